Background: an optimization exercise with open tools, aiming at small area and a short achievable clock period. Do not read the settings as production practice. RTL that was checked went through simulation tests only; none was proved equivalent to the original. Runs are listed by start time; runs that overlapped did not see each other's results, and the first one shown may already differ from the original design. The series may have gaps, and a smaller design here may also do less where the tests do not look. Function not checked in runs 2 to 4: the RTL went through the layout flow alone. Power is estimated from default activity; no workload was simulated.

==> flow/design.v <==
package data_mem_resp_pkg;
  localparam logic [2:0] IDLE   = 3'd0;
  localparam logic [2:0] RWAIT  = 3'd1;
  localparam logic [2:0] RDRIVE = 3'd2;
  localparam logic [2:0] WWAIT  = 3'd3;
  localparam logic [2:0] WDONE  = 3'd4;
  localparam logic [4:0] OP_STA = 5'b01100;
  localparam logic [4:0] OP_LDA = 5'b01110;
endpackage
module dmem_ram #(
  parameter int AW = 8,
  parameter int DW = 8
) (
  input  logic          clk,
  input  logic          we,
  input  logic [AW-1:0] addr,
  input  logic [DW-1:0] wdata,
  output logic [DW-1:0] rdata
);
  logic [DW-1:0] mem [2**AW];
  always_ff @(posedge clk) begin
    if (we) mem[addr] <= wdata;
    rdata <= mem[addr];
  end
endmodule
module data_mem_resp #(
  parameter int AW          = 8,
  parameter int DW          = 8,
  parameter int WAIT_CYCLES = 1
) (
  input  logic          clk,
  input  logic          rst,
  input  logic          nDRD,
  input  logic          nDWR,
  input  logic [AW-1:0] addr,
  input  logic [DW-1:0] din,
  output logic [DW-1:0] dout,
  output logic          doe,
  output logic          rdy,
  output logic          err
);
  localparam logic [3:0] CNT_INIT = 4'(WAIT_CYCLES);
  logic [2:0]    state;
  logic [3:0]    cnt;
  logic          prevRd, prevWr, armed;
  logic [AW-1:0] addrQ;
  logic [DW-1:0] dinQ;
  logic          rdFall, wrFall;
  logic          ramWe;
  logic [AW-1:0] ramAddr;
  logic [DW-1:0] ramRdata;
  assign rdFall = armed & prevRd & ~nDRD;
  assign wrFall = armed & prevWr & ~nDWR;
  always_comb begin
    ramWe   = rst && (state == data_mem_resp_pkg::WWAIT) && (cnt == '0);
    ramAddr = (state == data_mem_resp_pkg::IDLE) ? addr : addrQ;
  end
  dmem_ram #(.AW(AW), .DW(DW)) u_ram (
    .clk  (clk),
    .we   (ramWe),
    .addr (ramAddr),
    .wdata(dinQ),
    .rdata(ramRdata)
  );
  always_ff @(posedge clk) begin
    if (state == data_mem_resp_pkg::IDLE && !(!nDRD && !nDWR) && (rdFall || wrFall)) begin
      addrQ <= addr;
      if (!rdFall) dinQ <= din;
    end
  end
  always_ff @(posedge clk) begin
    if (!rst) begin
      state  <= data_mem_resp_pkg::IDLE;
      cnt    <= '0;
      prevRd <= 1'b1;
      prevWr <= 1'b1;
      armed  <= 1'b0;
      dout   <= '0;
      doe    <= 1'b0;
      rdy    <= 1'b0;
      err    <= 1'b0;
    end else begin
      prevRd <= nDRD;
      prevWr <= nDWR;
      armed  <= 1'b1;
      case (state)
        data_mem_resp_pkg::IDLE: begin
          if (!nDRD && !nDWR) begin
            err <= 1'b1;
          end else if (rdFall) begin
            cnt   <= CNT_INIT;
            state <= data_mem_resp_pkg::RWAIT;
          end else if (wrFall) begin
            cnt   <= CNT_INIT;
            state <= data_mem_resp_pkg::WWAIT;
          end
        end
        data_mem_resp_pkg::RWAIT: begin
          if (wrFall) err <= 1'b1;
          if (nDRD) begin
            state <= data_mem_resp_pkg::IDLE;
          end else if (cnt != '0) begin
            cnt <= cnt - 4'd1;
          end else begin
            dout  <= ramRdata;
            doe   <= 1'b1;
            rdy   <= 1'b1;
            state <= data_mem_resp_pkg::RDRIVE;
          end
        end
        data_mem_resp_pkg::RDRIVE: begin
          if (wrFall) err <= 1'b1;
          if (nDRD) begin
            doe   <= 1'b0;
            rdy   <= 1'b0;
            state <= data_mem_resp_pkg::IDLE;
          end
        end
        data_mem_resp_pkg::WWAIT: begin
          if (rdFall) err <= 1'b1;
          if (cnt != '0) begin
            cnt <= cnt - 4'd1;
          end else begin
            rdy   <= 1'b1;
            state <= data_mem_resp_pkg::WDONE;
          end
        end
        data_mem_resp_pkg::WDONE: begin
          if (rdFall) err <= 1'b1;
          if (nDWR) begin
            rdy   <= 1'b0;
            state <= data_mem_resp_pkg::IDLE;
          end
        end
        default: state <= data_mem_resp_pkg::IDLE;
      endcase
    end
  end
endmodule
==> flow/run.sh <==
#!/bin/bash
# synth_recipe.tcl (not shown) runs the flow's synth.tcl, then flattens the netlist and writes it again
# the make line also repeats each setting of config.mk as NAME=value (left out here)
make -C /OpenROAD-flow-scripts/flow DESIGN_CONFIG=/design/flow/config.mk WORK_HOME=/design/flow/orfs CLKGATE_MAP_FILE= SYNTH_SCRIPT=/design/flow/synth_recipe.tcl finish
==> flow/config.mk <==
export PLATFORM = sky130hd
export DESIGN_NAME = data_mem_resp
export DESIGN_NICKNAME = data_mem_resp
export VERILOG_FILES = /design/flow/design.v
export SDC_FILE = /design/flow/constraint.sdc
export NUM_CORES = 4
export LEC_CHECK = 0
export CAP_MARGIN = 20
export CORE_MARGIN = 2
export CORE_UTILIZATION = 40
export SLEW_MARGIN = 20
==> flow/constraint.sdc <==
create_clock -name core_clock -period 5.5 [get_ports {clk}]
set_input_delay 1.1000 -clock core_clock [delete_from_list [all_inputs] [get_ports {clk}]]
set_output_delay 1.1000 -clock core_clock [all_outputs]
set_load 0.01 [all_outputs]
==> results of run 1 <==
## sequential cells by signal, indices dropped and copies added (netlist names), 3 cells and up
| register | cells |
|---|---|
| cnt | 4 |
| addrQ | 8 |
| state | 3 |
| dinQ | 8 |
| u_ram.rdata | 8 |
| dout | 8 |
| u_ram.mem | 2048 |
## area by class of cell
cell class / instances / area share
multi-input combinational: 3408 / 0.1933
timing repair buffer: 296 / 0.03004
inverter: 6 / 0.0002412
sequential: 2093 / 0.6700
clock inverter: 105 / 0.01163
clock buffer: 274 / 0.05871
antenna: 1 / 0.00002680
tap: 2688 / 0.03602
## through the flow
step	hold WS (ns)	utilization	area, um2	std cells	total power [uW]
2_1_floorplan	0.4365	-	82200	5919	20620
3_5_place_dp	0.4565	0.4247	86800	8491	22380
6_report	0.4760	0.4569	93370	8871	35980
3_3_place_gp	0.4496	0.4245	86760	8490	22340
4_1_cts	0.4676	0.4568	93370	8870	36100
5_1_grt	0.5013	0.4569	93370	8871	37070
## worst max-delay path: cells and delay by family (launching register included)
kind / cells / cell delay (ns)
AND/OR/NAND/NOR: 4 / 2.66
flip-flops: 1 / 1.05
multiplexers: 1 / 0.55
## power groups by stage
stage               clock network [uW]  registers, uW  logic, uW
floorplan                            0          18100       2510
global placement                     0          18000       4310
finish                           13900          17700       4400
CTS                              14000          17700       4380
global route                     14700          17700       4710
detailed placement                   0          18000       4360
## synth_stat cells, drive strengths merged (29+ instances only)
master and count:
edfxtp 2064, nand2 1334, a21oi 577, nor2 307, nand3 268, clkbuf 221
buf 191, a22oi 143, mux2i 129, a31oi 92, a221oi 86, a32oi 86
nand4 70, and3 48, a211oi 37, dfxtp 29
## kinds of logic after synthesis
logic type,synth area share
DFF,0.7611
and+or+nand+nor,0.1050
AOI/OAI and AO/OA,0.09154
buffers and inverters,0.02134
muxes,0.02055
xor gates and xnor gates,0.0002131
adders and majority gates,0.0003044
## routing by layer
| layer | up-vias | routed length [um] |
|---|---|---|
| met3 | 398 | 18880 |
| met4 | 4 | 7845 |
| li1 | 22580 | - |
| met5 | - | 30 |
| met1 | 25900 | 96430 |
| met2 | 2326 | 107200 |
## worst paths after layout
kind / startpoint / end / slack, ns / depth (start not counted)
max: state[2]$_SDFFE_PN0P_ / u_ram.mem[34][1]$_DFFE_PP_ / 0.78 / 5
min: doe$_SDFFE_PN0P_ / doe$_SDFFE_PN0P_ / 0.48 / 2
max reg2reg: state[2]$_SDFFE_PN0P_ / u_ram.mem[34][1]$_DFFE_PP_ / 0.78 / 5
min reg2reg: doe$_SDFFE_PN0P_ / doe$_SDFFE_PN0P_ / 0.48 / 2
==> summary.txt, run 1 <==
combinational share of power=0.122; GRT met1 Usage=0.3061; vias in the first global route=just under 50000; clock buffer count from CTS=slightly above 200; sequential power share=0.492; Gate Count Post-Synth=5919; routed wire length per instance=~26 um; post-synthesis net count=a little under 6000; # fillers=approximately 18000; Sequential Area=around 63000 um2; Clock Sinks=between 2000 and 2500; CP Launch Type=register; Critical Path RT=approximately 5.9 ns; Mapped Area=just over 80000 um2; most frequent cells in the layout=edfxtp_1, nand2_1, a21oi_1; Hold Crit Class=register to register; worst skew pair latency=roughly 0.85 ns; vias per inst=between 5 and 6; sw frac=0.2598; Peak VDD IR=about 0.36 mV; Ys Warns=2; pin count of the biggest net entering global routing=about 200; Die Ht=457.3 um; # DRC=0; Clock Skews=around 0.067 ns; max-cap viol count=0; Cell Chain, Critical Path=or3_1, mux2_2, and2_1, nand2_1, nor2_1; Remaining Overflow, GRT=0; ys async rst share=0; Distinct cells, synth=63; WS Path Type=register to register; final wirelength=230400 um; Clock transition at path regs=around 0.060 ns; Final Slew Violations=0; Final Net Count=between 6000 and 7000; CTS tree=done; Final Wtd Congestion=slightly below 0.9; maximum root-to-sink buffer count=3; GRT Util Overall=0.2158; Post-CTS Setup Bufs=0; antenna-violating nets left=0; Placement Setup Slack=approximately 0.086 ns; sequential cell area fraction in the yosys report=0.7611; P_sw=~9300 uW; die width=around 460 um; final hold vios=0; first-pass GRT wire length=~340000 um; # IOs=31; port bufs=30; Post-synth EDFFs=approximately 2100; root buffer cell=clkbuf_16; Internal=about 27000 uW; full die area=209100 um2; unrepaired setup endpoints after global routing=no; GR met3 Demand/Resource=0.03568; Synth area leader=edfxtp_1; area delta synth->final=13.59%; ys flop type=edfxtp_1; initial cell density of the core=0.4022; initial antenna violation count=5; met2 GRT Util=0.3375; PD cells=between 300 and 400 nW/um2; crit path capture type=register; final setup fails=0; Leak=0.03032 uW; drt pass-1 iters=6; Fmax=0.2118 GHz; measured slew at the worst slew-check pin=about 1.3 ns; floorplan row count=between 150 and 200; final setup margin=slightly below 0.8 ns; Relative slew margins=0.1416; Period minus WS final=approximately 4.7 ns; Multi-input gate area=approximately 18000 um2; most area-consuming cells after synthesis=edfxtp_1, nand2_1, a21oi_1; core footprint=204400 um2; commonest non-fill, non-tap cell in the layout=edfxtp_1; Post-Syn Area per Cell=13.89 um2; H-tree Lvls=4; 1st-iter DRT viols=between 6000 and 7000; DR vias=51210; fin crit share=0.8585; share of cells above drive strength 1=0.09350; status=finished clean; CP peak stage delay=around 1.1 ns; Post-CTS Resized=0; crit path DAT=between 5 and 6 ns; #FFs+latches synth=~2100; final setup TNS=0 ns; Crit Path Max Fanout=27; dpl hpwl=between 100000 and 150000 um; cts-stage hold buffer count=0; clock power share=0.386; slowest CP cell=dfxtp_1; proportion of netlist area held by the largest area contributor=0.7540; grt peak-use layer=met2
==> run 2: changes to the inputs <==
==> flow/design.v (replaced) <==
package data_mem_resp_pkg;
  localparam int LO_W  = 8;
  localparam int MID_W = 8;
  localparam int HI_W  = 4;
  localparam int BANK  = 64;
  localparam logic [4:0] OP_STA = 5'b01100;
  localparam logic [4:0] OP_LDA = 5'b01110;
endpackage
module dmem_ram #(
  parameter int DW = 8
) (
  input  logic          clk,
  input  logic          we,       
  input  logic [7:0]    lo,       
  input  logic [7:0]    mid,      
  input  logic [3:0]    hi,       
  input  logic [DW-1:0] wdata,
  output logic [DW-1:0] rdata     
);
  logic [DW-1:0] mem  [256];
  logic [63:0]   wl;
  logic [DW-1:0] cand [4];
  always_comb begin
    for (int j = 0; j < 64; j++) wl[j] = mid[j / 8] & lo[j % 8];
  end
  always_ff @(posedge clk) begin
    for (int r = 0; r < 256; r++)
      if (we && hi[r / 64] && wl[r % 64]) mem[r] <= wdata;
  end
  always_ff @(posedge clk) begin
    for (int g = 0; g < 4; g++) begin
      logic [DW-1:0] acc;
      acc = '0;
      for (int j = 0; j < 64; j++) acc = acc | (mem[g * 64 + j] & {DW{wl[j]}});
      cand[g] <= acc;
    end
  end
  always_comb begin
    rdata = '0;
    for (int g = 0; g < 4; g++) rdata = rdata | (cand[g] & {DW{hi[g]}});
  end
endmodule
module data_mem_resp #(
  parameter int AW          = 8,
  parameter int DW          = 8,
  parameter int WAIT_CYCLES = 1
) (
  input  logic          clk,
  input  logic          rst,
  input  logic          nDRD,
  input  logic          nDWR,
  input  logic [AW-1:0] addr,
  input  logic [DW-1:0] din,
  output logic [DW-1:0] dout,
  output logic          doe,
  output logic          rdy,
  output logic          err
);
  logic          idle, r1, r2, w1, w2;
  logic          prevRd, prevWr, armed;
  logic          rdFall, wrFall, wd;
  logic [7:0]    lo, mid;
  logic [3:0]    hi;
  logic [DW-1:0] dinQ;
  logic [DW-1:0] ramRdata;
  assign rdFall = armed & prevRd & ~nDRD;
  assign wrFall = armed & prevWr & ~nDWR;
  assign wd     = rdy & ~doe;
  always_ff @(posedge clk) begin
    if (idle) begin
      for (int i = 0; i < 8; i++) lo[i]  <= (addr[2:0] == 3'(i));
      for (int i = 0; i < 8; i++) mid[i] <= (addr[5:3] == 3'(i));
      for (int i = 0; i < 4; i++) hi[i]  <= (addr[7:6] == 2'(i));
      dinQ <= din;
    end
  end
  dmem_ram #(.DW(DW)) u_ram (
    .clk  (clk),
    .we   (rst & w2),
    .lo   (lo),
    .mid  (mid),
    .hi   (hi),
    .wdata(dinQ),
    .rdata(ramRdata)
  );
  always_ff @(posedge clk) begin
    if (!rst) begin
      idle   <= 1'b1;
      r1     <= 1'b0;
      r2     <= 1'b0;
      w1     <= 1'b0;
      w2     <= 1'b0;
      prevRd <= 1'b1;
      prevWr <= 1'b1;
      armed  <= 1'b0;
      dout   <= '0;
      doe    <= 1'b0;
      rdy    <= 1'b0;
      err    <= 1'b0;
    end else begin
      prevRd <= nDRD;
      prevWr <= nDWR;
      armed  <= 1'b1;
      if ((idle && !nDRD && !nDWR) ||
          ((r1 || r2 || doe) && wrFall) ||
          ((w1 || w2 || wd) && rdFall))
        err <= 1'b1;
      idle <= (idle && !(nDWR ? rdFall : (nDRD && wrFall))) ||
              ((r1 || r2 || doe) && nDRD) ||
              (wd && nDWR);
      r1   <= idle && nDWR && rdFall;
      r2   <= r1 && !nDRD;
      w1   <= idle && nDRD && wrFall;
      w2   <= w1;
      if (r2 && !nDRD) dout <= ramRdata;
      doe  <= (r2 || doe) && !nDRD;
      rdy  <= ((r2 || doe) && !nDRD) || w2 || (wd && !nDWR);
    end
  end
endmodule
==> run 2 against run 1 <==
  * Still clean
  * Die area is 4.0% lower
  * Non-clock buffer count is 175 lower
  * Sequential share of layout area is 4.2 points higher
  * Register-to-register slack better by 1.4 ns
  * Combinational power is 37% lower
  * Core utilization is 0.16 points lower
  * Synthesized area is 4.0% lower
  * First-iteration DRC count is 5.6% lower
  * Count of clock-buffer cells in the layout is 22 lower
  * Design area is 4.7% lower
  * Worst setup slack better by 1.3 ns
  * Worst hold slack worse by 0.017 ns
  * Critical path type is now primary input to register
  * Highest routed layer unchanged
==> summary.txt, run 2 <==
most area-consuming cells after synthesis=edfxtp_1, a22oi_1, a22o_1; PD cells=396.3 nW/um2 (+2.8%); Remaining Overflow, GRT=0 (unchanged); Synth area leader=edfxtp_1; max-cap viol count=0 (unchanged); post-synthesis net count=4592 (-23%); # DRC=0 (unchanged); Period minus WS final=3.438 ns (-1.284 ns); status=finished clean; Critical path origin=rst; Post-Syn Area per Cell=17.25 um2 (+24%); final setup TNS=0 ns (unchanged); port bufs=30 (unchanged); Post-CTS Resized=0 (unchanged); GRT Util Overall=0.2198 (+0.003983); worst skew pair latency=0.85 ns (about the same); Cell Chain, Critical Path=clkdlybuf4s50_1, nand3_4, buf_4, nor2_1; initial antenna violation count=6 (+1); initial cell density of the core=0.4036 (+0.001448); Hold Crit Class=register to register; Clock transition at path regs=0.06 ns (about the same); Distinct cells, synth=38 (-40%); clock buffer count from CTS=205 (unchanged); 1st-iter DRT viols=6472 (-5.6%); ys flop type=edfxtp_1; Die Ht=448.0 um (-2.0%); reg-to-reg endpoint=u_ram.cand[2][6]$_DFF_P_; Post-synth EDFFs=2076 (+0.58%); minimum hold slack=0.4591 ns (-0.01694 ns); #FFs+latches synth=2127 (+1.6%); Peak VDD IR=0.2723 mV (-24%); DR vias=44650 (-13%); die width=448.0 um (-2.0%); ys async rst share=0 (unchanged); full die area=200700 um2 (-4.0%); root buffer cell=clkbuf_16; crit path DAT=3.90 ns (-1.24 ns); Final Wtd Congestion=0.8849 (+0.27%); Worst path depth=4 (-1); WS Path Type=primary input to register; core footprint=195400 um2 (-4.4%); Leak=0.02756 uW (-9.1%); Cells after DPL=6961 (-18%); final hold vios=0 (unchanged); Post-CTS Setup Bufs=0 (unchanged); drt pass-1 iters=8 (+2); cells on worst reg2reg path=5 (unchanged); final wirelength=224400 um (-2.6%); antenna-violating nets left=0 (unchanged); Post-Route Utilization=0.4552 (-0.001630); Fmax=0.2909 GHz (+37%); Non-Filler Instances=7347 (-17%); Commonest cells post-synth=edfxtp_1, a22oi_1, nor2_1; CTS tree=done; CP Launch Type=primary input; CP bufs+invs=2 (+2); Biggest register=u_ram.mem; # IOs=31 (unchanged); fin crit share=0.6250 (-0.2335); first-pass GRT wire length=316900 um (-6.3%); cts-stage hold buffer count=0 (unchanged); share of cells above drive strength 1=0.09301 (-0.0004888); CP peak stage delay=0.87 ns (-0.18 ns); crit path capture type=register; Largest regs=u_ram.mem: 2048 flops, u_ram.cand: 32 flops; dpl hpwl=134000 um (-3.3%); vias in the first global route=42950 (-12%); Critical Path RT=5.96 ns (+0.04 ns); max FFs per register=2048 (unchanged); final setup fails=0 (unchanged); Clock Skews=0.04916 ns (-0.01834 ns); H-tree Lvls=4 (unchanged); R2R Setup Slk=2.22 ns (+1.44 ns); most frequent cells in the layout=edfxtp_1, a22oi_1, nor2_1; Final Slew Violations=0 (unchanged); measured slew at the worst slew-check pin=1.147 ns (-0.1407 ns); commonest non-fill, non-tap cell in the layout=edfxtp_1; area delta synth->final=12.78%; most frequent cell after synthesis=edfxtp_1; Crit Path Max Fanout=41 (+52%); Worst setup endpoint=u_ram.mem[144][1]$_DFFE_PP_; Ys Warns=4 (+2); routed wire length per instance=30.54 um (+18%); sequential cell area fraction in the yosys report=0.8034 (+0.04227); Clock Sinks=2127 (+1.6%); proportion of netlist area held by the largest area contributor=0.7904 (+0.03639); R2R Path Start=lo[4]$_DFFE_PP_; vias per inst=6.077 (+5.3%); floorplan row count=162 (-2.4%); Relative slew margins=0.2354 (+0.09380); pin count of the biggest net entering global routing=155 (-23%); Gate Count Post-Synth=4572 (-23%); Final Net Count=4564 (-24%); unrepaired setup endpoints after global routing=no; slowest CP cell=clkdlybuf4s50_1; Mapped Area=78870 um2 (-4.0%); family with the most delay on the worst path=buffers and inverters; maximum root-to-sink buffer count=3 (unchanged)
run 2: cell families (layout without fill, tap and decap cells):
family / count (synthesis) / after routing / synth area share
compound gates: 1222 / 1222 / 0.1293
buf+inv: 367 / 515 / 0.01918
flops: 2127 / 2127 / 0.8034
mux: 1 / 1 / 0.0001269
other cells: 0 / 3 / 0
simple gates: 855 / 855 / 0.04805
run 2: worst min-delay path by stage:
stage / depth (start not counted) / slack, ns / end / start
after global routing: 1 / 0.50 / w2$_SDFF_PN0_ / w1$_SDFF_PN0_
after floorplan: 1 / 0.44 / w2$_SDFF_PN0_ / w1$_SDFF_PN0_
after detailed placement: 1 / 0.46 / w2$_SDFF_PN0_ / w1$_SDFF_PN0_
after CTS: 1 / 0.47 / w2$_SDFF_PN0_ / w1$_SDFF_PN0_
final: 1 / 0.46 / w2$_SDFF_PN0_ / w1$_SDFF_PN0_
after global placement: 1 / 0.46 / w2$_SDFF_PN0_ / w1$_SDFF_PN0_
run 2: through the flow:
step	worst slack, ns	power (uW)	cell area (um2)
2_1_floorplan	1.454	19960	78870
3_3_place_gp	1.349	21250	82050
3_5_place_dp	1.271	21260	82050
4_1_cts	2.161	35380	88940
5_1_grt	2.032	36170	88950
6_report	2.062	35250	88950
run 2: worst register-to-register path, stage by stage (launching register included):
cell and delay, ns:
edfxtp_1 0.81, buf_12 0.44, a222oi_1 0.75, nor2_1 0.08, a211oi_1 0.89, nand4_1 0.16
run 2: final cells by class:
| cell class | count | area [um2] |
|---|---|---|
| Multi-Input combinational cell | 2078 | 14060 |
| Fill cell | 16630 | 106400 |
| Timing Repair Buffer | 121 | 1309 |
| Inverter | 11 | 41.29 |
| Antenna cell | 3 | 7.507 |
| Clock buffer | 252 | 5434 |
| Sequential cell | 2127 | 63360 |
| Tap cell | 2624 | 3283 |
| Clock inverter | 131 | 1456 |
run 2: report_power, final:
part	internal [uW]	total, uW	switching [uW]	leakage (uW)
clock network	8240	14300	6070	0.00331
registers	18000	18200	120	0.0191
logic	709	2790	2080	0.00511
run 2: routing by layer:
metal  GRT usage  up-vias  part of all wire
li1            -    18910                 -
met1      0.2988    22780              0.40
met2      0.3425     2569              0.47
met3     0.05291      381              0.10
met4     0.08482        6             0.038
met5           0        -           0.00017
==> run 3: changes to the inputs <==
--- a/flow/design.v
+++ b/flow/design.v
@@ -11,5 +11,5 @@
 ) (
   input  logic          clk,
-  input  logic          we,       
+  input  logic          wact,     
   input  logic [7:0]    lo,       
   input  logic [7:0]    mid,      
@@ -18,13 +18,22 @@
   output logic [DW-1:0] rdata     
 );
-  logic [DW-1:0] mem  [256];
-  logic [63:0]   wl;
-  logic [DW-1:0] cand [4];
+  logic [256*DW-1:0] q;           
+  logic              ph;
+  logic [63:0]       wl;
+  logic [DW-1:0]     col  [4];
+  logic [DW-1:0]     cand [4];
+  always_ff @(posedge clk) begin
+    if (ph) ph <= 1'b0;
+    else    ph <= 1'b1;
+  end
   always_comb begin
     for (int j = 0; j < 64; j++) wl[j] = mid[j / 8] & lo[j % 8];
+    for (int g = 0; g < 4; g++) col[g] = {DW{wact & hi[g]}} & (wdata ^ {DW{ph}});
   end
   always_ff @(posedge clk) begin
     for (int r = 0; r < 256; r++)
-      if (we && hi[r / 64] && wl[r % 64]) mem[r] <= wdata;
+      for (int b = 0; b < DW; b++)
+        if (wl[r % 64] && col[r / 64][b]) q[r*DW+b] <= 1'b0;
+        else                  q[r*DW+b] <= ~q[r*DW+b];
   end
   always_ff @(posedge clk) begin
@@ -32,5 +41,5 @@
       logic [DW-1:0] acc;
       acc = '0;
-      for (int j = 0; j < 64; j++) acc = acc | (mem[g * 64 + j] & {DW{wl[j]}});
+      for (int j = 0; j < 64; j++) acc = acc | (q[(g*64+j)*DW +: DW] & {DW{wl[j]}});
       cand[g] <= acc;
     end
@@ -39,4 +48,5 @@
     rdata = '0;
     for (int g = 0; g < 4; g++) rdata = rdata | (cand[g] & {DW{hi[g]}});
+    rdata = rdata ^ {DW{~ph}};
   end
 endmodule
@@ -64,4 +74,5 @@
   logic [DW-1:0] dinQ;
   logic [DW-1:0] ramRdata;
+  logic          wpA, wpB;      
   assign rdFall = armed & prevRd & ~nDRD;
   assign wrFall = armed & prevWr & ~nDWR;
@@ -77,5 +88,5 @@
   dmem_ram #(.DW(DW)) u_ram (
     .clk  (clk),
-    .we   (rst & w2),
+    .wact (wpA | wpB),
     .lo   (lo),
     .mid  (mid),
@@ -84,4 +95,8 @@
     .rdata(ramRdata)
   );
+  always_ff @(posedge clk) begin
+    wpA <= w2 & rst;
+    wpB <= wpA;
+  end
   always_ff @(posedge clk) begin
     if (!rst) begin
--- a/flow/config.mk
+++ b/flow/config.mk
@@ -8,4 +8,5 @@
 export CAP_MARGIN = 20
 export CORE_MARGIN = 2
-export CORE_UTILIZATION = 40
+export CORE_UTILIZATION = 55
+export SETUP_SLACK_MARGIN = 2.9
 export SLEW_MARGIN = 20
==> run 3 against run 2 <==
  * Global-route usage up 15 points
  * Register-to-register slack improved by 0.57 ns
  * Via count up 29%
  * Power shrank 3.5%
  * Flip-flop and latch count increased by 3
  * Die area shrank 35%
  * Clock power is essentially flat
  * Largest power group unchanged
  * Highest routed layer unchanged
==> summary.txt, run 3 <==
design area=81040 um2 (-8.9%); share of cells above drive strength 1=0.1266 (+0.03359); maximum root-to-sink buffer count=3 (unchanged); commonest non-fill, non-tap cell in the layout=dfxtp_1; cts-stage hold buffer count=0 (unchanged); vias in the first global route=52760 (+23%); # DRC=0 (unchanged); Peak VDD IR=0.3682 mV (+35%); Post-synth EDFFs=28 (-99%); # fillers=10210 (-39%); final wirelength=259400 um (+16%); CTS tree=done; Critical Path RT=6.13 ns (+0.17 ns); final setup TNS=0 ns (unchanged); Final Slew Violations=0 (unchanged); GRT met1 Usage=0.5280 (+0.2292); post-synthesis net count=6823 (+49%); floorplan row count=131 (-19%); proportion of netlist area held by the largest area contributor=0.5990 (-0.1914); Clock Skews=0.02511 ns (-0.02405 ns); H-tree Lvls=4 (unchanged); area post-placement=71460 um2 (-13%); Largest regs=u_ram.q: 2048 flops, u_ram.cand: 32 flops; max-cap viol count=0 (unchanged); Fmax=0.3687 GHz (+27%); full die area=130600 um2 (-35%); Ys Warns=4 (unchanged); final setup fails=0 (unchanged); vias per inst=6.788 (+12%); DR vias=57400 (+29%); most frequent cells in the layout=dfxtp_1, a21oi_1, a22oi_1; total power=34020 uW (-3.5%); 1st-iter DRT viols=8718 (+35%); Synth area leader=dfxtp_1; Leak=0.03520 uW (+28%); crit path DAT=3.34 ns (-0.56 ns); Clock Sinks=2130 (+0.14%); initial cell density of the core=0.5523 (+0.1487); # IOs=31 (unchanged); ys async rst share=0 (unchanged); pin count of the biggest net entering global routing=114 (-26%); Die Ht=361.4 um (-19%); Final Net Count=6641 (+46%); Hold Crit Class=register to register; Distinct cells, synth=41 (+7.9%); fin crit share=0.4931 (-0.1320); Mapped Area=70250 um2 (-11%); max FFs per register=2048 (unchanged); first-pass GRT wire length=364400 um (+15%); sequential cell area fraction in the yosys report=0.6110 (-0.1924); area delta synth->final=15.37%; Biggest register=u_ram.q; met2 GRT Util=0.5638 (+0.2213); grt peak-use layer=met2; core footprint=127200 um2 (-35%); PD cells=419.8 nW/um2 (+6.0%); GR met3 Demand/Resource=0.07009 (+0.01719); Clock transition at path regs=0.06 ns (about the same); Relative slew margins=0.1581 (-0.07735); Final Wtd Congestion=0.8392 (-5.2%); clock buffer count from CTS=207 (+0.98%); antenna-violating nets left=0 (unchanged); unrepaired setup endpoints after global routing=yes; Gate Count Post-Synth=6803 (+49%); WS Path Type=register to register; worst skew pair latency=0.84 ns (about the same); #FFs+latches synth=2130 (+0.14%); drt pass-1 iters=10 (+2); crit path capture type=register; most frequent cell after synthesis=dfxtp_1; port bufs=30 (unchanged); final hold vios=0 (unchanged); measured slew at the worst slew-check pin=1.262 ns (+0.1147 ns); Post-Route Utilization=0.6372 (+0.1819); initial antenna violation count=15 (+9); dpl hpwl=136400 um (+1.8%); die width=361.4 um (-19%); root buffer cell=clkbuf_16; ys flop type=dfxtp_1; GRT Util Overall=0.3739 (+0.1541); Crit Path Max Fanout=12 (-71%); routed wire length per instance=30.67 um (+0.43%); Commonest cells post-synth=dfxtp_1, a21oi_1, clkbuf_1; Remaining Overflow, GRT=0 (unchanged); Period minus WS final=2.712 ns (-0.7257 ns); status=finished clean; CP Launch Type=register; most area-consuming cells after synthesis=dfxtp_1, a21oi_1, a22o_1; Post-Syn Area per Cell=10.33 um2 (-40%)
run 3: critical path: stages, from the launching register on:
cell and delay (ns):
edfxtp_1 0.39, buf_6 0.16, buf_12 0.12, buf_4 0.20
a22o_1 0.22, o21ai_1 0.37, o21ai_0 0.34, nor4_4 0.40
nand4_1 0.27
run 3: cell type report:
cell class	instances	area, um2	area share
well taps	1662	2079	0.02566
repair buffers	336	3506	0.04326
clock buffers	318	6352	0.07838
flip-flops and latches	2130	42920	0.5296
inverters	6	27.53	0.0003397
diodes	1	2.502	0.00003088
clock inverters	63	678.2	0.008368
multi-input cells	3940	25470	0.3143
run 3: timing repair:
item | 4_1_cts | 5_1_grt
setup buffers | 56 | 48
pin swaps | 53 | 50
resized for setup | 159 | 84
endpoints found under the setup margin | 1399 | 293
cloned | 33 | 15
run 3: kinds of logic (layout without fill, tap and decap cells):
logic type / Yosys count / in the layout / share of synthesized area
other cells: 0 / 1 / 0
flops: 2130 / 2130 / 0.6110
buf+inv: 766 / 723 / 0.04476
xor+xnor: 16 / 16 / 0.001995
simple gates: 559 / 592 / 0.04177
compound gates: 3332 / 3332 / 0.3005
run 3: worst paths after layout:
kind                                   end  cells after the start  slack (ns)               startpoint
hold / removal     u_ram.q[503]$_SDFF_PP0_                      1        0.40  u_ram.q[503]$_SDFF_PP0_
hold reg to reg    u_ram.q[503]$_SDFF_PP0_                      1        0.40  u_ram.q[503]$_SDFF_PP0_
setup reg to reg  u_ram.cand[0][2]$_DFF_P_                      8        2.79          lo[6]$_DFFE_PP_
setup / recovery  u_ram.cand[0][2]$_DFF_P_                      8        2.79          lo[6]$_DFFE_PP_
run 3: power breakdown:
part / total [uW] / switching (uW) / internal, uW
logic: 3760 / 2440 / 1320
clock network: 14600 / 6060 / 8530
registers: 15700 / 87.8 / 15600
run 3: routing by layer:
metal	vias up	part of all wire
li1	25000	-
met1	28720	0.42
met2	3155	0.43
met3	512	0.11
met4	12	0.044
met5	-	0.00027
run 3: metrics by stage:
step	hold WS, ns	setup WS [ns]	cells
after CTS	0.4007	2.901	8390
after global routing	0.4097	2.796	8455
final	0.4016	2.788	8456
after detailed placement	0.3915	1.905	7920
after floorplan	0.3775	3.519	6803
after global placement	0.3900	1.020	7913
==> run 4: changes to the inputs <==
--- a/flow/config.mk
+++ b/flow/config.mk
@@ -9,4 +9,4 @@
 export CORE_MARGIN = 2
 export CORE_UTILIZATION = 55
-export SETUP_SLACK_MARGIN = 2.9
+export SETUP_SLACK_MARGIN = 3.3
 export SLEW_MARGIN = 20
==> run 4 against run 3 <==
  * The layout now fails its checks (antenna violations)
  * Sequential power about the same
  * Count of clock-buffer cells in the layout unchanged
  * Worst hold slack got worse by 0.0014 ns
  * Via count increased by 4.3%
  * Non-clock buffer count increased by 155
  * Synthesized area unchanged
  * Design area increased by 4.4%
  * Combinational power increased by 15%
  * Clock skew increased by 0.0023 ns
  * Cell count increased by 2.0%
  * Sequential share of layout area decreased by 2.2 points
  * Critical path type unchanged
  * Highest routed layer unchanged
==> summary.txt, run 4 <==
Placement Setup Slack=1.905 ns (unchanged); WS Path Type=register to register; core footprint=127200 um2 (unchanged); DR vias=59890 (+4.3%); first-pass GRT wire length=395300 um (+8.5%); vias in the first global route=54780 (+3.8%); PD cells=409.0 nW/um2 (-2.6%); Crit Path Max Fanout=97 (+85); pin count of the biggest net entering global routing=96 (-16%); Remaining Overflow, GRT=0 (unchanged); Hold Crit Class=register to register; Biggest register=u_ram.q; GRT Util Overall=0.4128 (+0.03884); status=complete, but fails checks; # fillers=9774 (-4.3%); Post-Syn Area per Cell=10.33 um2 (unchanged); Clock Skews=0.02736 ns (+0.002256 ns); proportion of netlist area held by the largest area contributor=0.5990 (unchanged); die width=361.4 um (unchanged); final hold vios=0 (unchanged); mux share of post-synthesis cell area=0 (unchanged); maximum root-to-sink buffer count=3 (unchanged); root buffer cell=clkbuf_16; initial antenna violation count=15 (unchanged); Final Net Count=6805 (+2.5%); max-cap viol count=0 (unchanged); adder-cell share of the synthesized area=0 (unchanged); Leak=0.03687 uW (+4.8%); final setup margin=2.797 ns (+0.008870 ns); Ys Warns=4 (unchanged); largest family of logic cells by synthesized area=compound AO/OA/AOI/OAI gates; Relative slew margins=0.2493 (+0.09120); crit path capture type=register; 1st-iter DRT viols=9879 (+13%); cts-stage hold buffer count=0 (unchanged); Die Ht=361.4 um (unchanged); ys async rst share=0 (unchanged); worst skew pair latency=0.84 ns (about the same); most area-consuming cells after synthesis=dfxtp_1, a21oi_1, a22o_1; Gate Count Post-Synth=6803 (unchanged); vias per inst=6.941 (+2.3%); Largest regs=u_ram.q: 2048 flops, u_ram.cand: 32 flops; antenna-violating nets left=1 (+1); drt pass-1 iters=9 (-1); area delta synth->final=20.50%; Fmax=0.3699 GHz (+0.33%); Post-synth EDFFs=28 (unchanged); port bufs=30 (unchanged); commonest non-fill, non-tap cell in the layout=dfxtp_1; unrepaired setup endpoints after global routing=yes; Simple-Gate Fraction of Synth Area=0.04177 (unchanged); Clock Sinks=2130 (unchanged); most frequent cell after synthesis=dfxtp_1; CP Launch Type=register; dpl hpwl=136400 um (unchanged); ys flop type=dfxtp_1; final setup fails=0 (unchanged); Mapped Area=70250 um2 (unchanged); max FFs per register=2048 (unchanged); full die area=130600 um2 (unchanged); floorplan row count=131 (unchanged); final wirelength=282700 um (+9.0%); Final Wtd Congestion=0.8392 (unchanged); clock buffer count from CTS=207 (unchanged); final setup TNS=0 ns (unchanged); Synth area leader=dfxtp_1; CTS tree=done; Compound-Gate Fraction of Synth Area=0.3005 (unchanged); Clock transition at path regs=0.06 ns (about the same); # IOs=31 (unchanged); routed wire length per instance=32.77 um (+6.8%); fin crit share=0.4915 (-0.001613); Commonest cells post-synth=dfxtp_1, a21oi_1, clkbuf_1; Distinct cells, synth=41 (unchanged); # DRC=0 (unchanged); H-tree Lvls=4 (unchanged); violated checks=antenna violations; measured slew at the worst slew-check pin=1.125 ns (-0.1367 ns); share of cells above drive strength 1=0.1660 (+0.03942); sequential cell area fraction in the yosys report=0.6110 (unchanged); Final Slew Violations=0 (unchanged); #FFs+latches synth=2130 (unchanged); Critical Path RT=6.10 ns (-0.03 ns); Peak VDD IR=0.3778 mV (+2.6%); crit path DAT=3.31 ns (-0.03 ns); initial cell density of the core=0.5523 (unchanged); post-synthesis net count=6823 (unchanged); post-synthesis xor/xnor area fraction=0.001995 (unchanged); Period minus WS final=2.703 ns (-0.008870 ns); most frequent cells in the layout=dfxtp_1, a21oi_1, a22o_1
[run 4: cell types whose count changed in the layout (fill, tap and decap cells not counted), moves of 15 or more]
cell / before / now
a22oi_1: 490 / 434
nand3_2: 14 / 44
o21ai_0: 85 / 62
buf_12: 34 / 53
buf_16: 3 / 34
o21ai_1: 9 / 24
bufbuf_16: 4 / 35
and2_4: 24 / 49
nand3_1: 80 / 51
buf_6: 28 / 60
buf_4: 220 / 273
a22oi_2: 23 / 79
[run 4: stage by stage]
| stage | instance area [um2] | instances | hold slack [ns] | utilization | total power [uW] |
|---|---|---|---|---|---|
| final | 84640 | 8628 | 0.4002 | 0.6655 | 34620 |
| after global routing | 84620 | 8620 | 0.4077 | 0.6653 | 35310 |
| after CTS | 83720 | 8565 | 0.4007 | 0.6582 | 34360 |
| after detailed placement | 71460 | 7920 | 0.3915 | 0.5618 | 19220 |
| after global placement | 71300 | 7913 | 0.3900 | 0.5606 | 19160 |
| after floorplan | 70250 | 6803 | 0.3775 | - | 17810 |
[run 4: power by group]
group	leakage [uW]	switching [uW]	internal, uW
registers	0.0181	78.6	15600
clock network	0.00347	6110	8530
logic	0.0153	2690	1620
total	0.0369	8880	25700
[run 4: worst max-delay path, cell delays in order, from the launching register on]
cell	delay, ns
edfxtp_1	0.39
buf_6	0.15
buf_12	0.18
a22o_1	0.38
o21ai_2	0.31
o21ai_1	0.24
nor4_4	0.34
nand4_1	0.24
[run 4: routing by layer]
layer | vias to the layer above | wire length, um | global-route usage
met1 | 29650 | 112900 | 0.5761
met2 | 4105 | 119600 | 0.6044
met3 | 721 | 34310 | 0.09232
met4 | 14 | 15720 | 0.2020
met5 | - | 184 | 0
li1 | 25400 | - | -
[run 4: cells by family (layout without fill, tap and decap cells)]
kind of cell | after synthesis | in the layout
AOI/OAI and AO/OA | 3332 | 3332
buffers and inverters | 766 | 878
xor gates and xnor gates | 16 | 16
other | 0 | 9
and+or+nand+nor | 559 | 601
DFF | 2130 | 2130
[run 4: layout make-up]
class,instances,area (um2),share of cell area
multi-input cells,3949,26200,0.3095
repair buffers,491,6346,0.07497
clock inverters,63,678.2,0.008012
clock buffers,318,6352,0.07505
flip-flops and latches,2130,42940,0.5073
diodes,9,22.52,0.0002661
inverters,6,27.53,0.0003252
well taps,1662,2079,0.02457
[run 4: timing repair]
item | CTS | global route
setup buffers | 175 | 45
cloned | 89 | 9
pin swaps | 172 | 80
endpoints found under the setup margin | 2089 | 547
resized for setup | 506 | 90
[run 4: path summary, 6_finish.rpt]
kind	startpoint	endpoint	slack [ns]	cells past startpoint
max	lo[6]$_DFFE_PP_	u_ram.cand[0][3]$_DFF_P_	2.80	7
min	u_ram.q[1710]$_SDFF_PP0_	u_ram.q[1710]$_SDFF_PP0_	0.40	1
max reg2reg	lo[6]$_DFFE_PP_	u_ram.cand[0][3]$_DFF_P_	2.80	7
min reg2reg	u_ram.q[1710]$_SDFF_PP0_	u_ram.q[1710]$_SDFF_PP0_	0.40	1
==> run 5: changes to the inputs <==
--- a/flow/design.v
+++ b/flow/design.v
@@ -11,7 +11,6 @@
 ) (
   input  logic          clk,
-  input  logic          wact,     
-  input  logic [7:0]    lo,       
-  input  logic [7:0]    mid,      
+  input  logic          wnext,    
+  input  logic [63:0]   wl,       
   input  logic [3:0]    hi,       
   input  logic [DW-1:0] wdata,
@@ -20,5 +19,4 @@
   logic [256*DW-1:0] q;           
   logic              ph;
-  logic [63:0]       wl;
   logic [DW-1:0]     col  [4];
   logic [DW-1:0]     cand [4];
@@ -27,7 +25,6 @@
     else    ph <= 1'b1;
   end
-  always_comb begin
-    for (int j = 0; j < 64; j++) wl[j] = mid[j / 8] & lo[j % 8];
-    for (int g = 0; g < 4; g++) col[g] = {DW{wact & hi[g]}} & (wdata ^ {DW{ph}});
+  always_ff @(posedge clk) begin
+    for (int g = 0; g < 4; g++) col[g] <= {DW{wnext & hi[g]}} & (wdata ^ {DW{~ph}});
   end
   always_ff @(posedge clk) begin
@@ -37,10 +34,33 @@
         else                  q[r*DW+b] <= ~q[r*DW+b];
   end
-  always_ff @(posedge clk) begin
-    for (int g = 0; g < 4; g++) begin
-      logic [DW-1:0] acc;
-      acc = '0;
-      for (int j = 0; j < 64; j++) acc = acc | (q[(g*64+j)*DW +: DW] & {DW{wl[j]}});
-      cand[g] <= acc;
+  logic [21:0] grp [4][DW];
+  for (genvar g = 0; g < 4; g++) begin : g_bank
+    for (genvar b = 0; b < DW; b++) begin : g_bit
+      for (genvar k = 0; k < 20; k++) begin : g_a3
+        dmem_aoi222 u_aoi (
+          .a0(q[(g*64+3*k  )*DW+b]), .s0(wl[3*k  ]),
+          .a1(q[(g*64+3*k+1)*DW+b]), .s1(wl[3*k+1]),
+          .a2(q[(g*64+3*k+2)*DW+b]), .s2(wl[3*k+2]),
+          .y (grp[g][b][k])
+        );
+      end
+      for (genvar k = 0; k < 2; k++) begin : g_a2
+        dmem_aoi22 u_aoi (
+          .a0(q[(g*64+60+2*k  )*DW+b]), .s0(wl[60+2*k  ]),
+          .a1(q[(g*64+60+2*k+1)*DW+b]), .s1(wl[60+2*k+1]),
+          .y (grp[g][b][20+k])
+        );
+      end
+      logic [5:0] or12;
+      logic [2:0] nor24;
+      for (genvar k = 0; k < 5; k++) begin : g_n4
+        dmem_nand4 u_n4 (.a(grp[g][b][4*k]), .b(grp[g][b][4*k+1]),
+                         .c(grp[g][b][4*k+2]), .d(grp[g][b][4*k+3]), .y(or12[k]));
+      end
+      dmem_nand2 u_n2 (.a(grp[g][b][20]), .b(grp[g][b][21]), .y(or12[5]));
+      for (genvar k = 0; k < 3; k++) begin : g_o2
+        dmem_nor2 u_o2 (.a(or12[2*k]), .b(or12[2*k+1]), .y(nor24[k]));
+      end
+      always_ff @(posedge clk) cand[g][b] <= ~&nor24;
     end
   end
@@ -50,4 +70,34 @@
     rdata = rdata ^ {DW{~ph}};
   end
+endmodule
+module dmem_aoi222 (
+  input  logic a0, s0, a1, s1, a2, s2,
+  output logic y
+);
+  assign y = ~((a0 & s0) | (a1 & s1) | (a2 & s2));
+endmodule
+module dmem_aoi22 (
+  input  logic a0, s0, a1, s1,
+  output logic y
+);
+  assign y = ~((a0 & s0) | (a1 & s1));
+endmodule
+module dmem_nand4 (
+  input  logic a, b, c, d,
+  output logic y
+);
+  assign y = ~(a & b & c & d);
+endmodule
+module dmem_nand2 (
+  input  logic a, b,
+  output logic y
+);
+  assign y = ~(a & b);
+endmodule
+module dmem_nor2 (
+  input  logic a, b,
+  output logic y
+);
+  assign y = ~(a | b);
 endmodule
 module data_mem_resp #(
@@ -70,9 +120,9 @@
   logic          prevRd, prevWr, armed;
   logic          rdFall, wrFall, wd;
-  logic [7:0]    lo, mid;
+  logic [63:0]   wl;
   logic [3:0]    hi;
   logic [DW-1:0] dinQ;
   logic [DW-1:0] ramRdata;
-  logic          wpA, wpB;      
+  logic          wpA;           
   assign rdFall = armed & prevRd & ~nDRD;
   assign wrFall = armed & prevWr & ~nDWR;
@@ -80,6 +130,5 @@
   always_ff @(posedge clk) begin
     if (idle) begin
-      for (int i = 0; i < 8; i++) lo[i]  <= (addr[2:0] == 3'(i));
-      for (int i = 0; i < 8; i++) mid[i] <= (addr[5:3] == 3'(i));
+      for (int i = 0; i < 64; i++) wl[i] <= (addr[5:0] == 6'(i));
       for (int i = 0; i < 4; i++) hi[i]  <= (addr[7:6] == 2'(i));
       dinQ <= din;
@@ -88,15 +137,11 @@
   dmem_ram #(.DW(DW)) u_ram (
     .clk  (clk),
-    .wact (wpA | wpB),
-    .lo   (lo),
-    .mid  (mid),
+    .wnext((w2 & rst) | wpA),
+    .wl   (wl),
     .hi   (hi),
     .wdata(dinQ),
     .rdata(ramRdata)
   );
-  always_ff @(posedge clk) begin
-    wpA <= w2 & rst;
-    wpB <= wpA;
-  end
+  always_ff @(posedge clk) wpA <= w2 & rst;
   always_ff @(posedge clk) begin
     if (!rst) begin
--- a/flow/config.mk
+++ b/flow/config.mk
@@ -9,4 +9,7 @@
 export CORE_MARGIN = 2
 export CORE_UTILIZATION = 55
-export SETUP_SLACK_MARGIN = 3.3
+export CTS_CLUSTER_DIAMETER = 80
+export CTS_CLUSTER_SIZE = 30
+export SETUP_SLACK_MARGIN = 3.1
 export SLEW_MARGIN = 20
+export SYNTH_HIERARCHICAL = 1
==> run 5 against run 4 <==
  * The run now finishes clean
  * Clock skew up 0.0050 ns
  * Combinational power down 44%
  * Synthesized area down 4.7%
  * Worst setup slack better by 0.30 ns
==> summary.txt, run 5 <==
Fmax=0.4154 GHz (+12%); clock buffer count from CTS=86 (-58%); max FFs per register=2048 (unchanged); area delta synth->final=6.298%; DR vias=47830 (-20%); root buffer cell=clkbuf_16; vias per inst=6.481 (-6.6%); #FFs+latches synth=2209 (+3.7%); Die Ht=352.9 um (-2.4%); routed wire length per instance=25.49 um (-22%); initial antenna violation count=13 (-2); # IOs=31 (unchanged); Largest regs=u_ram.q: 2048 flops, wl: 64 flops; final setup TNS=0 ns (unchanged); mux share of post-synthesis cell area=0.001196 (+0.001196); Post-Syn Area per Cell=11.30 um2 (+9.5%); most frequent cell after synthesis=dfxtp_1; first-pass GRT wire length=276700 um (-30%); fin crit share=0.4377 (-0.05377); max-cap viol count=0 (unchanged); cts-stage hold buffer count=0 (unchanged); Cells after DPL=7247 (-8.5%); floorplan row count=127 (-3.1%); design area=71150 um2 (-16%); Commonest cells post-synth=dfxtp_1, a21oi_1, a222oi_1; Remaining Overflow, GRT=0 (unchanged); Biggest register=u_ram.q; commonest non-fill, non-tap cell in the layout=dfxtp_1; die width=352.9 um (-2.4%); Gate Count Post-Synth=5921 (-13%); worst skew pair latency=0.72 ns (-0.12 ns); Period minus WS final=2.407 ns (-0.2957 ns); sequential cell area fraction in the yosys report=0.6721 (+0.06106); Clock Sinks=2209 (+3.7%); final setup fails=0 (unchanged); area post-placement=68470 um2 (-4.2%); Crit Path Max Fanout=64 (-34%); ys flop type=dfxtp_1; dpl hpwl=107200 um (-21%); largest family of logic cells by synthesized area=compound AO/OA/AOI/OAI gates; Final Wtd Congestion=0.8396 (about the same); Non-Filler Instances=7380 (-14%); Distinct cells, synth=32 (-22%); Clock transition at path regs=0.11 ns (+0.05 ns); Simple-Gate Fraction of Synth Area=0.03498 (-0.006792); Compound-Gate Fraction of Synth Area=0.2644 (-0.03610); Critical Path RT=6.08 ns (-0.02 ns); Final Net Count=5761 (-15%); port bufs=30 (unchanged); post-synthesis xor/xnor area fraction=0.002094 (+0.00009878); most frequent cells in the layout=dfxtp_1, a21oi_1, a222oi_1; 1st-iter DRT viols=6953 (-30%); unrepaired setup endpoints after global routing=no; full die area=124500 um2 (-4.7%); Relative slew margins=0.2583 (+0.009018); Final Slew Violations=0 (unchanged); Ys Warns=13 (+9); CP Launch Type=register; initial cell density of the core=0.5564 (+0.004140); maximum root-to-sink buffer count=3 (unchanged); drt pass-1 iters=11 (+2); # fillers=9912 (+1.4%); final hold vios=0 (unchanged); pin count of the biggest net entering global routing=77 (-20%); adder-cell share of the synthesized area=0 (unchanged); Mapped Area=66930 um2 (-4.7%); crit path capture type=register; vias in the first global route=43660 (-20%); CTS tree=done; H-tree Lvls=3 (-1); ys async rst share=0 (unchanged); WS Path Type=register to register; core footprint=120300 um2 (-5.4%); Synth area leader=dfxtp_1; measured slew at the worst slew-check pin=1.113 ns (-0.01232 ns); GRT Util Overall=0.2894 (-0.1233); Leak=0.02959 uW (-20%); Clock Skews=0.03232 ns (+0.004954 ns); most area-consuming cells after synthesis=dfxtp_1, a21oi_1, a222oi_1; final wirelength=188100 um (-33%); # DRC=0 (unchanged); Hold Crit Class=register to register; proportion of netlist area held by the largest area contributor=0.6380 (+0.03894); antenna-violating nets left=0 (-1); crit path DAT=2.98 ns (-0.33 ns); Post-synth EDFFs=76 (+170%); share of cells above drive strength 1=0.06921 (-0.09681); status=finished clean; post-synthesis net count=5941 (-13%); PD cells=376.9 nW/um2 (-7.9%); Peak VDD IR=0.2780 mV (-26%)
[run 5: worst paths after layout]
check | slack [ns] | cells past startpoint | end | startpoint
setup / recovery | 3.09 | 5 | u_ram.cand[1][5]$_DFF_P_ | wl[15]$_DFFE_PP_
hold / removal | 0.41 | 1 | u_ram.q[1297]$_SDFF_PP0_ | u_ram.q[1297]$_SDFF_PP0_
setup reg to reg | 3.09 | 5 | u_ram.cand[1][5]$_DFF_P_ | wl[15]$_DFFE_PP_
hold reg to reg | 0.41 | 1 | u_ram.q[1297]$_SDFF_PP0_ | u_ram.q[1297]$_SDFF_PP0_
[run 5: power breakdown]
part	total, uW	switching (uW)	internal (uW)
registers	16600	210	16400
clock network	7770	4810	2970
logic	2420	1650	776
total	26800	6660	20200
[run 5: layer usage]
metal / wire length [um] / vias up / track usage
met5: 64 / - / 0
met4: 5292 / 10 / 0.08274
met3: 14340 / 207 / 0.04610
met2: 84540 / 1558 / 0.4609
met1: 83870 / 23530 / 0.4085
li1: - / 22520 / -
[run 5: per-stage QoR]
step / utilization / hold WS, ns / power [uW] / worst slack (ns)
floorplan: - / 0.3884 / 18350 / 3.573
global placement: 0.5692 / 0.3960 / 19290 / 2.550
detailed placement: 0.5692 / 0.3985 / 19300 / 2.561
CTS: 0.5911 / 0.4138 / 26930 / 3.069
global route: 0.5914 / 0.4196 / 27700 / 3.097
finish: 0.5915 / 0.4127 / 26810 / 3.093
[run 5: cells by family after synthesis]
logic type | after synthesis
simple gates | 481
flops | 2209
compound gates | 2773
buf+inv | 434
mux | 8
xor+xnor | 16
[run 5: timing repair]
action                     CTS  global route
setup endpoints to repair   43            22
setup buffers               17             1
pin swaps                    1            14
gates resized for setup     91            18
[run 5: area by class of cell]
cell class | instances | area, um2 | share of cell area
sequential | 2209 | 45040 | 0.6331
inverter | 4 | 15.01 | 0.0002110
timing repair buffer | 162 | 1277 | 0.01796
tap | 1612 | 2017 | 0.02835
clock buffer | 100 | 2236 | 0.03143
multi-input combinational | 3278 | 20410 | 0.2869
antenna | 3 | 7.507 | 0.0001055
clock inverter | 12 | 142.6 | 0.002005
[run 5: modules after synthesis (local to each module, per instance), a selection]
module,cell area (um2),times used
dmem_nand2,3.754,32
data_mem_resp,3426,1
dmem_aoi222,10.01,640
dmem_nor2,3.754,96
dmem_aoi22,12.51,64
dmem_nand4,6.256,160
[run 5: worst max-delay path, stage by stage (launching register included)]
cell and delay (ns):
edfxtp_1 0.38, buf_4 0.37, a222oi_1 0.46, nand4_1 0.47, nor2_1 0.44, nand3_1 0.11
==> run 6: changes to the inputs <==
--- a/flow/design.v
+++ b/flow/design.v
@@ -25,6 +25,12 @@
     else    ph <= 1'b1;
   end
+  logic [3:0]    wbank;
+  logic [DW-1:0] wbit;
   always_ff @(posedge clk) begin
-    for (int g = 0; g < 4; g++) col[g] <= {DW{wnext & hi[g]}} & (wdata ^ {DW{~ph}});
+    wbank <= {4{wnext}} & hi;
+    wbit  <= wdata ^ {DW{~ph}};
+  end
+  always_comb begin
+    for (int g = 0; g < 4; g++) col[g] = {DW{wbank[g]}} & wbit;
   end
   always_ff @(posedge clk) begin
@@ -37,5 +43,5 @@
   for (genvar g = 0; g < 4; g++) begin : g_bank
     for (genvar b = 0; b < DW; b++) begin : g_bit
-      for (genvar k = 0; k < 20; k++) begin : g_a3
+      for (genvar k = 0; k < 21; k++) begin : g_a3
         dmem_aoi222 u_aoi (
           .a0(q[(g*64+3*k  )*DW+b]), .s0(wl[3*k  ]),
@@ -45,11 +51,5 @@
         );
       end
-      for (genvar k = 0; k < 2; k++) begin : g_a2
-        dmem_aoi22 u_aoi (
-          .a0(q[(g*64+60+2*k  )*DW+b]), .s0(wl[60+2*k  ]),
-          .a1(q[(g*64+60+2*k+1)*DW+b]), .s1(wl[60+2*k+1]),
-          .y (grp[g][b][20+k])
-        );
-      end
+      dmem_nand2 u_a1 (.a(q[(g*64+63)*DW+b]), .b(wl[63]), .y(grp[g][b][21]));
       logic [5:0] or12;
       logic [2:0] nor24;
@@ -76,10 +76,4 @@
 );
   assign y = ~((a0 & s0) | (a1 & s1) | (a2 & s2));
-endmodule
-module dmem_aoi22 (
-  input  logic a0, s0, a1, s1,
-  output logic y
-);
-  assign y = ~((a0 & s0) | (a1 & s1));
 endmodule
 module dmem_nand4 (
--- a/flow/config.mk
+++ b/flow/config.mk
@@ -8,5 +8,5 @@
 export CAP_MARGIN = 20
 export CORE_MARGIN = 2
-export CORE_UTILIZATION = 55
+export CORE_UTILIZATION = 62
 export CTS_CLUSTER_DIAMETER = 80
 export CTS_CLUSTER_SIZE = 30
==> run 6 against run 5 <==
  * Still clean on timing, DRC and antenna
  * Fmax down 0.17%
  * Core utilization grew 6.6 points
  * Via count rose by 1.9%
  * Cell count is 2.6% lower
  * Wire length shrank 0.86%
  * Power shrank 1.2%
  * Design area fell by 0.79%
  * Sequential share of layout area shrank 0.12 points
  * Die area is 11% lower
  * Non-clock buffer count grew 41
  * Largest power group unchanged
==> summary.txt, run 6 <==
drt pass-1 iters=11 (unchanged); Clock transition at path regs=0.11 ns (about the same); Hold Crit Class=register to register; sequential cell area fraction in the yosys report=0.6619 (-0.01013); Largest regs=u_ram.q: 2048 flops, wl: 64 flops, u_ram.cand: 32 flops; root buffer cell=clkbuf_16; most frequent cell after synthesis=dfxtp_1; Placement Setup Slack=2.486 ns (-0.07447 ns); clock buffer count from CTS=82 (-4.7%); post-synthesis net count=5921 (-0.34%); Worst setup endpoint=u_ram.cand[0][7]$_DFF_P_; Critical Path RT=6.09 ns (about the same); worst skew pair latency=0.71 ns (about the same); Gate Count Post-Synth=5901 (-0.34%); PD cells=375.3 nW/um2 (-0.41%); pin count of the biggest net entering global routing=80 (+3.9%); Post-synth EDFFs=76 (unchanged); GRT Util Overall=0.3229 (+0.03352); Multi-input gate area=20180 um2 (-1.1%); Ys Warns=13 (unchanged); CTS tree=done; most frequent cells in the layout=dfxtp_1, a21oi_1, a222oi_1; Final Wtd Congestion=0.8663 (+3.2%); Period minus WS final=2.412 ns (+0.004160 ns); 1st-iter DRT viols=7361 (+5.9%); initial cell density of the core=0.6274 (+0.07096); Final Net Count=5778 (+0.30%); port bufs=30 (unchanged); Post-Syn Area per Cell=11.41 um2 (+0.97%); status=finished clean; measured slew at the worst slew-check pin=0.9356 ns (-0.1770 ns); Crit Path Max Fanout=40 (-38%); die width=333.6 um (-5.5%); max FFs per register=2048 (unchanged); Clock Sinks=2189 (-0.91%); #FFs+latches synth=2189 (-0.91%); full die area=111300 um2 (-11%); Mapped Area=67350 um2 (+0.63%); DR vias=48730 (+1.9%); Fmax=0.4147 GHz (-0.17%); Remaining Overflow, GRT=0 (unchanged); maximum root-to-sink buffer count=3 (unchanged); crit path DAT=3.00 ns (+0.02 ns); final hold vios=0 (unchanged); Critical path origin=wl[0]$_DFFE_PP_; H-tree Lvls=3 (unchanged); initial antenna violation count=5 (-8); area delta synth->final=4.804%; fin crit share=0.4385 (+0.0007564); R2R Setup Slk=3.09 ns (about the same); # fillers=8350 (-16%); Clock Skews=0.02330 ns (-0.009015 ns); final setup fails=0 (unchanged); Sequential Area=44600 um2 (-0.98%); core footprint=107400 um2 (-11%); final setup TNS=0 ns (unchanged); proportion of netlist area held by the largest area contributor=0.6281 (-0.009915); CP Launch Type=register; first-pass GRT wire length=275800 um (-0.33%); unrepaired setup endpoints after global routing=no; Synth area leader=dfxtp_1; most area-consuming cells after synthesis=dfxtp_1, a21oi_1, a222oi_1; Final Slew Violations=0 (unchanged); cells on worst reg2reg path=6 (+1); WS Path Type=register to register; hold_sp=u_ram.q[2040]$_SDFF_PP0_; Commonest cells post-synth=dfxtp_1, a21oi_1, a222oi_1; max-cap viol count=0 (unchanged); cts-stage hold buffer count=0 (unchanged); vias in the first global route=44200 (+1.2%); antenna-violating nets left=0 (unchanged); design area=70590 um2 (-0.79%); final setup margin=3.088 ns (-0.004160 ns); final wirelength=186500 um (-0.86%); vias per inst=6.780 (+4.6%); Peak VDD IR=0.2903 mV (+4.4%); Biggest register=u_ram.q; total power=26490 uW (-1.2%); dpl hpwl=111300 um (+3.8%); crit path capture type=register; routed wire length per instance=25.95 um (+1.8%); ys async rst share=0 (unchanged); Relative slew margins=0.3763 (+0.1180); ys flop type=dfxtp_1; Leak=0.02963 uW (+0.13%); # DRC=0 (unchanged); area post-placement=67840 um2 (-0.92%); share of cells above drive strength 1=0.06280 (-0.006408); # IOs=31 (unchanged); commonest non-fill, non-tap cell in the layout=dfxtp_1; reg-to-reg endpoint=u_ram.cand[0][7]$_DFF_P_; Distinct cells, synth=31 (-3.1%); Die Ht=333.6 um (-5.5%); R2R Path Start=wl[0]$_DFFE_PP_; floorplan row count=120 (-5.5%)
-- run 6: Yosys stat by module, one instance, submodules excluded, excerpt --
module / times used / cells inside / area (um2) / flops+latches
dmem_nand2: 64 / 1 / 3.754 / 0
dmem_nand4: 160 / 1 / 6.256 / 0
data_mem_resp: 1 / 246 / 3426 / 96
dmem_nor2: 96 / 1 / 3.754 / 0
dmem_aoi222: 672 / 1 / 10.01 / 0
-- run 6: cell families (layout without fill, tap and decap cells) --
logic type | Yosys count | in the layout | synth area share
AO/OA/AOI/OAI | 2741 | 2741 | 0.2556
flip-flops | 2189 | 2189 | 0.6619
AND/OR/NAND/NOR | 513 | 513 | 0.03790
buffers and inverters | 434 | 313 | 0.04130
XOR/XNOR | 16 | 16 | 0.002081
multiplexers | 8 | 8 | 0.001189
other | 0 | 4 | 0
-- run 6: worst min path at each step --
| stage | endpoint | slack [ns] | cells after the start |
|---|---|---|---|
| after floorplan | u_ram.q[0]$_SDFF_PP0_ | 0.39 | 1 |
| after global placement | u_ram.q[1999]$_SDFF_PP0_ | 0.40 | 1 |
| after detailed placement | u_ram.q[1636]$_SDFF_PP0_ | 0.40 | 1 |
| after CTS | u_ram.q[1993]$_SDFF_PP0_ | 0.41 | 1 |
| after global routing | u_ram.q[432]$_SDFF_PP0_ | 0.42 | 1 |
| final | u_ram.q[2040]$_SDFF_PP0_ | 0.41 | 1 |
-- run 6: cell type report --
cell class,count,share of cell area
Multi-Input combinational cell,3278,0.2859
Inverter,4,0.0002127
Clock buffer,106,0.03246
Tap cell,1403,0.02487
Antenna cell,4,0.0001418
Timing Repair Buffer,203,0.02459
Sequential cell,2189,0.6318
-- run 6: where the power goes --
| part | total (uW) | internal [uW] | switching (uW) |
|---|---|---|---|
| Combinational | 2400 | 807 | 1590 |
| Sequential | 16500 | 16300 | 238 |
| Clock | 7590 | 2960 | 4630 |
| Total | 26500 | 20000 | 6460 |
-- run 6: what timing repair did --
action	in CTS	in global routing
setup buffers	20	16
pin swaps	2	9
resized for setup	86	22
endpoints found under the setup margin	42	29
-- run 6: critical path: stages (launching register included) --
cell and delay [ns]:
edfxtp_1 0.38, buf_4 0.25, buf_6 0.27, a222oi_1 0.49, nand4_1 0.40, nor2_1 0.34
nand3_1 0.11
-- run 6: per-stage QoR --
step / std cells / util / hold slack [ns]
after floorplan: 5901 / - / 0.3884
after global placement: 7041 / 0.6319 / 0.3955
after detailed placement: 7041 / 0.6320 / 0.3985
after CTS: 7167 / 0.6557 / 0.4139
after global routing: 7186 / 0.6575 / 0.4198
final: 7187 / 0.6575 / 0.4120
-- run 6: routing by layer --
| layer | track usage | routed length (um) |
|---|---|---|
| met2 | 0.5132 | 84270 |
| met4 | 0.1045 | 6055 |
| met1 | 0.4503 | 80910 |
| met3 | 0.05564 | 15230 |
| met5 | 0 | 25 |
==> run 7: changes to the inputs <==
--- a/flow/config.mk
+++ b/flow/config.mk
@@ -11,5 +11,5 @@
 export CTS_CLUSTER_DIAMETER = 80
 export CTS_CLUSTER_SIZE = 30
-export SETUP_SLACK_MARGIN = 3.1
+export SETUP_SLACK_MARGIN = 3.3
 export SLEW_MARGIN = 20
 export SYNTH_HIERARCHICAL = 1
==> run 7 against run 6 <==
  * Still clean
  * Global-route usage grew 0.26 points
  * Worst hold slack hardly changed
  * Flip-flop and latch count stayed put
  * Core utilization up 0.68 points
  * Count of clock-buffer cells in the layout is the same
  * Critical endpoint is now doe
==> summary.txt, run 7 <==
ys flop type=dfxtp_1; vias per inst=6.784 (about the same); Relative slew margins=0.3690 (-0.007272); Sequential Area=44600 um2 (unchanged); Peak VDD IR=0.2922 mV (+0.65%); Die Ht=333.6 um (unchanged); Final Net Count=5811 (+0.57%); Synth area leader=dfxtp_1; commonest non-fill, non-tap cell in the layout=dfxtp_1; port bufs=30 (unchanged); Ys Warns=13 (unchanged); Final Wtd Congestion=0.8663 (unchanged); maximum root-to-sink buffer count=3 (unchanged); R2R Path Start=wl[21]$_DFFE_PP_; drt pass-1 iters=10 (-1); Internal=20090 uW (+0.28%); Critical Path RT=4.40 ns (-1.69 ns); #FFs+latches synth=2189 (unchanged); Remaining Overflow, GRT=0 (unchanged); Biggest register=u_ram.q; most area-consuming cells after synthesis=dfxtp_1, a21oi_1, a222oi_1; Multi-input gate area=20270 um2 (+0.46%); Leak=0.02990 uW (+0.92%); dpl hpwl=111300 um (unchanged); Distinct cells, synth=31 (unchanged); Final Slew Violations=0 (unchanged); minimum hold slack=0.4121 ns (+0.0001150 ns); crit path DAT=1.17 ns (-1.83 ns); first-pass GRT wire length=277700 um (+0.68%); floorplan row count=120 (unchanged); antenna-violating nets left=0 (unchanged); Clock Skews=0.02581 ns (+0.002506 ns); cells on worst reg2reg path=6 (unchanged); WS Path Type=register to output port; Mapped Area=67350 um2 (unchanged); Clock Sinks=2189 (unchanged); most frequent cells in the layout=dfxtp_1, a21oi_1, a222oi_1; unrepaired setup endpoints after global routing=yes; status=finished clean; CP bufs+invs=1 (-1); family with the most delay on the worst path=flip-flops; routed wire length per instance=26.39 um (+1.7%); root buffer cell=clkbuf_16; proportion of netlist area held by the largest area contributor=0.6281 (unchanged); sw frac=0.2450 (+0.001195); CP Launch Type=register; H-tree Lvls=3 (unchanged); Period minus WS final=2.271 ns (-0.1402 ns); most frequent cell after synthesis=dfxtp_1; initial cell density of the core=0.6274 (unchanged); Post-Syn Area per Cell=11.41 um2 (unchanged); GRT Util Overall=0.3256 (+0.002624); final setup fails=0 (unchanged); clock power share=0.285 (about the same); combinational share of power=0.095 (+0.004); final setup TNS=0 ns (unchanged); Gate Count Post-Synth=5901 (unchanged); final wirelength=190400 um (+2.1%); vias in the first global route=44290 (+0.19%); # fillers=8269 (-0.97%); area delta synth->final=5.895%; max FFs per register=2048 (unchanged); reg-to-reg endpoint=u_ram.cand[3][2]$_DFF_P_; hold_sp=u_ram.q[1383]$_SDFF_PP0_; slowest CP cell=dfxtp_2; Fmax=0.4403 GHz (+6.2%); PD cells=373.1 nW/um2 (-0.60%); share of cells above drive strength 1=0.07191 (+0.009105); worst skew pair latency=0.71 ns (about the same); Clock transition at path regs=0.11 ns (about the same); hold path depth=1 (unchanged); P_sw=6519 uW (+0.93%); pin count of the biggest net entering global routing=80 (unchanged); sequential cell area fraction in the yosys report=0.6619 (unchanged); Hold EP=u_ram.q[1383]$_SDFF_PP0_; Cell Chain, Critical Path=buf_6; max-cap viol count=0 (unchanged); Largest regs=u_ram.q: 2048 flops, wl: 64 flops, u_ram.cand: 32 flops; # IOs=31 (unchanged); ys async rst share=0 (unchanged); clock buffer count from CTS=82 (unchanged); final hold vios=0 (unchanged); Commonest cells post-synth=dfxtp_1, a21oi_1, a222oi_1; # DRC=0 (unchanged); measured slew at the worst slew-check pin=0.9452 ns (+0.009615 ns); core footprint=107400 um2 (unchanged); sequential power share=0.620 (-0.003); CTS tree=done; CP peak stage delay=0.36 ns (-0.13 ns); initial antenna violation count=1 (-4); crit path capture type=output port; full die area=111300 um2 (unchanged); 1st-iter DRT viols=7994 (+8.6%); post-synthesis net count=5921 (unchanged); Post-synth EDFFs=76 (unchanged); Hold Crit Class=register to register; die width=333.6 um (unchanged); fin crit share=0.4130 (-0.02550); R2R Setup Slk=3.28 ns (+0.19 ns); Crit Path Max Fanout=2 (-95%); DR vias=48960 (+0.47%)
[run 7: logic make-up after synthesis]
kind of cell / count (synthesis) / synth area share
flops: 2189 / 0.6619
xor+xnor: 16 / 0.002081
mux: 8 / 0.001189
compound gates: 2741 / 0.2556
buf+inv: 434 / 0.04130
simple gates: 513 / 0.03790
[run 7: how the worst max path moves through the flow]
stage | cells after the start | endpoint | startpoint | slack (ns)
6_report | 1 | doe | doe$_SDFF_PN0_ | 3.23
5_1_grt | 1 | doe | doe$_SDFF_PN0_ | 3.17
4_1_cts | 1 | doe | doe$_SDFF_PN0_ | 3.19
3_5_place_dp | 5 | u_ram.cand[0][1]$_DFF_P_ | wl[26]$_DFFE_PP_ | 2.49
3_3_place_gp | 4 | wl[3]$_DFFE_PP_ | addr[2] | 2.50
2_1_floorplan | 4 | wl[7]$_DFFE_PP_ | addr[5] | 3.57
[run 7: Yosys stat by module (local to each module, per instance), a selection]
module | cells inside | times used
dmem_nand4 | 1 | 160
dmem_aoi222 | 1 | 672
dmem_nand2 | 1 | 64
dmem_nor2 | 1 | 96
data_mem_resp | 246 | 1
[run 7: cell type report]
cell class | instances | area share
flip-flops and latches | 2189 | 0.6253
multi-input cells | 3278 | 0.2843
repair buffers | 236 | 0.03342
clock buffers | 106 | 0.03212
well taps | 1403 | 0.02461
inverters | 4 | 0.0002105
diodes | 1 | 0.00003509
[run 7: metal layers]
layer,part of all wire,track usage
met5,0,0
met4,0.033,0.1055
met3,0.084,0.05338
met2,0.45,0.5168
met1,0.43,0.4562
[run 7: what timing repair did]
item	in CTS	in global routing
cloned	1	5
pin swaps	21	29
setup endpoints to repair	44	228
gates resized for setup	150	62
hold buffers	0	0
setup buffers	44	19
[run 7: power by group through the flow]
stage / Clock (uW) / Combinational (uW) / Sequential [uW]
after global routing: 8230 / 2640 / 16500
after CTS: 7700 / 2400 / 16500
after detailed placement: 0 / 2240 / 16900
after global placement: 0 / 2220 / 16900
final: 7590 / 2520 / 16500
after floorplan: 0 / 1210 / 17000
[run 7: metrics by stage]
step / instance area [um2] / power (uW) / util / cells / worst slack, ns
2_1_floorplan: 67350 / 18180 / - / 5901 / 3.573
3_3_place_gp: 67840 / 19110 / 0.6319 / 7041 / 2.503
3_5_place_dp: 67840 / 19130 / 0.6320 / 7041 / 2.486
4_1_cts: 70830 / 26590 / 0.6598 / 7192 / 3.188
5_1_grt: 71320 / 27400 / 0.6644 / 7217 / 3.166
6_report: 71320 / 26610 / 0.6644 / 7217 / 3.229
==> run 8: changes to the inputs <==
--- a/flow/design.v
+++ b/flow/design.v
@@ -18,25 +18,10 @@
 );
   logic [256*DW-1:0] q;           
-  logic              ph;
-  logic [DW-1:0]     col  [4];
   logic [DW-1:0]     cand [4];
-  always_ff @(posedge clk) begin
-    if (ph) ph <= 1'b0;
-    else    ph <= 1'b1;
-  end
-  logic [3:0]    wbank;
-  logic [DW-1:0] wbit;
-  always_ff @(posedge clk) begin
-    wbank <= {4{wnext}} & hi;
-    wbit  <= wdata ^ {DW{~ph}};
-  end
-  always_comb begin
-    for (int g = 0; g < 4; g++) col[g] = {DW{wbank[g]}} & wbit;
-  end
+  logic [3:0]        wbank;
+  always_ff @(posedge clk) wbank <= {4{wnext}} & hi;
   always_ff @(posedge clk) begin
     for (int r = 0; r < 256; r++)
-      for (int b = 0; b < DW; b++)
-        if (wl[r % 64] && col[r / 64][b]) q[r*DW+b] <= 1'b0;
-        else                  q[r*DW+b] <= ~q[r*DW+b];
+      if (wl[r % 64] && wbank[r / 64]) q[r*DW +: DW] <= wdata;
   end
   logic [21:0] grp [4][DW];
@@ -68,5 +53,4 @@
     rdata = '0;
     for (int g = 0; g < 4; g++) rdata = rdata | (cand[g] & {DW{hi[g]}});
-    rdata = rdata ^ {DW{~ph}};
   end
 endmodule
@@ -118,5 +102,4 @@
   logic [DW-1:0] dinQ;
   logic [DW-1:0] ramRdata;
-  logic          wpA;           
   assign rdFall = armed & prevRd & ~nDRD;
   assign wrFall = armed & prevWr & ~nDWR;
@@ -131,5 +114,5 @@
   dmem_ram #(.DW(DW)) u_ram (
     .clk  (clk),
-    .wnext((w2 & rst) | wpA),
+    .wnext(w2 & rst),    
     .wl   (wl),
     .hi   (hi),
@@ -137,5 +120,4 @@
     .rdata(ramRdata)
   );
-  always_ff @(posedge clk) wpA <= w2 & rst;
   always_ff @(posedge clk) begin
     if (!rst) begin
==> run 8 against run 7 <==
  * Core utilization is 1.3 points higher
  * Clock skew hardly changed
  * Global-route usage is 3.5 points lower
  * Critical path depth is 5 higher
  * First-iteration DRC count is 0.96% higher
  * Flip-flop and latch count is 10 lower
  * Synthesized area is 13% higher
  * Sequential power is 12% higher
  * Largest cell class unchanged
==> summary.txt, run 8 <==
post-synthesis net count=3687 (-38%); crit path capture type=register; Fmax=0.3737 GHz (-15%); Final Slew Violations=0 (unchanged); PD cells=347.1 nW/um2 (-7.0%); Synth area leader=edfxtp_1; # fillers=7743 (-6.4%); Leak=0.02510 uW (-16%); Clock Skews=0.02562 ns (-0.0001937 ns); DRT met1 WL=73100 um (-11%); Final Net Count=3887 (-33%); Remaining Overflow, GRT=0 (unchanged); cells on worst reg2reg path=6 (unchanged); CTS tree=done; R2R Setup Slk=2.82 ns (-0.46 ns); dpl hpwl=109600 um (-1.5%); die width=354.4 um (+6.2%); final setup fails=0 (unchanged); initial cell density of the core=0.6246 (-0.002831); # IOs=31 (unchanged); Commonest cells post-synth=edfxtp_1, a222oi_1, and2_1; H-tree Lvls=3 (unchanged); Final Wtd Congestion=0.9246 (+6.7%); drt pass-1 iters=15 (+5); area delta synth->final=8.383%; first-pass GRT wire length=264400 um (-4.8%); vias in the first global route=38110 (-14%); hold_sp=r1$_SDFF_PN0_; final setup TNS=0 ns (unchanged); worst skew pair latency=0.71 ns (about the same); sequential power share=0.644 (+0.024); port bufs=30 (unchanged); unrepaired setup endpoints after global routing=yes; root buffer cell=clkbuf_16; minimum hold slack=0.4622 ns (+0.05009 ns); antenna-violating nets left=0 (unchanged); ys async rst share=0 (unchanged); Biggest register=u_ram.q; area post-placement=79010 um2 (+16%); fin crit share=0.4866 (+0.07363); crit path DAT=3.26 ns (+2.09 ns); Gate Count Post-Synth=3667 (-38%); Critical Path RT=6.09 ns (+1.69 ns); highest metal used=met5; design area=82500 um2 (+16%); most area-consuming cells after synthesis=edfxtp_1, a222oi_1, and2_1; measured slew at the worst slew-check pin=0.9665 ns (+0.02128 ns); clock power share=0.276 (-0.009); final hold vios=0 (unchanged); Clock transition at path regs=0.11 ns (about the same); Die Ht=354.4 um (+6.2%); Post-synth EDFFs=2124 (+2700%); Relative slew margins=0.3557 (-0.01333); CP Launch Type=register; status=finished clean; 1st-iter DRT viols=8071 (+0.96%); Period minus WS final=2.676 ns (+0.4050 ns); Crit Path Max Fanout=5 (+3); # DRC=0 (unchanged); Distinct cells, synth=26 (-16%); Largest regs=u_ram.q: 2048 flops, wl: 64 flops, u_ram.cand: 32 flops; maximum root-to-sink buffer count=3 (unchanged); proportion of netlist area held by the largest area contributor=0.8379 (+0.2099); routed wire length per instance=33.47 um (+27%); DR vias=40140 (-18%); vias per inst=7.245 (+6.8%); P_sw=6553 uW (+0.52%); Hold Crit Class=register to register; max-cap viol count=0 (unchanged); floorplan row count=128 (+6.7%); ys flop type=edfxtp_1; reg-to-reg endpoint=u_ram.cand[2][2]$_DFF_P_; share of cells above drive strength 1=0.09658 (+0.02467); Ys Warns=11 (-2); Peak VDD IR=0.3388 mV (+16%); commonest non-fill, non-tap cell in the layout=edfxtp_1; most frequent cells in the layout=edfxtp_1, a222oi_1, and2_1; Clock Sinks=2179 (-0.46%); #FFs+latches synth=2179 (-0.46%); clock buffer count from CTS=87 (+6.1%); slowest CP cell=nand4_1; initial antenna violation count=10 (+9); WS Path Type=register to register; Post-Syn Area per Cell=20.76 um2 (+82%); Internal=22090 uW (+9.9%); R2R Path Start=wl[0]$_DFFE_PP_; hold path depth=2 (+1); final wirelength=185400 um (-2.6%); Mapped Area=76120 um2 (+13%); GRT Util Overall=0.2910 (-0.03455); Cell Chain, Critical Path=buf_4, clkbuf_16, a222oi_1, nand4_1, nor2_4, nand3_1; core footprint=121900 um2 (+14%); CP peak stage delay=0.62 ns (+0.26 ns); max FFs per register=2048 (unchanged); metal3 WL=20280 um (+26%); sequential cell area fraction in the yosys report=0.8524 (+0.1904); full die area=125600 um2 (+13%); pin count of the biggest net entering global routing=177 (+120%); WL met2=87310 um (+1.6%); Hold EP=r2$_SDFF_PN0_; sw frac=0.2288 (-0.01619); total power=28640 uW (+7.6%); most frequent cell after synthesis=edfxtp_1; combinational share of power=0.080 (-0.015)
-- run 8: cell types whose count changed after synthesis, sizes merged, moves of 16 or more --
cell / before / now
buf: 233 / 11
a22oi: 0 / 16
clkbuf: 197 / 29
and2: 39 / 263
xnor2: 16 / 0
dfxtp: 2113 / 55
a21oi: 2048 / 0
edfxtp: 76 / 2124
-- run 8: cell type report --
cell class | instances | area, um2 | share of cell area
inverter | 3 | 11.26 | 0.0001365
timing repair buffer | 151 | 1669 | 0.02023
antenna | 1 | 2.502 | 0.00003033
multi-input combinational | 1445 | 11310 | 0.1371
tap | 1625 | 2033 | 0.02464
clock inverter | 20 | 224.0 | 0.002715
clock buffer | 116 | 2338 | 0.02835
sequential | 2179 | 64910 | 0.7868
-- run 8: worst max path at each step --
stage / start / to / slack, ns
after floorplan: dinQ[0]$_DFFE_PP_ / u_ram.q[0]$_DFFE_PP_ / 1.45
after global placement: nDRD / dout[2]$_SDFFE_PN0P_ / 2.70
after detailed placement: nDRD / dout[2]$_SDFFE_PN0P_ / 2.67
after CTS: wl[6]$_DFFE_PP_ / u_ram.cand[2][2]$_DFF_P_ / 3.13
after global routing: wl[0]$_DFFE_PP_ / u_ram.cand[2][2]$_DFF_P_ / 2.90
final: wl[0]$_DFFE_PP_ / u_ram.cand[2][2]$_DFF_P_ / 2.82
-- run 8: per-module statistics from Yosys (local to each module, per instance), excerpt --
| module | copies in the design | flip-flops and latches | area [um2] | cells inside |
|---|---|---|---|---|
| dmem_nand4 | 160 | 0 | 6.256 | 1 |
| data_mem_resp | 1 | 95 | 3400 | 244 |
| dmem_nand2 | 64 | 0 | 3.754 | 1 |
| dmem_nor2 | 96 | 0 | 3.754 | 1 |
| dmem_aoi222 | 672 | 0 | 10.01 | 1 |
-- run 8: worst max-delay path: cells and delay by family, from the launching register on --
kind | cells | cell delay [ns]
and+or+nand+nor | 3 | 1.19
AOI/OAI and AO/OA | 1 | 0.53
buffers and inverters | 2 | 0.36
DFF | 1 | 0.47
-- run 8: power by group through the flow --
stage / logic (uW) / registers [uW] / clock network [uW]
after floorplan: 598 / 19200 / 0
after global placement: 2030 / 18800 / 0
after detailed placement: 2070 / 18800 / 0
after CTS: 2190 / 18500 / 7980
after global routing: 2370 / 18500 / 8530
final: 2290 / 18500 / 7890
-- run 8: metrics by stage --
stage / util / std cells / worst slack (ns)
finish: 0.6769 / 5540 / 2.824
global route: 0.6769 / 5539 / 2.904
detailed placement: 0.6483 / 5369 / 2.668
floorplan: - / 3667 / 1.454
global placement: 0.6483 / 5369 / 2.697
CTS: 0.6746 / 5531 / 3.130
-- run 8: metal layers --
metal	up-vias	GRT usage
li1	16780	-
met4	8	0.07551
met3	209	0.04339
met5	-	0
met1	20890	0.4445
met2	2257	0.4501
-- run 8: cell families (layout without fill, tap and decap cells) --
logic type | Yosys count | count (layout) | share of synthesized area
flops | 2179 | 2179 | 0.8524
compound gates | 693 | 693 | 0.09059
buf+inv | 43 | 290 | 0.002696
mux | 8 | 8 | 0.001052
simple gates | 744 | 744 | 0.05329
other cells | 0 | 1 | 0
-- run 8: what timing repair did --
| item | in CTS | in global routing |
|---|---|---|
| setup buffers | 21 | 5 |
| hold buffers | 0 | 0 |
| gates resized for setup | 142 | 48 |
| setup endpoints to repair | 267 | 230 |
| cloned | 5 | 2 |
| pin swaps | 42 | 44 |
| endpoints found under the hold margin | 0 | 0 |
==> run 9: changes to the inputs <==
--- a/flow/design.v
+++ b/flow/design.v
@@ -18,10 +18,25 @@
 );
   logic [256*DW-1:0] q;           
+  logic              ph;
+  logic [DW-1:0]     col  [4];
   logic [DW-1:0]     cand [4];
-  logic [3:0]        wbank;
-  always_ff @(posedge clk) wbank <= {4{wnext}} & hi;
+  always_ff @(posedge clk) begin
+    if (ph) ph <= 1'b0;
+    else    ph <= 1'b1;
+  end
+  logic [3:0]    wbank;
+  logic [DW-1:0] wbit;
+  always_ff @(posedge clk) begin
+    wbank <= {4{wnext}} & hi;
+    wbit  <= wdata ^ {DW{~ph}};
+  end
+  always_comb begin
+    for (int g = 0; g < 4; g++) col[g] = {DW{wbank[g]}} & wbit;
+  end
   always_ff @(posedge clk) begin
     for (int r = 0; r < 256; r++)
-      if (wl[r % 64] && wbank[r / 64]) q[r*DW +: DW] <= wdata;
+      for (int b = 0; b < DW; b++)
+        if (wl[r % 64] && col[r / 64][b]) q[r*DW+b] <= 1'b0;
+        else                  q[r*DW+b] <= ~q[r*DW+b];
   end
   logic [21:0] grp [4][DW];
@@ -53,4 +68,5 @@
     rdata = '0;
     for (int g = 0; g < 4; g++) rdata = rdata | (cand[g] & {DW{hi[g]}});
+    rdata = rdata ^ {DW{~ph}};
   end
 endmodule
@@ -102,4 +118,5 @@
   logic [DW-1:0] dinQ;
   logic [DW-1:0] ramRdata;
+  logic          wpA;           
   assign rdFall = armed & prevRd & ~nDRD;
   assign wrFall = armed & prevWr & ~nDWR;
@@ -114,5 +131,5 @@
   dmem_ram #(.DW(DW)) u_ram (
     .clk  (clk),
-    .wnext(w2 & rst),    
+    .wnext((w2 & rst) | wpA),
     .wl   (wl),
     .hi   (hi),
@@ -120,4 +137,5 @@
     .rdata(ramRdata)
   );
+  always_ff @(posedge clk) wpA <= w2 & rst;
   always_ff @(posedge clk) begin
     if (!rst) begin
--- a/flow/config.mk
+++ b/flow/config.mk
@@ -8,5 +8,5 @@
 export CAP_MARGIN = 20
 export CORE_MARGIN = 2
-export CORE_UTILIZATION = 62
+export CORE_UTILIZATION = 68
 export CTS_CLUSTER_DIAMETER = 80
 export CTS_CLUSTER_SIZE = 30
==> run 9 against run 8 <==
  * Die area down 19%
  * Largest power group unchanged
  * Synthesized cell count up 61%
  * Count of clock-buffer cells in the layout down 15
  * Critical path depth down 1
  * Largest cell class unchanged
  * Still clean
  * Fmax up 16%
  * Sequential power down 11%
  * Global-route usage up 5.5 points
  * Core utilization up 4.1 points
  * Critical path type unchanged
  * Worst hold slack worse by 0.049 ns
  * Critical endpoint is now u_ram.cand[3][1]$_DFF_P_
  * Sequential share of layout area down 15 points
==> summary.txt, run 9 <==
floorplan row count=115 (-10%); Sequential Area=44600 um2 (-31%); sequential cell area fraction in the yosys report=0.6619 (-0.1904); status=finished clean; pin count of the biggest net entering global routing=80 (-55%); Post-synth EDFFs=76 (-96%); fin crit share=0.4201 (-0.06646); Period minus WS final=2.311 ns (-0.3655 ns); most frequent cells in the layout=dfxtp_1, a21oi_1, a222oi_1; core footprint=98280 um2 (-19%); measured slew at the worst slew-check pin=0.9078 ns (-0.05865 ns); area delta synth->final=4.702%; slowest CP cell=a222oi_1; H-tree Lvls=3 (unchanged); design area=70520 um2 (-15%); Final Slew Violations=0 (unchanged); CTS tree=done; Final Net Count=5774 (+49%); Critical Path RT=6.08 ns (about the same); ys flop type=dfxtp_1; final setup TNS=0 ns (unchanged); initial cell density of the core=0.6853 (+0.06078); PD cells=374.5 nW/um2 (+7.9%); Multi-input gate area=20270 um2 (+79%); Clock Skews=0.02967 ns (+0.004055 ns); Largest regs=u_ram.q: 2048 flops, wl: 64 flops, u_ram.cand: 32 flops; vias in the first global route=45190 (+19%); area post-placement=67520 um2 (-15%); Cell Chain, Critical Path=buf_8, a222oi_1, nand4_1, nor2_4, nand3_1; final setup fails=0 (unchanged); Commonest cells post-synth=dfxtp_1, a21oi_1, a222oi_1; cells on worst reg2reg path=5 (-1); final wirelength=182100 um (-1.8%); DR vias=49380 (+23%); Biggest register=u_ram.q; Remaining Overflow, GRT=0 (unchanged); antenna-violating nets left=0 (unchanged); first-pass GRT wire length=272200 um (+2.9%); adder-cell share of the synthesized area=0 (unchanged); #FFs+latches synth=2189 (+0.46%); largest family of logic cells by synthesized area=compound AO/OA/AOI/OAI gates; # fillers=7085 (-8.5%); post-synthesis net count=5921 (+61%); routed wire length per instance=25.79 um (-23%); Leak=0.02960 uW (+18%); # DRC=0 (unchanged); post-synthesis xor/xnor area fraction=0.002081 (+0.002081); drt pass-1 iters=9 (-6); most area-consuming cells after synthesis=dfxtp_1, a21oi_1, a222oi_1; unrepaired setup endpoints after global routing=yes; commonest non-fill, non-tap cell in the layout=dfxtp_1; initial antenna violation count=10 (unchanged); Non-Filler Instances=7062 (+27%); GRT Util Overall=0.3460 (+0.05499); Gate Count Post-Synth=5901 (+61%); Peak VDD IR=0.2960 mV (-13%); Hold Crit Class=register to register; worst skew pair latency=0.72 ns (about the same); WS Path Type=register to register; proportion of netlist area held by the largest area contributor=0.6281 (-0.2099); Distinct cells, synth=31 (+19%); Clock transition at path regs=0.11 ns (about the same); full die area=101600 um2 (-19%); max-cap viol count=0 (unchanged); 1st-iter DRT viols=7874 (-2.4%); maximum root-to-sink buffer count=3 (unchanged); final hold vios=0 (unchanged); Cells after DPL=6914 (+29%); Die Ht=318.7 um (-10%); max FFs per register=2048 (unchanged); Compound-Gate Fraction of Synth Area=0.2556 (+0.1650); root buffer cell=clkbuf_16; hold path depth=1 (-1); minimum hold slack=0.4130 ns (-0.04918 ns); most frequent cell after synthesis=dfxtp_1; ys async rst share=0 (unchanged); Fmax=0.4328 GHz (+16%); crit path DAT=2.90 ns (-0.36 ns); share of cells above drive strength 1=0.06446 (-0.03212); Final Wtd Congestion=0.8456 (-8.5%); clock buffer count from CTS=82 (-5.7%); CP peak stage delay=0.51 ns (-0.11 ns); mux share of post-synthesis cell area=0.001189 (+0.0001369); CP Launch Type=register; # IOs=31 (unchanged); Relative slew margins=0.3948 (+0.03910); dpl hpwl=104600 um (-4.6%); Clock Sinks=2189 (+0.46%); Synth area leader=dfxtp_1; Simple-Gate Fraction of Synth Area=0.03790 (-0.01539); Post-Route Utilization=0.7176 (+0.04065); Ys Warns=13 (+2); die width=318.7 um (-10%); port bufs=30 (unchanged); Crit Path Max Fanout=64 (+59); crit path capture type=register; Post-Syn Area per Cell=11.41 um2 (-45%); vias per inst=6.992 (-3.5%); Mapped Area=67350 um2 (-12%)
==> run 9: changes by cell type after synthesis, sizes merged, moves of 8 or more <==
cell | before | now
a22oi | 16 | 0
and2 | 263 | 39
a221oi | 0 | 8
a22o | 0 | 8
nand2 | 85 | 77
dfxtp | 55 | 2113
xnor2 | 0 | 16
a21oi | 0 | 2048
buf | 11 | 233
clkbuf | 29 | 197
edfxtp | 2124 | 76
==> run 9: worst paths after layout <==
kind | start | endpoint | slack, ns
min | u_ram.q[1046]$_SDFF_PP0_ | u_ram.q[1046]$_SDFF_PP0_ | 0.41
min reg2reg | u_ram.q[1046]$_SDFF_PP0_ | u_ram.q[1046]$_SDFF_PP0_ | 0.41
max reg2reg | wl[9]$_DFFE_PP_ | u_ram.cand[3][1]$_DFF_P_ | 3.19
max | wl[9]$_DFFE_PP_ | u_ram.cand[3][1]$_DFF_P_ | 3.19
==> run 9: cell families (layout without fill, tap and decap cells) <==
family / count (synthesis) / count (layout)
AOI/OAI and AO/OA: 2741 / 2741
DFF: 2189 / 2189
and+or+nand+nor: 513 / 513
buffers and inverters: 434 / 304
xor gates and xnor gates: 16 / 16
muxes: 8 / 8
other: 0 / 4
==> run 9: Yosys stat by module, one instance, submodules excluded, a selection <==
module | times used | flip-flops and latches | cell area, um2 | cells
data_mem_resp | 1 | 96 | 3426 | 246
dmem_aoi222 | 672 | 0 | 10.01 | 1
dmem_nand4 | 160 | 0 | 6.256 | 1
dmem_nand2 | 64 | 0 | 3.754 | 1
dmem_nor2 | 96 | 0 | 3.754 | 1
==> run 9: power breakdown <==
group | internal (uW) | switching, uW | total [uW] | leakage (uW)
sequential | 16300 | 228 | 16500 | 0.0187
clock | 2940 | 4570 | 7510 | 0.00111
combinational | 806 | 1600 | 2410 | 0.00980
total | 20000 | 6400 | 26400 | 0.0296
==> run 9: layer usage <==
| metal | global-route usage | vias up | share of wire |
|---|---|---|---|
| li1 | - | 22500 | - |
| met1 | 0.4938 | 24310 | 0.43 |
| met2 | 0.5262 | 2241 | 0.44 |
| met3 | 0.05603 | 317 | 0.095 |
| met4 | 0.1440 | 8 | 0.040 |
| met5 | 0 | - | 0.00051 |
==> run 9: through the flow <==
| step | total power [uW] | setup slack, ns |
|---|---|---|
| finish | 26410 | 3.189 |
| global route | 27190 | 3.183 |
| CTS | 26390 | 3.182 |
| detailed placement | 19070 | 2.567 |
| global placement | 19040 | 2.612 |
| floorplan | 18180 | 3.573 |
==> run 9: final cells by class <==
class / instances / area share
multi-input combinational: 3278 / 0.2874
inverter: 4 / 0.0002129
sequential: 2189 / 0.6325
antenna: 4 / 0.0001419
tap: 1287 / 0.02283
timing repair buffer: 199 / 0.02475
clock buffer: 101 / 0.03222
==> run 9: worst max-delay path: cells and delay by family, from the launching register on <==
kind,cells,cell delay (ns)
flops,1,0.45
simple gates,3,0.87
buf+inv,1,0.26
compound gates,1,0.51
==> run 9: repair_timing <==
item	4_1_cts	5_1_grt
pin swaps	5	22
setup endpoints to repair	45	50
gates resized for setup	117	46
hold buffers	0	0
gates cloned	0	0
setup buffers	36	6
==> run 10: changes to the inputs <==
--- a/flow/config.mk
+++ b/flow/config.mk
@@ -8,8 +8,8 @@
 export CAP_MARGIN = 20
 export CORE_MARGIN = 2
-export CORE_UTILIZATION = 68
+export CORE_UTILIZATION = 65
 export CTS_CLUSTER_DIAMETER = 80
 export CTS_CLUSTER_SIZE = 30
-export SETUP_SLACK_MARGIN = 3.3
+export SETUP_SLACK_MARGIN = 3.4
 export SLEW_MARGIN = 20
 export SYNTH_HIERARCHICAL = 1
==> run 10 against run 9 <==
  * Still clean on timing, DRC and antenna
  * Clock power decreased by 1%
  * Non-clock buffer count increased by 19
  * Sequential share of layout area decreased by 0.71 points
  * Global-route usage decreased by 1.7 points
  * Clock skew decreased by 0.0032 ns
  * Die area increased by 4.6%
  * First-iteration DRC count increased by 9.2%
  * Power increased by 0.16%
  * Sequential power about the same
  * Synthesized cell count unchanged
  * Highest routed layer unchanged
==> summary.txt, run 10 <==
Commonest cells post-synth=dfxtp_1, a21oi_1, a222oi_1; most frequent cell after synthesis=dfxtp_1; CP peak stage delay=0.35 ns (-0.16 ns); full die area=106200 um2 (+4.6%); Non-Filler Instances=7168 (+1.5%); WS Path Type=register to output port; Distinct cells, synth=31 (unchanged); H-tree Lvls=3 (unchanged); # DRC=0 (unchanged); area post-placement=67760 um2 (+0.35%); PD cells=370.9 nW/um2 (-0.97%); WL met2=83320 um (+4.7%); #FFs+latches synth=2189 (unchanged); initial cell density of the core=0.6526 (-0.03271); Clock transition at path regs=0.11 ns (about the same); maximum root-to-sink buffer count=3 (unchanged); final wirelength=186300 um (+2.3%); Cells after DPL=7003 (+1.3%); Final Wtd Congestion=0.8617 (+1.9%); Clock Skews=0.02643 ns (-0.003239 ns); Remaining Overflow, GRT=0 (unchanged); Hold Crit Class=register to register; fin crit share=0.4130 (-0.007149); drt pass-1 iters=13 (+4); CP Launch Type=register; max FFs per register=2048 (unchanged); area delta synth->final=5.898%; Critical Path RT=4.40 ns (-1.68 ns); post-synthesis net count=5921 (unchanged); GRT Util Overall=0.3294 (-0.01663); share of cells above drive strength 1=0.06929 (+0.004833); commonest non-fill, non-tap cell in the layout=dfxtp_1; final hold vios=0 (unchanged); sequential cell area fraction in the yosys report=0.6619 (unchanged); measured slew at the worst slew-check pin=1.079 ns (+0.1712 ns); worst skew pair latency=0.71 ns (about the same); Leak=0.02984 uW (+0.79%); Mapped Area=67350 um2 (unchanged); unrepaired setup endpoints after global routing=yes; CTS tree=done; Clock Sinks=2189 (unchanged); floorplan row count=118 (+2.6%); DRT met1 WL=80080 um (+2.8%); final setup fails=0 (unchanged); ys flop type=dfxtp_1; Final Slew Violations=0 (unchanged); vias per inst=6.858 (-1.9%); metal3 WL=16490 um (-4.5%); port bufs=30 (unchanged); proportion of netlist area held by the largest area contributor=0.6281 (unchanged); root buffer cell=clkbuf_16; crit path capture type=output port; core footprint=103200 um2 (+5.0%); initial antenna violation count=3 (-7); most frequent cells in the layout=dfxtp_1, a21oi_1, a222oi_1; status=finished clean; Post-Syn Area per Cell=11.41 um2 (unchanged); most area-consuming cells after synthesis=dfxtp_1, a21oi_1, a222oi_1; Final Net Count=5793 (+0.33%); Cell Chain, Critical Path=buf_6; Fmax=0.4403 GHz (+1.7%); DR vias=49160 (-0.45%); clock buffer count from CTS=82 (unchanged); Ys Warns=13 (unchanged); max-cap viol count=0 (unchanged); first-pass GRT wire length=270400 um (-0.68%); Biggest register=u_ram.q; # IOs=31 (unchanged); pin count of the biggest net entering global routing=80 (unchanged); design area=71320 um2 (+1.1%); Post-Route Utilization=0.6911 (-0.02644); ys async rst share=0 (unchanged); die width=325.9 um (+2.3%); routed wire length per instance=25.99 um (+0.77%); Relative slew margins=0.2807 (-0.1141); antenna-violating nets left=0 (unchanged); Synth area leader=dfxtp_1; family with the most delay on the worst path=flip-flops; dpl hpwl=103900 um (-0.66%); Largest regs=u_ram.q: 2048 flops, wl: 64 flops, u_ram.cand: 32 flops; highest metal used=met5; 1st-iter DRT viols=8600 (+9.2%); Gate Count Post-Synth=5901 (unchanged); Period minus WS final=2.271 ns (-0.03932 ns); Die Ht=325.9 um (+2.3%); total power=26460 uW (+0.16%); crit path DAT=1.17 ns (-1.73 ns); CP bufs+invs=1 (unchanged); slowest CP cell=dfxtp_2; Post-synth EDFFs=76 (unchanged); final setup TNS=0 ns (unchanged); vias in the first global route=44430 (-1.7%); Crit Path Max Fanout=2 (-97%); Peak VDD IR=0.3463 mV (+17%)
-- run 10: cell types whose count changed in the layout (fill, tap and decap cells not counted), moves of 4 or more --
| cell | delta |
|---|---|
| nor2_1 | -10 |
| buf_4 | -26 |
| nor2_2 | +9 |
| buf_16 | +4 |
| buf_12 | +24 |
| buf_6 | +4 |
| clkbuf_16 | +4 |
-- run 10: routing by layer --
layer / vias to the layer above / GRT usage
li1: 22550 / -
met1: 24220 / 0.4726
met2: 2118 / 0.5096
met3: 268 / 0.05054
met4: 2 / 0.1169
met5: - / 0
-- run 10: kinds of logic after synthesis --
family                    Yosys count  share of synthesized area
xor gates and xnor gates           16                   0.002081
muxes                               8                   0.001189
buffers and inverters             434                    0.04130
AOI/OAI and AO/OA                2741                     0.2556
DFF                              2189                     0.6619
and+or+nand+nor                   513                    0.03790
-- run 10: per-stage QoR --
| step | hold slack [ns] | setup slack, ns |
|---|---|---|
| floorplan | 0.3884 | 3.573 |
| global placement | 0.3963 | 2.659 |
| detailed placement | 0.3985 | 2.682 |
| CTS | 0.4138 | 3.195 |
| global route | 0.4201 | 3.185 |
| finish | 0.4131 | 3.229 |
-- run 10: final timing paths --
kind                            start                  endpoint  slack, ns  cells after the start
max              dout[1]$_SDFFE_PN0P_                   dout[1]       3.23                      1
min          u_ram.q[1517]$_SDFF_PP0_  u_ram.q[1517]$_SDFF_PP0_       0.41                      1
max reg2reg          wl[27]$_DFFE_PP_  u_ram.cand[2][1]$_DFF_P_       3.33                      5
min reg2reg  u_ram.q[1517]$_SDFF_PP0_  u_ram.q[1517]$_SDFF_PP0_       0.41                      1
-- run 10: per-module statistics from Yosys, one instance, submodules excluded, excerpt --
module,times used,cell area [um2]
data_mem_resp,1,3426
dmem_aoi222,672,10.01
dmem_nand2,64,3.754
dmem_nand4,160,6.256
dmem_nor2,96,3.754
-- run 10: area by class of cell --
| class | count | area, um2 |
|---|---|---|
| Multi-Input combinational cell | 3278 | 20300 |
| Inverter | 4 | 15.01 |
| Antenna cell | 1 | 2.502 |
| Clock buffer | 96 | 2168 |
| Tap cell | 1380 | 1727 |
| Timing Repair Buffer | 218 | 2496 |
| Clock inverter | 2 | 17.52 |
| Fill cell | 7608 | 31880 |
| Sequential cell | 2189 | 44600 |
-- run 10: repair_timing --
| item | CTS | global route |
|---|---|---|
| setup endpoints to repair | 43 | 116 |
| gates resized for setup | 149 | 86 |
| setup buffers | 40 | 15 |
| gates cloned | 3 | 8 |
| hold buffers | 0 | 0 |
| pin swaps | 15 | 38 |
-- run 10: report_power, final --
part | leakage (uW) | total, uW | internal [uW] | switching, uW
clock | 0.00107 | 7430 | 2830 | 4600
sequential | 0.0187 | 16500 | 16300 | 216
combinational | 0.0101 | 2540 | 883 | 1660
total | 0.0298 | 26500 | 20000 | 6470

## port drivers added, routing unchanged
How much do the figures lean on ideal ports? The routed layouts below were timed once more, with nothing changed but the port constraints.
Step 1 assumes that a clkbuf_16 drives the clock port and a buf_2 every other input.
Step 2 moves the port delays by t, midway between the first and last clock arrival at a register: inputs arrive t later, outputs are due t later. That takes back most of the time a late clock gives input paths.
Slacks: no drivers / after step 1 / after step 2; pairs: no drivers / after step 1.
run	t, ns	setup WS [ns]	worst register clock-pin slew, ns
run 1	0.908	0.778 / 0.778 / 0.033	0.07 / 0.07
run 2	0.914	2.062 / 2.117 / 1.203	0.07 / 0.07
run 3	0.915	2.788 / 2.788 / 2.788	0.07 / 0.07
run 4	0.903	2.797 / 2.797 / 2.797	0.07 / 0.07
run 5	0.779	3.093 / 3.093 / 2.559	0.12 / 0.12
run 6	0.778	3.088 / 3.088 / 2.400	0.12 / 0.12
run 7	0.778	3.229 / 3.152 / 2.567	0.12 / 0.12
run 8	0.775	2.824 / 2.824 / 2.738	0.11 / 0.11
run 9	0.780	3.189 / 3.135 / 2.564	0.12 / 0.12
run 10	0.769	3.229 / 3.157 / 2.764	0.12 / 0.12
For run 2, which loses most, drivers alone change the setup slack by +0.055 ns; drivers and shift together by -0.859 ns.
